This design comes from an exercise in tuning for small area on the open sky130 flow, not from production work.
Only simulation tests tie the RTL to the original design; equivalence was not proved.
Order is by start time. A run may have started before the one above it ended, and the first run may already hold edits.
The series may have gaps, and a smaller design here may also do less where the tests do not look.
Power figures rest on the tool's default switching activity, not on a simulated workload.

==> flow/design.v <==
module alu_issue_ctrl (
    input  logic        clk,
    input  logic        reset,
    input  logic [31:0] instr,
    input  logic        instr_valid,
    output logic        instr_ready,
    input  logic        ext_we,
    input  logic [4:0]  ext_waddr,
    input  logic [31:0] ext_wdata,
    input  logic [4:0]  dbg_addr,
    output logic [31:0] dbg_data,
    output logic [31:0] scr1,
    output logic [31:0] scr2,
    output logic [5:0]  opcode,
    output logic [4:0]  sub_opcode,
    output logic        enable_execute,
    output logic        alu_reset,
    input  logic [31:0] alu_result,
    input  logic        alu_overflow,
    output logic        done,
    output logic        overflow,
    output logic        illegal
);
    localparam logic [5:0] OP_ARITH  = 6'b100000;
    localparam logic [5:0] OP_ADDI   = 6'b101000;
    localparam logic [5:0] OP_ORI    = 6'b101100;
    localparam logic [5:0] OP_XORI   = 6'b101011;
    localparam logic [5:0] OP_MOVI   = 6'b100010;
    localparam logic [4:0] SUB_ADD   = 5'b00000;
    localparam logic [4:0] SUB_SUB   = 5'b00001;
    localparam logic [4:0] SUB_AND   = 5'b00010;
    localparam logic [4:0] SUB_XOR   = 5'b00011;
    localparam logic [4:0] SUB_OR    = 5'b00100;
    localparam logic [4:0] SUB_SLLI  = 5'b01000;
    localparam logic [4:0] SUB_SRLI  = 5'b01001;
    localparam logic [4:0] SUB_ROTRI = 5'b01011;
    typedef enum logic [1:0] {
        S_IDLE   = 2'd0,
        S_DECODE = 2'd1,
        S_EXEC   = 2'd2,
        S_WB     = 2'd3
    } state_t;
    state_t      state;
    state_t      state_nxt;
    logic [31:0] instr_q;
    logic [31:0] result_q;
    logic        is_movi_q;
    logic [31:0] regs [32];
    logic [5:0]  dec_op;
    logic [4:0]  dec_rt;
    logic [4:0]  dec_ra;
    logic [4:0]  dec_rb;
    logic [4:0]  dec_sub;
    logic [14:0] dec_imm15;
    logic [19:0] dec_imm20;
    logic        dec_legal;
    logic        dec_movi;
    logic [31:0] dec_scr2;
    logic        unused_instr_bit;
    assign dec_op    = instr_q[30:25];
    assign dec_rt    = instr_q[24:20];
    assign dec_ra    = instr_q[19:15];
    assign dec_rb    = instr_q[14:10];
    assign dec_sub   = instr_q[4:0];
    assign dec_imm15 = instr_q[14:0];
    assign dec_imm20 = instr_q[19:0];
    assign unused_instr_bit = instr_q[31];
    assign dbg_data  = regs[dbg_addr];
    always_comb begin
        dec_legal = 1'b0;
        dec_movi  = 1'b0;
        dec_scr2  = '0;
        case (dec_op)
            OP_ARITH: begin
                case (dec_sub)
                    SUB_SLLI, SUB_SRLI, SUB_ROTRI: begin
                        dec_legal = 1'b1;
                        dec_scr2  = {27'b0, dec_rb};
                    end
                    SUB_ADD, SUB_SUB, SUB_AND, SUB_XOR, SUB_OR: begin
                        dec_legal = 1'b1;
                        dec_scr2  = regs[dec_rb];
                    end
                    default: ;
                endcase
            end
            OP_ADDI: begin
                dec_legal = 1'b1;
                dec_scr2  = {{17{dec_imm15[14]}}, dec_imm15};
            end
            OP_ORI, OP_XORI: begin
                dec_legal = 1'b1;
                dec_scr2  = {17'b0, dec_imm15};
            end
            OP_MOVI: begin
                dec_legal = 1'b1;
                dec_movi  = 1'b1;
            end
            default: ;
        endcase
    end
    always_ff @(posedge clk) begin
        if (reset) begin
            state <= S_IDLE;
        end else begin
            state <= state_nxt;
        end
    end
    always_comb begin
        state_nxt      = state;
        instr_ready    = 1'b0;
        enable_execute = 1'b0;
        alu_reset      = 1'b1;
        done           = 1'b0;
        illegal        = 1'b0;
        case (state)
            S_IDLE: begin
                instr_ready = 1'b1;
                if (instr_valid) begin
                    state_nxt = S_DECODE;
                end
            end
            S_DECODE: begin
                illegal   = ~dec_legal;
                state_nxt = dec_legal ? S_EXEC : S_IDLE;
            end
            S_EXEC: begin
                enable_execute = ~is_movi_q;
                alu_reset      = is_movi_q;
                state_nxt      = S_WB;
            end
            S_WB: begin
                done      = 1'b1;
                state_nxt = S_IDLE;
            end
            default: state_nxt = S_IDLE;
        endcase
    end
    always_ff @(posedge clk) begin
        if (reset) begin
            instr_q    <= '0;
            result_q   <= '0;
            is_movi_q  <= 1'b0;
            scr1       <= '0;
            scr2       <= '0;
            opcode     <= '0;
            sub_opcode <= '0;
            overflow   <= 1'b0;
            for (int i = 0; i < 32; i++) begin
                regs[i] <= '0;
            end
        end else begin
            case (state)
                S_IDLE: begin
                    if (instr_valid) begin
                        instr_q <= instr;
                    end
                    if (ext_we) begin
                        regs[ext_waddr] <= ext_wdata;
                    end
                end
                S_DECODE: begin
                    if (dec_legal) begin
                        is_movi_q <= dec_movi;
                        if (dec_movi) begin
                            result_q <= {{12{dec_imm20[19]}}, dec_imm20};
                        end else begin
                            scr1       <= regs[dec_ra];
                            scr2       <= dec_scr2;
                            opcode     <= dec_op;
                            sub_opcode <= dec_sub;
                        end
                    end
                end
                S_EXEC: begin
                    if (is_movi_q) begin
                        overflow <= 1'b0;
                    end else begin
                        result_q <= alu_result;
                        overflow <= alu_overflow;
                    end
                end
                S_WB: begin
                    regs[dec_rt] <= result_q;
                end
                default: ;
            endcase
        end
    end
endmodule
==> flow/run.sh <==
#!/bin/bash
# synth_recipe.tcl (not shown) runs the flow's synth.tcl, then flattens the netlist and writes it again
# the make line also repeats each setting of config.mk as NAME=value (left out here)
make -C /OpenROAD-flow-scripts/flow DESIGN_CONFIG=/design/flow/config.mk WORK_HOME=/design/flow/orfs CLKGATE_MAP_FILE= SYNTH_SCRIPT=/design/flow/synth_recipe.tcl finish
==> flow/config.mk <==
export PLATFORM = sky130hd
export DESIGN_NAME = alu_issue_ctrl
export DESIGN_NICKNAME = alu_issue_ctrl
export VERILOG_FILES = /design/flow/design.v
export SDC_FILE = /design/flow/constraint.sdc
export NUM_CORES = 4
export LEC_CHECK = 0
export CAP_MARGIN = 20
export CORE_MARGIN = 2
export CORE_UTILIZATION = 40
export SLEW_MARGIN = 20
==> flow/constraint.sdc <==
create_clock -name core_clock -period 6.0 [get_ports {clk}]
set_input_delay 1.2000 -clock core_clock [delete_from_list [all_inputs] [get_ports {clk}]]
set_output_delay 1.2000 -clock core_clock [all_outputs]
set_load 0.01 [all_outputs]
==> summary.txt, run 1 <==
Global routing
  • Met3 usage: 10.9%
  • Largest net degree at the start of global routing: 98
  • Layer with the highest usage: met2
  • Grt met2 use: 45.7%
  • Grt ovf: 0
  • Vias in the first global route: 46300
  • GR Util All Layers: 31.5%
  • First-pass GRT wire length: 367 mm
  • Initial antenna violation count: 7
  • M1 GR Usage: 42.0%

Power and ir drop
  • Pwr Total: between 20 and 25 mW
  • Power per cell area: 274 nW/um2
  • Internal Power: between 15 and 20 mW
  • Switching Fraction: around a quarter
  • Leakage dissipation: 24.6 nW
  • Sw power: 5.43 mW
  • Register share of total power: 45.4%
  • VDD IR-drop max: roughly 0.25 mV
  • Clock power frac: approximately two fifths
  • Gate power share: 13.7%

Yosys
  • Post-synthesis register bit count: 1171
  • Top cells by area, synth: edfxtp_1 (47%), mux4_2 (28%), nor2_1 (6.6%), dfxtp_1 (4.5%), mux2i_1 (2.6%)
  • Area leader, netlist: edfxtp_1
  • Yosys Warn Count: 1
  • Post-synth EDFFs: 1024
  • Most used DFF post-synth: edfxtp_1
  • Cell Area, Synth: 65700 um2
  • Syn nets: between 4000 and 5000
  • Syn Area/Cell: 14.1 um2
  • Seq/Total Area, Yosys: 51.3%
  • Synth unique cells: between 50 and 60
  • Yosys top cell area share: 46.8%
  • Async set-reset flop share out of synthesis: 0%
  • Cells after Synth: 4668

Die
  • # IOs: 224
  • Die ar.: 167000 um2
  • Core ar.: 163000 um2
  • Chip width: 409 um
  • Initial Util: roughly two fifths
  • Die height: between 400 and 500 um
  • Row cnt: 148

Placed design
  • IO Port Bufs: approximately 220
  • Post-DP HPWL: 159 mm
  • Gpl congestion: 0.905

Timing
  • Fin crit share: 85.8%
  • Slew margin rel.: 15.3%
  • Worst-margin pin slew: 1.25 ns
  • Final hold vios: 0
  • Worst hold margin: 0.459 ns
  • Fin. max-slew vios: 0
  • Setup tns final: 0 ns
  • Clk_skew: 0.0413 ns
  • Tmin final: between 5 and 6 ns
  • RSZ-0062 raised after global routing: no
  • FMAX: 194 MHz
  • Setup violations, final: 0

CTS
  • CTS Hold Bufs: 0
  • Clock buffer depth: 3
  • TritonCTS buffer count: between 100 and 150
  • Clock slew at reported path FFs: approximately 0.060 ns
  • Root buffer cell: clkbuf_16
  • H-tree depth reported by CTS: 4
  • Post-CTS setup repair buffer count: 0
  • Clk sinks: 1171
  • PostCTS Resize Cnt: 0
  • Clock latency on the worst-skew pair: about 0.8 ns
  • CTS tree: built

Worst hold path
  • Worst Hold End: opcode[0]$_SDFFE_PP0P_
  • Hold Crit Class: register to register
  • Hold_sp: opcode[0]$_SDFFE_PP0P_
  • Cell count of the worst hold path: 2

Critical path
  • Worst setup EP type: output pin
  • Worst Path Required: 4.80 ns
  • Worst reg2reg setup slack: 1.76 ns
  • Worst r2r src: state[0]$_SDFFE_PP0P_
  • Setup crit start kind: input pin
  • FF-to-FF End: regs[7][30]$_SDFFCE_PN0P_
  • Worst Path Buf+Inv: 3
  • CP max stage cell: mux4_2
  • Delay-heaviest family, CP: multiplexers
  • Critical path arrival: about 4.0 ns
  • CP Launch Point: dbg_addr[0]
  • Register-to-Register Path Depth: 6
  • Max FO, Critical Path: 44
  • CP peak stage delay: between 0.5 and 0.6 ns
  • Setup CP Type: input pin to output pin
  • CP most frequent cell: mux4_2
  • Critical-path cell list: buf_8 > buf_12 > mux4_2 > mux4_2 > mux2_2 > clkdlybuf4s50_1

Cells and area
  • Commonest cells after routing, fill and taps aside: nor2_1 (1150), edfxtp_1 (1024), mux4_2 (813), clkdlybuf4s50_1 (216), nand2_1 (152)
  • Most common cell after layout, fill and taps aside: nor2_1
  • Area Overhead vs Synth: 15.6%
  • Fraction of layout cells with a size suffix above 1: around 30%
  • Sequential cell area: 33700 um2
  • Fill cells: 14300
  • Final net count: 4814
  • Area of the multi-input gates: ~30000 um2

Route
  • Routed vias/inst: 6.89
  • DR WL/cell: between 30 and 40 um
  • Remaining DRCs: 0
  • Iter 0 DRT Violations: slightly below 8000
  • Routed wire length: 266 mm
  • Via count: 48200
  • Final ANT Viol Nets: 0
  • Drt pass-1 iters: 6

Status
  • Status: no timing/DRC/antenna violations

Job
  • Max Cap Viol: 0
power groups by stage:
stage	clock network, mW	logic, mW	registers, mW
CTS	8.50	2.78	9.42
finish	8.48	2.84	9.44
detailed placement	0	2.77	9.59
global route	8.80	2.91	9.46
floorplan	0	1.73	9.45
global placement	0	2.75	9.57
per-stage QoR:
step / std cells / setup slack [ns] / utilization [%] / instance area, um2
finish: 6990 / 0.852 / 46.6 / 75900
global route: 6988 / 0.781 / 46.6 / 75900
CTS: 6982 / 0.830 / 46.5 / 75700
detailed placement: 6737 / 0.832 / 43.8 / 71300
global placement: 6734 / 0.841 / 43.7 / 71200
floorplan: 4668 / 1.36 / - / 65700
synth_stat cells, types with 53 or more instances:
| cell type | number |
|---|---|
| nor3_1 | 79 |
| mux4_2 | 813 |
| a211oi_1 | 53 |
| buf_2 | 69 |
| a311oi_1 | 53 |
| a22oi_1 | 88 |
| nor2_1 | 1152 |
| mux2i_1 | 170 |
| edfxtp_1 | 1024 |
| clkbuf_1 | 390 |
| a21oi_1 | 71 |
| buf_1 | 58 |
| dfxtp_1 | 147 |
| mux2_2 | 96 |
| nand2_1 | 185 |
worst max path at each step:
stage | endpoint | slack [ns] | cells past startpoint
global route | dbg_data[3] | 0.78 | 6
floorplan | dbg_data[0] | 1.36 | 6
finish | dbg_data[3] | 0.85 | 6
global placement | dbg_data[3] | 0.84 | 6
detailed placement | dbg_data[3] | 0.83 | 6
CTS | dbg_data[3] | 0.83 | 6
worst reg2reg max path: cells and delay by family (launching register included):
family | cells | cell delay (ns)
buffers and inverters | 1 | 0.67
muxes | 1 | 0.90
DFF | 1 | 0.58
and+or+nand+nor | 4 | 1.81
per-layer routing:
layer / part of all wire [%] / wire length [um]
met2: 44 / 116000
met3: 15 / 40400
met4: 5.7 / 15200
met5: 0.020 / 52
met1: 36 / 94800
flip-flops by register name (all words and copies together), names as in the netlist, named ones only:
name,count
instr_q,31
is_movi_q,1
opcode,6
overflow,1
regs,1024
result_q,32
scr1,32
scr2,32
state,1
sub_opcode,5
final cells by class:
| type | instances | share of cell area, % |
|---|---|---|
| clock buffer | 178 | 4.80 |
| sequential | 1171 | 44.4 |
| multi-input combinational | 2970 | 40.2 |
| tap | 2175 | 3.59 |
| inverter | 4 | 0.0198 |
| timing repair buffer | 423 | 5.95 |
| clock inverter | 67 | 1.04 |
| antenna | 2 | 0.00660 |
kinds of logic (layout without fill, tap and decap cells):
| kind of cell | count (synthesis) | count (layout) | synth area share (%) |
|---|---|---|---|
| buf+inv | 527 | 672 | 3.18 |
| flops | 1171 | 1171 | 51.3 |
| mux | 1079 | 1079 | 32.1 |
| compound gates | 356 | 356 | 3.92 |
| other cells | 0 | 2 | 0 |
| simple gates | 1535 | 1535 | 9.45 |
==> inputs of run 2 (changes only) <==
==> flow/design.v (replaced) <==
module alu_issue_ctrl (
    input  logic        clk,
    input  logic        reset,
    input  logic [31:0] instr,
    input  logic        instr_valid,
    output logic        instr_ready,
    input  logic        ext_we,
    input  logic [4:0]  ext_waddr,
    input  logic [31:0] ext_wdata,
    input  logic [4:0]  dbg_addr,
    output logic [31:0] dbg_data,
    output logic [31:0] scr1,
    output logic [31:0] scr2,
    output logic [5:0]  opcode,
    output logic [4:0]  sub_opcode,
    output logic        enable_execute,
    output logic        alu_reset,
    input  logic [31:0] alu_result,
    input  logic        alu_overflow,
    output logic        done,
    output logic        overflow,
    output logic        illegal
);
    localparam logic [5:0] OP_ARITH  = 6'b100000;
    localparam logic [5:0] OP_ADDI   = 6'b101000;
    localparam logic [5:0] OP_ORI    = 6'b101100;
    localparam logic [5:0] OP_XORI   = 6'b101011;
    localparam logic [5:0] OP_MOVI   = 6'b100010;
    localparam logic [1:0] S_IDLE   = 2'd0;
    localparam logic [1:0] S_DECODE = 2'd1;
    localparam logic [1:0] S_EXEC   = 2'd2;
    localparam logic [1:0] S_WB     = 2'd3;
    logic [1:0]  state;
    logic [30:0] instr_q;
    logic [31:0] opres_q;    
    logic        ovf_q;
    logic [31:0] regs [32];
    logic [31:0] valid;
    logic st_idle, st_dec, st_exec, st_wb;
    assign st_idle = (state == S_IDLE);
    assign st_dec  = (state == S_DECODE);
    assign st_exec = (state == S_EXEC);
    assign st_wb   = (state == S_WB);
    logic [5:0]  q_op;
    logic [4:0]  q_rt, q_ra, q_rb, q_sub;
    assign q_op  = instr_q[30:25];
    assign q_rt  = instr_q[24:20];
    assign q_ra  = instr_q[19:15];
    assign q_rb  = instr_q[14:10];
    assign q_sub = instr_q[4:0];
    logic is_arith, arith_reg, arith_sh, is_addi, is_oxi, is_movi, legal;
    assign is_arith  = (q_op == OP_ARITH);
    assign arith_reg = is_arith && (q_sub == 5'b00000 || q_sub == 5'b00001 || q_sub == 5'b00010 ||
                                    q_sub == 5'b00011 || q_sub == 5'b00100);
    assign arith_sh  = is_arith && (q_sub == 5'b01000 || q_sub == 5'b01001 || q_sub == 5'b01011);
    assign is_addi   = (q_op == OP_ADDI);
    assign is_oxi    = (q_op == OP_ORI) || (q_op == OP_XORI);
    assign is_movi   = (q_op == OP_MOVI);
    assign legal     = arith_reg || arith_sh || is_addi || is_oxi || is_movi;
    always_ff @(posedge clk) begin
        if (reset) begin
            state <= S_IDLE;
        end else begin
            case (state)
                S_IDLE:   state <= instr_valid ? S_DECODE : S_IDLE;
                S_DECODE: state <= legal ? S_EXEC : S_IDLE;
                S_EXEC:   state <= S_WB;
                default:  state <= S_IDLE;
            endcase
        end
    end
    assign instr_ready    = st_idle;
    assign illegal        = st_dec && !legal;
    assign enable_execute = st_exec && !is_movi;
    assign alu_reset      = !enable_execute;
    assign done           = st_wb;
    assign opcode         = q_op;
    assign sub_opcode     = q_sub;
    assign overflow       = ovf_q;
    always_ff @(posedge clk) begin
        if (st_idle) instr_q <= instr[30:0];
    end
    logic [31:0] dsel, isel;
    logic [4:0]  iaddr;
    logic [31:0] drd, ird;
    assign iaddr = st_dec ? q_ra : q_rb;
    always_comb begin
        for (int i = 0; i < 32; i++) begin
            dsel[i] = valid[i] && (dbg_addr == i[4:0]);
            isel[i] = valid[i] && (iaddr == i[4:0]);
        end
    end
    for (genvar b = 0; b < 32; b++) begin : g_rd
        logic [31:0] col;
        for (genvar i = 0; i < 32; i++) begin : g_col
            assign col[i] = regs[i][b];
        end
        alu_issue_ctrl_rdbit u_dbg (.d(col), .sel(dsel), .q(drd[b]));
        alu_issue_ctrl_rdbit u_int (.d(col), .sel(isel), .q(ird[b]));
    end
    assign dbg_data = drd;
    always_ff @(posedge clk) begin
        opres_q <= st_dec ? ird : alu_result;
        ovf_q   <= alu_overflow && !is_movi;
    end
    assign scr1 = opres_q;
    always_comb begin
        if (arith_reg)     scr2 = ird;
        else if (arith_sh) scr2 = {27'b0, q_rb};
        else if (is_addi)  scr2 = {{17{instr_q[14]}}, instr_q[14:0]};
        else               scr2 = {17'b0, instr_q[14:0]};
    end
    logic        we;
    logic [4:0]  waddr;
    logic [31:0] wdata;
    logic [31:0] wsel;
    assign we    = (st_idle && ext_we) || st_wb;
    assign waddr = st_idle ? ext_waddr : q_rt;
    assign wdata = st_idle ? ext_wdata :
                   is_movi ? {{12{instr_q[19]}}, instr_q[19:0]} : opres_q;
    always_comb begin
        for (int i = 0; i < 32; i++) wsel[i] = we && (waddr == i[4:0]);
    end
    always_ff @(posedge clk) begin
        for (int i = 0; i < 32; i++) begin
            if (wsel[i]) regs[i] <= wdata;
        end
    end
    always_ff @(posedge clk) begin
        if (reset) valid <= '0;
        else       valid <= valid | wsel;
    end
endmodule
module alu_issue_ctrl_rdbit (
    input  logic [31:0] d,
    input  logic [31:0] sel,
    output logic        q
);
    logic [10:0] n;
    for (genvar k = 0; k < 10; k++) begin : g_aoi
        alu_issue_ctrl_aoi222 u_aoi (
            .a0(d[3*k]),   .b0(sel[3*k]),
            .a1(d[3*k+1]), .b1(sel[3*k+1]),
            .a2(d[3*k+2]), .b2(sel[3*k+2]),
            .y(n[k]));
    end
    alu_issue_ctrl_aoi22 u_aoi_last (
        .a0(d[30]), .b0(sel[30]),
        .a1(d[31]), .b1(sel[31]),
        .y(n[10]));
    assign q = ~&n;
endmodule
module alu_issue_ctrl_aoi222 (
    input  logic a0, b0, a1, b1, a2, b2,
    output logic y
);
    assign y = ~((a0 & b0) | (a1 & b1) | (a2 & b2));
endmodule
module alu_issue_ctrl_aoi22 (
    input  logic a0, b0, a1, b1,
    output logic y
);
    assign y = ~((a0 & b0) | (a1 & b1));
endmodule
--- a/flow/config.mk
+++ b/flow/config.mk
@@ -9,3 +9,4 @@
 export CORE_MARGIN = 2
 export CORE_UTILIZATION = 40
 export SLEW_MARGIN = 20
+export SYNTH_HIERARCHICAL = 1
==> summary.txt, run 2 <==
Status
  • Status: no timing/DRC/antenna violations

Route
  • Routed wire length: 174 mm (-35%)
  • Via count: 33800 (-30%)
  • Final ANT Viol Nets: 0 (unchanged)
  • WL met1: 61.9 mm (-35%)
  • Top routing layer in use: met4
  • Drt pass-1 iters: 14 (+8)
  • Met2 WL: 76.0 mm (-35%)
  • Routed vias/inst: 7.18 (+4.1%)
  • DR WL met3: 25.7 mm (-36%)
  • DR WL/cell: 37.0 um (-3.0%)
  • Remaining DRCs: 0 (unchanged)
  • Iter 0 DRT Violations: 7539 (-5.2%)

Yosys
  • Syn Area/Cell: 16.9 um2 (+20%)
  • Post-synth EDFFs: 1055 (+3.0%)
  • Seq/Total Area, Yosys: 73.5% (+22 points)
  • Top cells by area, synth: edfxtp_1 (71%), a222oi_1 (14%), dfxtp_1 (3.0%), a22oi_2 (1.8%), nand4_1 (1.8%)
  • Synth top cells by count: edfxtp_1 (1055), a222oi_1 (640), nand2_1 (138)
  • Most used DFF post-synth: edfxtp_1
  • Synth unique cells: 56 (+5.7%)
  • Top-count cell post-synth: edfxtp_1
  • Yosys top cell area share: 70.6% (+24 points)
  • Async set-reset flop share out of synthesis: 0% (unchanged)
  • Syn nets: 2765 (-42%)
  • Area leader, netlist: edfxtp_1
  • Post-synthesis register bit count: 1122 (-4.2%)
  • Cell Area, Synth: 44900 um2 (-32%)
  • Yosys Warn Count: 8 (+7)
  • Cells after Synth: 2654 (-43%)

CTS
  • Clock slew at reported path FFs: 0.06 ns (about the same)
  • CTS Hold Bufs: 0 (unchanged)
  • H-tree depth reported by CTS: 3 (-1)
  • TritonCTS buffer count: 112 (-16%)
  • CTS tree: built
  • Clock buffer depth: 3 (unchanged)
  • Clk sinks: 1122 (-4.2%)
  • Root buffer cell: clkbuf_16
  • Clock latency on the worst-skew pair: 0.73 ns (-0.08 ns)

Global routing
  • Grt ovf: 0 (unchanged)
  • Initial antenna violation count: 4 (-3)
  • Largest net degree at the start of global routing: 63 (-36%)
  • Vias in the first global route: 33100 (-29%)
  • GR Util All Layers: 29.0% (-2.5 points)
  • First-pass GRT wire length: 239 mm (-35%)

Cells and area
  • Top flop regs: regs: 1024 flops, opres_q: 32 flops, valid: 32 flops
  • Largest register FFs: 1024 (unchanged)
  • Most flops, register: regs
  • Area Overhead vs Synth: 22.1%
  • Sequential cell area: 33000 um2 (-2.1%)
  • Final net count: 3230 (-33%)
  • Most common cell after layout, fill and taps aside: edfxtp_1
  • Area of the multi-input gates: 11900 um2 (-61%)
  • Fill cells: 9183 (-36%)
  • Fraction of layout cells with a size suffix above 1: 15.9% (-14 points)
  • Commonest cells after routing, fill and taps aside: edfxtp_1 (1055), a222oi_1 (640), clkdlybuf4s50_1 (222), nand2_1 (138), buf_4 (132)

Timing
  • RSZ-0062 raised after global routing: no
  • Fin crit share: 99.3% (+14 points)
  • Tmin final: 5.96 ns (+0.812 ns)
  • Worst-margin pin slew: 1.18 ns (-0.0685 ns)
  • Fin. max-slew vios: 0 (unchanged)
  • Clk_skew: 0.0444 ns (+0.00307 ns)
  • Final hold vios: 0 (unchanged)
  • Setup tns final: 0 ns (unchanged)
  • Final worst slack: 0.0399 ns (-0.812 ns)
  • Setup violations, final: 0 (unchanged)
  • Slew margin rel.: 21.2% (+5.9 points)
  • FMAX: 168 MHz (-14%)

Job
  • Max Cap Viol: 0 (unchanged)

Die
  • Die height: 339 um (-17%)
  • Core ar.: 111000 um2 (-32%)
  • # IOs: 224 (unchanged)
  • Row cnt: 122 (-18%)
  • Chip width: 339 um (-17%)
  • Initial Util: 40.5% (+0.17 points)
  • Die ar.: 115000 um2 (-31%)

Critical path
  • Worst Path Required: 4.80 ns (about the same)
  • Max FO, Critical Path: 32 (-27%)
  • Critical path arrival: 4.76 ns (+0.81 ns)
  • Setup crit start kind: register
  • Worst setup EP type: output pin
  • Setup CP Type: register to output pin

Placed design
  • Setup WS pre-CTS: 0.316 ns (-0.517 ns)
  • IO Port Bufs: 222 (unchanged)
  • Gpl congestion: 0.915 (+1.0%)
  • Post-DP HPWL: 106 mm (-34%)

Power and ir drop
  • Pwr Total: 16.7 mW (-20%)
  • Leakage dissipation: 18.2 nW (-26%)
  • VDD IR-drop max: 0.284 mV (+12%)
  • Power per cell area: 304 nW/um2 (+11%)

Worst hold path
  • Hold Crit Class: register to register
## run 2: Yosys stat by module, one instance, submodules excluded
module,copies in the design,flops+latches,cells
alu_issue_ctrl_rdbit,64,0,4
alu_issue_ctrl_aoi222,640,0,1
alu_issue_ctrl,1,1122,1694
alu_issue_ctrl_aoi22,64,0,1
## run 2: what timing repair did
| action | CTS | global route |
|---|---|---|
| gates resized for setup | 3 | 6 |
| setup endpoints to repair | 30 | 24 |
| setup buffers | 0 | 2 |
| hold endpoints to repair | 0 | 0 |
| pin swaps | 0 | 1 |
## run 2: power breakdown
part	total [mW]	leakage, nW	internal (mW)	switching (mW)
Sequential	8.85	10.1	8.77	0.0742
Combinational	0.771	6.22	0.239	0.532
Clock	7.06	1.81	4.02	3.04
Total	16.7	18.2	13.0	3.64
## run 2: final cells by class
class                   count  area share, %
multi-input cells        1434           21.7
inverters                  46          0.319
repair buffers            403           7.62
well taps                1488           3.39
clock buffers             137           5.39
clock inverters            71           1.34
flip-flops and latches   1122           60.2
diodes                      3         0.0137
## run 2: kinds of logic (layout without fill, tap and decap cells)
kind of cell | after synthesis | count (layout) | synth area share [%]
AO/OA/AOI/OAI | 847 | 847 | 18.1
buffers and inverters | 98 | 657 | 1.05
flip-flops | 1122 | 1122 | 73.5
multiplexers | 20 | 20 | 0.449
other | 0 | 3 | 0
AND/OR/NAND/NOR | 567 | 567 | 6.84
## run 2: layer usage
layer	vias up	global-route usage [%]
li1	13500	-
met1	16800	37.9
met2	3049	43.1
met3	429	8.56
met4	0	16.2
met5	-	0
## run 2: worst max-delay path, stage by stage, from the launching register on
cell             delay, ns
edfxtp_1              0.55
inv_1                 0.21
a31oi_1               0.30
nor2_1                0.23
and3_1                0.24
buf_4                 0.31
a222oi_1              0.43
nand4_1               0.38
or3_1                 0.56
a221o_1               0.36
clkdlybuf4s50_1       0.49
## run 2: path summary, 6_finish.rpt
| kind | startpoint | end | slack (ns) | depth (start not counted) |
|---|---|---|---|---|
| setup / recovery | instr_q[13]$_DFFE_PP_ | scr2[4] | 0.04 | 10 |
| hold / removal | valid[4]$_SDFF_PP0_ | valid[4]$_SDFF_PP0_ | 0.49 | 2 |
| setup reg to reg | state[0]$_SDFF_PP0_ | regs[28][27]$_DFFE_PP_ | 1.81 | 7 |
| hold reg to reg | valid[4]$_SDFF_PP0_ | valid[4]$_SDFF_PP0_ | 0.49 | 2 |
## run 2: through the flow
stage	instance area, um2	hold WS (ns)	utilization [%]	cells
5_1_grt	54800	0.499	49.4	4701
6_report	54800	0.489	49.4	4704
3_3_place_gp	51000	0.463	45.9	4490
4_1_cts	54700	0.481	49.3	4699
3_5_place_dp	51000	0.472	46.0	4491
2_1_floorplan	44900	0.454	-	2654
==> inputs of run 3 (changes only) <==
--- a/flow/design.v
+++ b/flow/design.v
@@ -77,8 +77,15 @@
     assign opcode         = q_op;
     assign sub_opcode     = q_sub;
     assign overflow       = ovf_q;
+    logic [30:0] instr_nxt;
+    for (genvar b = 0; b < 31; b++) begin : g_iq
+        alu_issue_ctrl_ao22 u_hold (
+            .a0(instr_q[b]), .b0(!st_idle),
+            .a1(instr[b]),   .b1(st_idle),
+            .y(instr_nxt[b]));
+    end
     always_ff @(posedge clk) begin
-        if (st_idle) instr_q <= instr[30:0];
+        instr_q <= instr_nxt;
     end
     logic [31:0] dsel, isel;
     logic [4:0]  iaddr;
@@ -121,10 +128,19 @@
     always_comb begin
         for (int i = 0; i < 32; i++) wsel[i] = we && (waddr == i[4:0]);
     end
+    logic [31:0] wsel_n;
+    assign wsel_n = ~wsel;
+    logic [31:0] regs_nxt [32];
+    for (genvar i = 0; i < 32; i++) begin : g_reg
+        for (genvar b = 0; b < 32; b++) begin : g_bit
+            alu_issue_ctrl_ao22 u_hold (
+                .a0(regs[i][b]), .b0(wsel_n[i]),
+                .a1(wdata[b]),   .b1(wsel[i]),
+                .y(regs_nxt[i][b]));
+        end
+    end
     always_ff @(posedge clk) begin
-        for (int i = 0; i < 32; i++) begin
-            if (wsel[i]) regs[i] <= wdata;
-        end
+        for (int i = 0; i < 32; i++) regs[i] <= regs_nxt[i];
     end
     always_ff @(posedge clk) begin
         if (reset) valid <= '0;
@@ -162,3 +178,9 @@
 );
     assign y = ~((a0 & b0) | (a1 & b1));
 endmodule
+module alu_issue_ctrl_ao22 (
+    input  logic a0, b0, a1, b1,
+    output logic y
+);
+    assign y = (a0 & b0) | (a1 & b1);
+endmodule
--- a/flow/config.mk
+++ b/flow/config.mk
@@ -8,5 +8,6 @@
 export CAP_MARGIN = 20
 export CORE_MARGIN = 2
 export CORE_UTILIZATION = 40
+export CTS_BUF_LIST = sky130_fd_sc_hd__clkbuf_4 sky130_fd_sc_hd__clkbuf_8
 export SLEW_MARGIN = 20
 export SYNTH_HIERARCHICAL = 1
==> summary.txt, run 3 <==
Die
  • Chip width: 334 um (-1.5%)
  • Row cnt: 121 (-0.82%)
  • Initial Util: 40.2% (-0.26 points)
  • Die ar.: 112000 um2 (-2.9%)
  • Die height: 334 um (-1.5%)
  • Core ar.: 108000 um2 (-2.3%)
  • # IOs: 224 (unchanged)

Critical path
  • CP max stage cell: clkdlybuf4s50_1
  • CP most frequent cell: clkdlybuf4s50_1
  • Critical-path cell list: clkdlybuf4s50_1 > and2_0 > and3_2 > buf_12 > a222oi_1 > nand4_1 > or3_1 > clkdlybuf4s50_1
  • Delay-heaviest family, CP: simple AND/OR/NAND/NOR gates
  • FF-to-FF End: regs[3][10]$_DFF_P_
  • Max FO, Critical Path: 23 (-28%)
  • Critical path arrival: 4.84 ns (+0.08 ns)
  • Setup CP Type: input pin to output pin
  • Worst setup EP type: output pin
  • Setup crit start kind: input pin
  • Worst Path Buf+Inv: 3 (unchanged)
  • Worst reg2reg setup slack: 2.21 ns (+0.40 ns)
  • Worst Path Required: 4.80 ns (about the same)
  • Worst r2r src: state[0]$_SDFF_PP0_
  • CP Launch Point: dbg_addr[1]
  • Register-to-Register Path Depth: 10 (+3)
  • CP peak stage delay: 0.59 ns (+0.03 ns)

Yosys
  • Synth top cells by count: dfxtp_1 (1122), a22o_1 (1055), a222oi_1 (640)
  • Seq/Total Area, Yosys: 51.5% (-22 points)
  • Post-synthesis register bit count: 1122 (unchanged)
  • Cells after Synth: 3652 (+38%)
  • Async set-reset flop share out of synthesis: 0% (unchanged)
  • Syn nets: 3763 (+36%)
  • Cell Area, Synth: 43600 um2 (-2.9%)
  • Synth unique cells: 54 (-3.6%)
  • Most used DFF post-synth: dfxtp_1
  • Area leader, netlist: dfxtp_1
  • Post-synth EDFFs: 0 (-100%)
  • Syn Area/Cell: 11.9 um2 (-29%)
  • Yosys top cell area share: 51.5% (-19 points)
  • Top cells by area, synth: dfxtp_1 (52%), a22o_1 (21%), a222oi_1 (15%), a22oi_2 (1.8%), nand4_1 (1.8%)
  • Top-count cell post-synth: dfxtp_1
  • Yosys Warn Count: 10 (+2)

Worst hold path
  • Cell count of the worst hold path: 2 (unchanged)
  • Hold Crit Class: register to register
  • Hold_sp: valid[28]$_SDFF_PP0_
  • Worst Hold End: valid[28]$_SDFF_PP0_

Global routing
  • Initial antenna violation count: 24 (+20)
  • Vias in the first global route: 41100 (+24%)
  • First-pass GRT wire length: 298 mm (+24%)
  • Grt ovf: 0 (unchanged)
  • Largest net degree at the start of global routing: 49 (-22%)
  • GR Util All Layers: 36.4% (+7.4 points)

Cells and area
  • Largest register FFs: 1024 (unchanged)
  • Fraction of layout cells with a size suffix above 1: 18.7% (+2.8 points)
  • Commonest cells after routing, fill and taps aside: dfxtp_1 (1115), a22o_1 (1055), a222oi_1 (640), clkbuf_8 (230), clkdlybuf4s50_1 (220)
  • Area Overhead vs Synth: 24.5%
  • Final net count: 4375 (+35%)
  • Most flops, register: regs
  • Most common cell after layout, fill and taps aside: dfxtp_1
  • Top flop regs: regs: 1024 flops, opres_q: 32 flops, valid: 32 flops
  • Fin util: 50.1% (+0.65 points)
  • Design area: 54300 um2 (-1.0%)
  • Non-filler cells in the finished layout: 5825 (+24%)

CTS
  • Clk sinks: 1122 (unchanged)
  • Root buffer cell: clkbuf_8
  • Clock slew at reported path FFs: 0.06 ns (about the same)
  • CTS Hold Bufs: 0 (unchanged)
  • H-tree depth reported by CTS: 4 (+1)
  • TritonCTS buffer count: 186 (+66%)
  • Clock buffer depth: 3 (unchanged)
  • CTS tree: built
  • Clock latency on the worst-skew pair: 0.90 ns (+0.17 ns)

Timing
  • Setup violations, final: 3 (+3)
  • Worst-margin pin slew: 1.18 ns (-0.00441 ns)
  • Worst hold margin: 0.455 ns (-0.0343 ns)
  • Fin. max-slew vios: 0 (unchanged)
  • Fin crit share: 101% (+1.4 points)
  • Final hold vios: 0 (unchanged)
  • Clk_skew: 0.0574 ns (+0.0130 ns)
  • Tmin final: 6.04 ns (+0.0818 ns)
  • Setup tns final: -0.0668 ns (-0.0668 ns)
  • Final worst slack: -0.0419 ns (-0.0818 ns)
  • Slew margin rel.: 21.2% (about the same)
  • FMAX: 166 MHz (-1.4%)

Status
  • Status: complete, but fails checks
  • Violated checks: negative setup slack

Placed design
  • Placed cell area: 50000 um2 (-2.1%)
  • Inst Count DP: 5485 (+22%)
  • Setup WS pre-CTS: 0.200 ns (-0.116 ns)
  • Gpl congestion: 0.918 (+0.35%)
  • IO Port Bufs: 222 (unchanged)
  • Post-DP HPWL: 130 mm (+23%)

Route
  • DR WL/cell: 36.6 um (-1.0%)
  • Via count: 43500 (+29%)
  • Final ANT Viol Nets: 0 (unchanged)
  • Remaining DRCs: 0 (unchanged)
  • Drt pass-1 iters: 14 (unchanged)
  • Routed wire length: 213 mm (+23%)
  • Routed vias/inst: 7.47 (+4.1%)
  • Iter 0 DRT Violations: 8613 (+14%)

Job
  • Max Cap Viol: 0 (unchanged)

Power and ir drop
  • Pwr Total: 21.5 mW (+29%)
  • VDD IR-drop max: 0.177 mV (-38%)
  • Power per cell area: 395 nW/um2 (+30%)
  • Leakage dissipation: 21.4 nW (+18%)
run 3: worst max path at each step:
stage,cells past startpoint,end
after floorplan,10,scr2[4]
after global placement,8,dbg_data[0]
after detailed placement,8,dbg_data[26]
after CTS,11,scr2[12]
after global routing,11,scr2[12]
final,8,dbg_data[19]
run 3: per-module statistics from Yosys (local to each module, per instance):
module	area (um2)	cells	flops+latches
alu_issue_ctrl_aoi22	12.5	1	0
alu_issue_ctrl	25600	1637	1122
alu_issue_ctrl_rdbit	23.8	4	0
alu_issue_ctrl_aoi222	10.0	1	0
alu_issue_ctrl_ao22	8.76	1	0
run 3: power by group:
part | switching (mW) | total [mW] | internal, mW
combinational | 1.07 | 2.95 | 1.88
sequential | 1.71 | 11.3 | 9.57
clock | 3.24 | 7.22 | 3.99
run 3: timing repair:
action | CTS | global route
pin swaps | 11 | 19
cloned | 0 | 0
resized for setup | 33 | 43
endpoints found under the setup margin | 32 | 28
setup buffers | 3 | 0
run 3: final cells by class:
type	instances	area (um2)
flip-flops and latches	1122	22500
clock buffers	295	3650
inverters	74	283
well taps	1414	1770
clock inverters	34	298
repair buffers	468	4590
multi-input cells	2412	21200
diodes	6	15.0
fillers	9780	54100
run 3: cells by family (layout without fill, tap and decap cells):
kind of cell	after synthesis	in the layout	synth area share, %
buffers and inverters	118	871	1.20
other	0	6	0
muxes	52	52	1.29
AOI/OAI and AO/OA	1900	1900	39.8
DFF	1122	1122	51.5
and+or+nand+nor	459	459	6.12
xor gates and xnor gates	1	1	0.0201
run 3: metal layers:
layer | vias up | track usage, % | routed length [um]
met4 | 10 | 22.1 | 14100
met3 | 649 | 12.9 | 30900
met1 | 21300 | 46.9 | 80500
met2 | 3685 | 51.5 | 87500
met5 | - | 1.52 | 190
li1 | 17900 | - | -
run 3: worst reg2reg max path, cell delays in order, from the launching register on:
cell,delay [ns]
dfxtp_2,0.36
buf_4,0.21
or2_2,0.38
inv_6,0.52
o31ai_2,0.12
buf_4,0.22
nand3_2,0.09
buf_4,0.54
inv_1,0.67
buf_12,0.38
a22o_1,0.19
==> inputs of run 4 (changes only) <==
--- a/flow/design.v
+++ b/flow/design.v
@@ -97,13 +97,24 @@
             isel[i] = valid[i] && (iaddr == i[4:0]);
         end
     end
+    logic [31:0] dlast_n, ilast_n;
+    for (genvar b = 0; b < 32; b += 2) begin : g_last
+        alu_issue_ctrl_aoi22x2 u_dbg (
+            .a0(regs[30][b +: 2]), .b0(dsel[30]),
+            .a1(regs[31][b +: 2]), .b1(dsel[31]),
+            .y(dlast_n[b +: 2]));
+        alu_issue_ctrl_aoi22x2 u_int (
+            .a0(regs[30][b +: 2]), .b0(isel[30]),
+            .a1(regs[31][b +: 2]), .b1(isel[31]),
+            .y(ilast_n[b +: 2]));
+    end
     for (genvar b = 0; b < 32; b++) begin : g_rd
-        logic [31:0] col;
-        for (genvar i = 0; i < 32; i++) begin : g_col
+        logic [29:0] col;
+        for (genvar i = 0; i < 30; i++) begin : g_col
             assign col[i] = regs[i][b];
         end
-        alu_issue_ctrl_rdbit u_dbg (.d(col), .sel(dsel), .q(drd[b]));
-        alu_issue_ctrl_rdbit u_int (.d(col), .sel(isel), .q(ird[b]));
+        alu_issue_ctrl_rdbit u_dbg (.d(col), .sel(dsel[29:0]), .last_n(dlast_n[b]), .q(drd[b]));
+        alu_issue_ctrl_rdbit u_int (.d(col), .sel(isel[29:0]), .last_n(ilast_n[b]), .q(ird[b]));
     end
     assign dbg_data = drd;
     always_ff @(posedge clk) begin
@@ -148,8 +159,9 @@
     end
 endmodule
 module alu_issue_ctrl_rdbit (
-    input  logic [31:0] d,
-    input  logic [31:0] sel,
+    input  logic [29:0] d,
+    input  logic [29:0] sel,
+    input  logic        last_n,
     output logic        q
 );
     logic [10:0] n;
@@ -160,11 +172,17 @@
             .a2(d[3*k+2]), .b2(sel[3*k+2]),
             .y(n[k]));
     end
-    alu_issue_ctrl_aoi22 u_aoi_last (
-        .a0(d[30]), .b0(sel[30]),
-        .a1(d[31]), .b1(sel[31]),
-        .y(n[10]));
+    assign n[10] = last_n;
     assign q = ~&n;
+endmodule
+module alu_issue_ctrl_aoi22x2 (
+    input  logic [1:0] a0,
+    input  logic       b0,
+    input  logic [1:0] a1,
+    input  logic       b1,
+    output logic [1:0] y
+);
+    assign y = ~((a0 & {2{b0}}) | (a1 & {2{b1}}));
 endmodule
 module alu_issue_ctrl_aoi222 (
     input  logic a0, b0, a1, b1, a2, b2,
@@ -172,12 +190,6 @@
 );
     assign y = ~((a0 & b0) | (a1 & b1) | (a2 & b2));
 endmodule
-module alu_issue_ctrl_aoi22 (
-    input  logic a0, b0, a1, b1,
-    output logic y
-);
-    assign y = ~((a0 & b0) | (a1 & b1));
-endmodule
 module alu_issue_ctrl_ao22 (
     input  logic a0, b0, a1, b1,
     output logic y
==> flow/flow/run.sh (new file) <==
#!/bin/bash
# Own layout flow: the standard flow (standard.sh: unchanged synthesis,
# floorplan, power grid and tap cells, placement, routing) with two changes
# made through ORFS's own variables:
#  - ports are buffered with sky130_fd_sc_hd__buf_1 instead of the default
#    delay buffer
#  - clock tree synthesis clusters up to 16 flip-flops within 50 um under
#    each clkbuf_8 and inserts no dummy loads
# The make output goes to standard.log; each ORFS step logs under orfs/logs.
set -euo pipefail
export BUFFER_PORTS_ARGS="-buffer_cell sky130_fd_sc_hd__buf_1"
export CTS_ARGS="-sink_clustering_enable -repair_clock_nets -dont_use_dummy_load -sink_clustering_size 16 -sink_clustering_max_diameter 50 -buf_list {sky130_fd_sc_hd__clkbuf_8}"
bash standard.sh finish > standard.log 2>&1
==> flow/standard.sh (new file) <==
#!/bin/bash
# synth_recipe.tcl (not shown) runs the flow's synth.tcl, then flattens the netlist and writes it again
# the make line also repeats each setting of config.mk as NAME=value (left out here)
make -C /OpenROAD-flow-scripts/flow DESIGN_CONFIG=/design/flow/config.mk WORK_HOME=/design/flow/orfs CLKGATE_MAP_FILE= SYNTH_SCRIPT=/design/flow/synth_recipe.tcl "${@:-finish}"
--- a/flow/config.mk
+++ b/flow/config.mk
@@ -8,6 +8,5 @@
 export CAP_MARGIN = 20
 export CORE_MARGIN = 2
 export CORE_UTILIZATION = 40
-export CTS_BUF_LIST = sky130_fd_sc_hd__clkbuf_4 sky130_fd_sc_hd__clkbuf_8
 export SLEW_MARGIN = 20
 export SYNTH_HIERARCHICAL = 1
removed: flow/run.sh
==> summary.txt, run 4 <==
Status
  • Status: complete, but fails checks
  • Violated checks: negative setup slack

CTS
  • CTS tree: built
  • TritonCTS buffer count: 117 (-37%)
  • H-tree depth reported by CTS: 3 (-1)
  • Clock slew at reported path FFs: 0.07 ns (about the same)
  • CTS Hold Bufs: 0 (unchanged)
  • Clock buffer depth: 3 (unchanged)
  • Clock latency on the worst-skew pair: 0.83 ns (-0.07 ns)
  • Root buffer cell: clkbuf_8
  • Post-CTS setup repair buffer count: 0 (-3)
  • Clk sinks: 1122 (unchanged)

Timing
  • Slew margin rel.: 17.3% (-3.9 points)
  • Fin crit share: 101% (about the same)
  • Worst-margin pin slew: 1.24 ns (+0.0614 ns)
  • Setup violations, final: 2 (-1)
  • Final worst slack: -0.0372 ns (+0.00471 ns)
  • FMAX: 166 MHz (about the same)
  • Setup tns final: -0.0547 ns (+0.0121 ns)
  • Final hold vios: 0 (unchanged)
  • RSZ-0062 raised after global routing: no
  • Fin. max-slew vios: 0 (unchanged)
  • Clk_skew: 0.0944 ns (+0.0370 ns)
  • Tmin final: 6.04 ns (-0.00471 ns)

Die
  • Chip width: 333 um (-0.36%)
  • Die height: 333 um (-0.36%)
  • Initial Util: 40.4% (+0.15 points)
  • Die ar.: 111000 um2 (-0.73%)
  • Core ar.: 107000 um2 (-1.1%)
  • # IOs: 224 (unchanged)
  • Row cnt: 120 (-0.83%)

Route
  • Routed vias/inst: 7.77 (+3.9%)
  • Final ANT Viol Nets: 0 (unchanged)
  • Via count: 43200 (-0.62%)
  • DR WL/cell: 37.9 um (+3.5%)
  • Iter 0 DRT Violations: 9570 (+11%)
  • Remaining DRCs: 0 (unchanged)
  • Routed wire length: 211 mm (-1.0%)
  • Drt pass-1 iters: 12 (-2)

Yosys
  • Syn nets: 3763 (unchanged)
  • Cells after Synth: 3652 (unchanged)
  • Seq/Total Area, Yosys: 51.9% (+0.38 points)
  • Synth top cells by count: dfxtp_1 (1122), a22o_1 (1055), a222oi_1 (640)
  • Yosys top cell area share: 51.9% (+0.38 points)
  • Top cells by area, synth: dfxtp_1 (52%), a22o_1 (21%), a222oi_1 (15%), nand4_1 (1.9%), nand3_1 (1.1%)
  • Async set-reset flop share out of synthesis: 0% (unchanged)
  • Syn Area/Cell: 11.8 um2 (-0.73%)
  • Most used DFF post-synth: dfxtp_1
  • Yosys Warn Count: 10 (unchanged)
  • Post-synth EDFFs: 0 (unchanged)
  • Top-count cell post-synth: dfxtp_1
  • Post-synthesis register bit count: 1122 (unchanged)
  • Synth unique cells: 54 (unchanged)
  • Cell Area, Synth: 43300 um2 (-0.73%)
  • Area leader, netlist: dfxtp_1

Global routing
  • Vias in the first global route: 40600 (-1.1%)
  • Initial antenna violation count: 19 (-21%)
  • Grt met2 use: 48.8% (-2.7 points)
  • Layer with the highest usage: met2
  • Grt ovf: 0 (unchanged)
  • GR Util All Layers: 36.2% (-0.19 points)
  • M1 GR Usage: 46.3% (-0.63 points)
  • Largest net degree at the start of global routing: 60 (+22%)
  • First-pass GRT wire length: 296 mm (-0.83%)
  • Met3 usage: 13.7% (+0.73 points)

Cells and area
  • Largest register FFs: 1024 (unchanged)
  • Area Overhead vs Synth: 14.2%
  • Top flop regs: regs: 1024 flops, opres_q: 32 flops, valid: 32 flops
  • Most flops, register: regs
  • Fill cells: 10100 (+3.0%)
  • Commonest cells after routing, fill and taps aside: dfxtp_1 (1122), a22o_1 (1055), a222oi_1 (640), buf_1 (221), buf_4 (203)
  • Most common cell after layout, fill and taps aside: dfxtp_1
  • Final net count: 4273 (-2.3%)
  • Fraction of layout cells with a size suffix above 1: 12.2% (-6.5 points)

Critical path
  • Worst Path Required: 4.80 ns (about the same)
  • Max FO, Critical Path: 21 (-8.7%)
  • CP peak stage delay: 0.60 ns (about the same)
  • Critical-path cell list: nand2b_2 > a31oi_1 > nor2_1 > and3_2 > buf_4 > a222oi_1 > nand4_1 > or3_1 > a21o_1 > buf_1
  • Worst reg2reg setup slack: 1.43 ns (-0.78 ns)
  • Critical path arrival: 4.84 ns (about the same)
  • Setup crit start kind: register
  • Worst setup EP type: output pin
  • Setup CP Type: register to output pin
  • CP max stage cell: a31oi_1

Power and ir drop
  • VDD IR-drop max: 0.196 mV (+11%)
  • Power per cell area: 372 nW/um2 (-6.0%)
  • Leakage dissipation: 19.3 nW (-10%)
  • Pwr Total: 18.4 mW (-14%)

Placed design
  • Post-DP HPWL: 130 mm (about the same)
  • Gpl congestion: 0.946 (+3.1%)
  • IO Port Bufs: 222 (unchanged)

Job
  • Max Cap Viol: 0 (unchanged)

Worst hold path
  • Hold Crit Class: register to register
run 4: changes by cell type after synthesis:
cell,previous run,this run
a22oi_1,0,64
a22oi_2,64,0
run 4: layout make-up:
cell class | instances | area [um2] | share of cell area (%)
sequential | 1122 | 22500 | 45.4
timing repair buffer | 435 | 2550 | 5.16
clock buffer | 117 | 1610 | 3.26
multi-input combinational | 2412 | 20800 | 42.0
antenna | 6 | 15.0 | 0.0304
inverter | 74 | 280 | 0.567
tap | 1403 | 1760 | 3.55
run 4: cell families after synthesis:
family | share of synthesized area (%)
flops | 51.9
simple gates | 6.17
compound gates | 39.4
buf+inv | 1.21
xor+xnor | 0.0202
mux | 1.30
run 4: layer usage:
| metal | share of wire (%) | vias to the layer above |
|---|---|---|
| li1 | - | 17500 |
| met3 | 15 | 841 |
| met4 | 8.4 | 24 |
| met5 | 0.11 | - |
| met1 | 37 | 21100 |
| met2 | 39 | 3785 |
run 4: path summary, 6_finish.rpt:
check | from | depth (start not counted) | end
hold / removal | valid[18]$_SDFF_PP0_ | 2 | valid[18]$_SDFF_PP0_
hold reg to reg | valid[18]$_SDFF_PP0_ | 2 | valid[18]$_SDFF_PP0_
setup / recovery | state[0]$_SDFF_PP0_ | 10 | scr2[24]
setup reg to reg | state[0]$_SDFF_PP0_ | 9 | regs[24][19]$_DFF_P_
run 4: worst max-delay path: cells and delay by family, from the launching register on:
kind | cells | cell delay [ns]
and+or+nand+nor | 5 | 1.88
AOI/OAI and AO/OA | 3 | 1.26
DFF | 1 | 0.45
buffers and inverters | 2 | 0.43
run 4: timing repair:
action	CTS	global route
endpoints found under the setup margin	18	32
pin swaps	0	3
gates cloned	0	0
gates resized for setup	4	29
endpoints found under the hold margin	0	0
run 4: report_power, final:
group          internal [mW]  switching, mW
logic                   1.77           1.03
clock network           1.72           2.62
registers               9.55           1.67
total                   13.0           5.33
run 4: through the flow:
stage / hold WS (ns) / utilization, % / instances / setup WS [ns] / instance area, um2
3_3_place_gp: 0.438 / 44.5 / 5446 / 0.611 / 47700
6_report: 0.453 / 46.1 / 5569 / -0.0372 / 49400
5_1_grt: 0.476 / 46.1 / 5565 / 0.0201 / 49400
2_1_floorplan: 0.430 / - / 3652 / 1.84 / 43300
3_5_place_dp: 0.444 / 44.5 / 5446 / 0.595 / 47700
4_1_cts: 0.452 / 46.0 / 5563 / -0.00146 / 49300
run 4: per-module statistics from Yosys (local to each module, per instance):
module,flops+latches,cells inside
alu_issue_ctrl,1122,1637
alu_issue_ctrl_aoi22x2,0,2
alu_issue_ctrl_ao22,0,1
alu_issue_ctrl_aoi222,0,1
alu_issue_ctrl_rdbit,0,4
==> inputs of run 5 (changes only) <==
--- a/flow/design.v
+++ b/flow/design.v
@@ -88,9 +88,11 @@
         instr_q <= instr_nxt;
     end
     logic [31:0] dsel, isel;
-    logic [4:0]  iaddr;
+    logic [4:0]  iaddr;     
     logic [31:0] drd, ird;
-    assign iaddr = st_dec ? q_ra : q_rb;
+    always_ff @(posedge clk) begin
+        iaddr <= st_idle ? instr[19:15] : q_rb;
+    end
     always_comb begin
         for (int i = 0; i < 32; i++) begin
             dsel[i] = valid[i] && (dbg_addr == i[4:0]);
@@ -117,8 +119,15 @@
         alu_issue_ctrl_rdbit u_int (.d(col), .sel(isel[29:0]), .last_n(ilast_n[b]), .q(ird[b]));
     end
     assign dbg_data = drd;
-    always_ff @(posedge clk) begin
-        opres_q <= st_dec ? ird : alu_result;
+    logic [31:0] opres_nxt;
+    for (genvar b = 0; b < 32; b++) begin : g_opres
+        alu_issue_ctrl_ao22 u_sel (
+            .a0(ird[b]),        .b0(!state[1]),
+            .a1(alu_result[b]), .b1(state[1]),
+            .y(opres_nxt[b]));
+    end
+    always_ff @(posedge clk) begin
+        opres_q <= opres_nxt;
         ovf_q   <= alu_overflow && !is_movi;
     end
     assign scr1 = opres_q;
==> summary.txt, run 5 <==
Timing
  • Tmin final: 5.83 ns (-0.205 ns)
  • Clk_skew: 0.100 ns (+0.00583 ns)
  • FMAX: 171 MHz (+3.5%)
  • Setup violations, final: 0 (-2)
  • Worst-margin pin slew: 1.32 ns (+0.0831 ns)
  • Setup tns final: 0 ns (+0.0547 ns)
  • Slew margin rel.: 11.8% (-5.4 points)
  • Final worst slack: 0.168 ns (+0.205 ns)
  • Final hold vios: 0 (unchanged)
  • Worst hold margin: 0.456 ns (+0.00243 ns)
  • Fin. max-slew vios: 0 (unchanged)
  • RSZ-0062 raised after global routing: no
  • Fin crit share: 97.2% (-3.4 points)

Global routing
  • Grt ovf: 0 (unchanged)
  • Largest net degree at the start of global routing: 64 (+6.7%)
  • GR Util All Layers: 35.6% (-0.55 points)
  • Initial antenna violation count: 8 (-11)
  • Vias in the first global route: 40200 (-1.0%)
  • First-pass GRT wire length: 290 mm (-1.7%)

Die
  • Die ar.: 111000 um2 (about the same)
  • # IOs: 224 (unchanged)
  • Core ar.: 107000 um2 (-0.14%)
  • Initial Util: 40.4% (about the same)
  • Chip width: 333 um (about the same)
  • Row cnt: 120 (unchanged)
  • Die height: 333 um (about the same)

Cells and area
  • Most flops, register: regs
  • Final net count: 4227 (-1.1%)
  • Fraction of layout cells with a size suffix above 1: 10.8% (-1.4 points)
  • Fin util: 45.8% (-0.33 points)
  • Top flop regs: regs: 1024 flops, opres_q: 32 flops, valid: 32 flops
  • Commonest cells after routing, fill and taps aside: dfxtp_1 (1126), a22o_1 (1088), a222oi_1 (640), buf_1 (221), buf_4 (167)
  • Largest register FFs: 1024 (unchanged)
  • Area Overhead vs Synth: 13.4%
  • Most common cell after layout, fill and taps aside: dfxtp_1

Yosys
  • Top cells by area, synth: dfxtp_1 (52%), a22o_1 (22%), a222oi_1 (15%), nand4_1 (1.9%), nand3_1 (1.1%)
  • Yosys Warn Count: 10 (unchanged)
  • Post-synth EDFFs: 0 (unchanged)
  • Synth top cells by count: dfxtp_1 (1127), a22o_1 (1088), a222oi_1 (640)
  • Seq/Total Area, Yosys: 52.2% (+0.28 points)
  • Area leader, netlist: dfxtp_1
  • Async set-reset flop share out of synthesis: 0% (unchanged)
  • Syn nets: 3753 (-0.27%)
  • Synth unique cells: 51 (-5.6%)
  • Most used DFF post-synth: dfxtp_1
  • Cells after Synth: 3642 (-0.27%)
  • Yosys top cell area share: 52.2% (+0.28 points)
  • Syn Area/Cell: 11.9 um2 (+0.17%)
  • Top-count cell post-synth: dfxtp_1
  • Post-synthesis register bit count: 1127 (+0.45%)
  • Cell Area, Synth: 43200 um2 (-0.10%)

CTS
  • Clk sinks: 1127 (+0.45%)
  • CTS Hold Bufs: 0 (unchanged)
  • H-tree depth reported by CTS: 3 (unchanged)
  • PostCTS Resize Cnt: 0 (-4)
  • Clock latency on the worst-skew pair: 0.83 ns (about the same)
  • CTS tree: built
  • Clock buffer depth: 3 (unchanged)
  • Post-CTS setup repair buffer count: 0 (unchanged)
  • TritonCTS buffer count: 112 (-4.3%)
  • Root buffer cell: clkbuf_8
  • Clock slew at reported path FFs: 0.10 ns (+0.03 ns)

Route
  • Final ANT Viol Nets: 0 (unchanged)
  • DR WL met3: 29.1 mm (-9.9%)
  • DR WL/cell: 37.7 um (-0.42%)
  • WL met1: 78.2 mm (-0.52%)
  • Drt pass-1 iters: 14 (+2)
  • Via count: 42900 (-0.90%)
  • Iter 0 DRT Violations: 9069 (-5.2%)
  • Routed vias/inst: 7.76 (-0.11%)
  • Routed wire length: 208 mm (-1.2%)
  • Met2 WL: 84.1 mm (+2.4%)
  • Remaining DRCs: 0 (unchanged)
  • Top routing layer in use: met5

Critical path
  • Critical path arrival: 4.63 ns (-0.21 ns)
  • Worst setup EP type: output pin
  • Worst r2r src: state[1]$_SDFF_PP0_
  • CP endpoint: scr2[19]
  • CP Launch Point: iaddr[0]$_DFF_P_
  • FF-to-FF End: regs[17][29]$_DFF_P_
  • Setup crit start kind: register
  • Max FO, Critical Path: 15 (-29%)
  • Setup CP Type: register to output pin
  • Worst reg2reg setup slack: 1.23 ns (-0.20 ns)
  • Worst Path Required: 4.80 ns (about the same)
  • Register-to-Register Path Depth: 8 (-1)

Placed design
  • Setup WS pre-CTS: 0.632 ns (+0.0372 ns)
  • Gpl congestion: 0.929 (-1.8%)
  • Post-DP HPWL: 123 mm (-5.7%)
  • IO Port Bufs: 222 (unchanged)

Power and ir drop
  • VDD IR-drop max: 0.176 mV (-10%)
  • Power per cell area: 380 nW/um2 (+2.4%)
  • Leakage dissipation: 19.2 nW (-0.22%)

Worst hold path
  • Hold_sp: valid[24]$_SDFF_PP0_
  • Hold Crit Class: register to register

Job
  • Max Cap Viol: 0 (unchanged)

Status
  • Status: no timing/DRC/antenna violations
## run 5: routing by layer
metal | vias up | track usage [%]
met1 | 21100 | 46.3
met3 | 744 | 9.93
met5 | - | 0
met2 | 3620 | 50.7
li1 | 17400 | -
met4 | 2 | 25.1
## run 5: cell families after synthesis
family,after synthesis,synth area share [%]
flops,1127,52.2
compound gates,1919,39.9
buf+inv,108,1.11
mux,22,0.515
simple gates,464,6.24
xor+xnor,2,0.0405
## run 5: how the worst min path moves through the flow
| stage | end | slack, ns | depth (start not counted) |
|---|---|---|---|
| finish | valid[24]$_SDFF_PP0_ | 0.46 | 2 |
| global route | valid[18]$_SDFF_PP0_ | 0.47 | 2 |
| CTS | valid[30]$_SDFF_PP0_ | 0.46 | 2 |
| detailed placement | valid[14]$_SDFF_PP0_ | 0.44 | 2 |
| global placement | valid[30]$_SDFF_PP0_ | 0.44 | 2 |
| floorplan | valid[0]$_SDFF_PP0_ | 0.43 | 2 |
## run 5: Yosys stat by module, one instance, submodules excluded
module	times used	cells inside
alu_issue_ctrl_ao22	1087	1
alu_issue_ctrl_rdbit	64	4
alu_issue_ctrl_aoi222	640	1
alu_issue_ctrl	1	1595
alu_issue_ctrl_aoi22x2	32	2
## run 5: stage by stage
step	std cells	power (mW)	instance area, um2
final	5525	18.6	49000
after floorplan	3642	13.5	43200
after global routing	5519	19.4	49000
after detailed placement	5403	14.4	47400
after global placement	5403	14.2	47400
after CTS	5515	18.5	48900
## run 5: power by group
part / internal (mW) / switching (mW)
registers: 9.76 / 1.80
clock network: 1.65 / 2.60
logic: 1.88 / 0.961
## run 5: cell type report
| type | count | area, um2 |
|---|---|---|
| tap | 1403 | 1760 |
| multi-input combinational | 2407 | 20600 |
| sequential | 1127 | 22600 |
| antenna | 8 | 20.0 |
| timing repair buffer | 398 | 2280 |
| fill | 9969 | 58100 |
| inverter | 70 | 268 |
| clock buffer | 112 | 1540 |
## run 5: worst max-delay path, stage by stage (launching register included)
cell	delay, ns
dfxtp_1	0.37
and2_0	0.41
and3_1	0.70
buf_4	0.40
a222oi_1	0.33
nand4_1	0.52
or3_1	0.71
a21o_1	0.22
buf_1	0.13
==> inputs of run 6 (changes only) <==
--- a/flow/config.mk
+++ b/flow/config.mk
@@ -5,8 +5,8 @@
 export SDC_FILE = /design/flow/constraint.sdc
 export NUM_CORES = 4
 export LEC_CHECK = 0
-export CAP_MARGIN = 20
+export CAP_MARGIN = 0
 export CORE_MARGIN = 2
 export CORE_UTILIZATION = 40
-export SLEW_MARGIN = 20
+export SLEW_MARGIN = 0
 export SYNTH_HIERARCHICAL = 1
==> summary.txt, run 6 <==
Critical path
  • CP max stage cell: or3_1
  • CP peak stage delay: 0.71 ns (about the same)
  • Worst reg2reg setup slack: 1.28 ns (+0.05 ns)
  • Worst setup EP type: output pin
  • Worst Path Required: 4.80 ns (about the same)
  • Worst Path Buf+Inv: 2 (unchanged)
  • Setup crit start kind: register
  • Critical-path cell list: and2_0 > and3_1 > buf_4 > a222oi_1 > nand4_1 > or3_1 > a21o_1 > buf_1
  • Critical path arrival: 4.65 ns (+0.02 ns)
  • Max FO, Critical Path: 15 (unchanged)
  • Delay-heaviest family, CP: simple AND/OR/NAND/NOR gates
  • Setup CP Type: register to output pin

Timing
  • FMAX: 171 MHz (-0.36%)
  • Fin crit share: 97.5% (+0.35 points)
  • Slew margin rel.: 8.44% (-3.4 points)
  • Final hold vios: 0 (unchanged)
  • Worst-margin pin slew: 1.37 ns (+0.0495 ns)
  • Setup tns final: 0 ns (unchanged)
  • RSZ-0062 raised after global routing: no
  • Tmin final: 5.85 ns (+0.0208 ns)
  • Setup violations, final: 0 (unchanged)
  • Clk_skew: 0.104 ns (+0.00407 ns)
  • Fin. max-slew vios: 0 (unchanged)

Yosys
  • Adder-Cell Fraction of Synth Area: 0% (unchanged)
  • Post-synthesis xor/xnor area fraction: 0.0405% (unchanged)
  • Yosys top cell area share: 52.2% (unchanged)
  • Seq/Total Area, Yosys: 52.2% (unchanged)
  • Area leader, netlist: dfxtp_1
  • Top cells by area, synth: dfxtp_1 (52%), a22o_1 (22%), a222oi_1 (15%), nand4_1 (1.9%), nand3_1 (1.1%)
  • Multiplexer area fraction after synthesis: 0.515% (unchanged)
  • Synth top cells by count: dfxtp_1 (1127), a22o_1 (1088), a222oi_1 (640)
  • Yosys Warn Count: 10 (unchanged)
  • Main combinational cell family by area after synthesis: compound AO/OA/AOI/OAI gates
  • Async set-reset flop share out of synthesis: 0% (unchanged)
  • Syn Area/Cell: 11.9 um2 (unchanged)
  • Cell Area, Synth: 43200 um2 (unchanged)
  • Post-synthesis register bit count: 1127 (unchanged)
  • Most used DFF post-synth: dfxtp_1
  • Synth unique cells: 51 (unchanged)
  • Cells after Synth: 3642 (unchanged)
  • Syn nets: 3753 (unchanged)
  • Simple-gate area share of the yosys netlist: 6.24% (unchanged)
  • Post-synth EDFFs: 0 (unchanged)
  • Compound-Gate Fraction of Synth Area: 39.9% (unchanged)
  • Top-count cell post-synth: dfxtp_1

Die
  • Initial Util: 40.4% (unchanged)
  • Core ar.: 107000 um2 (unchanged)
  • Die height: 333 um (unchanged)
  • # IOs: 224 (unchanged)
  • Chip width: 333 um (unchanged)
  • Row cnt: 120 (unchanged)
  • Die ar.: 111000 um2 (unchanged)

Placed design
  • IO Port Bufs: 222 (unchanged)
  • Post-DP HPWL: 123 mm (unchanged)
  • Gpl congestion: 0.929 (unchanged)

CTS
  • H-tree depth reported by CTS: 3 (unchanged)
  • CTS tree: built
  • Clock slew at reported path FFs: 0.10 ns (about the same)
  • Clk sinks: 1127 (unchanged)
  • CTS Hold Bufs: 0 (unchanged)
  • TritonCTS buffer count: 112 (unchanged)
  • Clock buffer depth: 3 (unchanged)
  • PostCTS Resize Cnt: 0 (unchanged)
  • Clock latency on the worst-skew pair: 0.83 ns (about the same)
  • Root buffer cell: clkbuf_8
  • Post-CTS setup repair buffer count: 0 (unchanged)

Route
  • Routed vias/inst: 7.77 (+0.12%)
  • Via count: 42900 (+0.086%)
  • Remaining DRCs: 0 (unchanged)
  • Drt pass-1 iters: 11 (-3)
  • DR WL/cell: 37.7 um (about the same)
  • Routed wire length: 208 mm (about the same)
  • Iter 0 DRT Violations: 9445 (+4.1%)
  • Final ANT Viol Nets: 0 (unchanged)

Global routing
  • Largest net degree at the start of global routing: 64 (unchanged)
  • First-pass GRT wire length: 290 mm (unchanged)
  • Grt ovf: 0 (unchanged)
  • Vias in the first global route: 40200 (unchanged)
  • GR Util All Layers: 35.6% (unchanged)
  • Initial antenna violation count: 8 (unchanged)

Cells and area
  • Largest register FFs: 1024 (unchanged)
  • Most flops, register: regs
  • Top flop regs: regs: 1024 flops, opres_q: 32 flops, valid: 32 flops
  • Commonest cells after routing, fill and taps aside: dfxtp_1 (1126), a22o_1 (1088), a222oi_1 (640), buf_1 (221), buf_4 (167)
  • Final net count: 4225 (-0.047%)
  • Area Overhead vs Synth: 13.2%
  • Fraction of layout cells with a size suffix above 1: 10.7% (-0.068 points)
  • Fill cells: 9974 (+0.050%)
  • Most common cell after layout, fill and taps aside: dfxtp_1

Power and ir drop
  • Pwr Total: 18.6 mW (about the same)
  • Leakage dissipation: 19.2 nW (about the same)
  • VDD IR-drop max: 0.175 mV (-0.48%)
  • Power per cell area: 381 nW/um2 (about the same)

Job
  • Max Cap Viol: 0 (unchanged)

Worst hold path
  • Hold Crit Class: register to register

Status
  • Status: no timing/DRC/antenna violations
[run 6: cell counts after synthesis]
No cell type changed its count.
[run 6: logic make-up (layout without fill, tap and decap cells)]
family	after synthesis	count (layout)
muxes	22	22
and+or+nand+nor	464	464
xor gates and xnor gates	2	2
buffers and inverters	108	578
AOI/OAI and AO/OA	1919	1919
other	0	8
DFF	1127	1127
[run 6: per-stage QoR]
stage | cell area, um2 | instances | hold slack, ns | util (%) | setup slack, ns
after floorplan | 43200 | 3642 | 0.430 | - | 1.92
after global placement | 47400 | 5403 | 0.437 | 44.3 | 0.634
after detailed placement | 47400 | 5403 | 0.444 | 44.3 | 0.632
after CTS | 48900 | 5515 | 0.457 | 45.7 | 0.417
after global routing | 48900 | 5517 | 0.473 | 45.7 | 0.244
final | 48900 | 5523 | 0.456 | 45.7 | 0.147
[run 6: power by group]
part           internal [mW]  switching [mW]
clock network           1.65            2.60
registers               9.76            1.80
logic                   1.87           0.961
total                   13.3            5.36
[run 6: Yosys stat by module, one instance, submodules excluded]
module | area, um2 | copies in the design
alu_issue_ctrl | 25300 | 1
alu_issue_ctrl_rdbit | 23.8 | 64
alu_issue_ctrl_aoi222 | 10.0 | 640
alu_issue_ctrl_ao22 | 8.76 | 1087
alu_issue_ctrl_aoi22x2 | 15.0 | 32
[run 6: area by class of cell]
class                   count  area (um2)  share of cell area, %
repair buffers            396        2230                   4.55
well taps                1403        1760                   3.59
clock buffers             112        1540                   3.15
flip-flops and latches   1127       22600                   46.1
multi-input cells        2407       20600                   42.0
inverters                  70         268                  0.547
diodes                      8        20.0                 0.0409
[run 6: per-layer routing]
layer | GRT usage, % | vias up | share of wire (%)
met5 | 0 | - | 0.0062
met4 | 25.1 | 2 | 8.0
met3 | 9.93 | 735 | 14
met2 | 50.7 | 3649 | 41
met1 | 46.3 | 21100 | 37
li1 | - | 17400 | -
[run 6: final timing paths]
path,start,end,cells after the start
worst max-delay path,iaddr[0]$_DFF_P_,scr2[19],8
worst min register to register,valid[24]$_SDFF_PP0_,valid[24]$_SDFF_PP0_,2
worst min-delay path,valid[24]$_SDFF_PP0_,valid[24]$_SDFF_PP0_,2
worst max register to register,state[1]$_SDFF_PP0_,regs[5][30]$_DFF_P_,8
[run 6: worst register-to-register path: stages (launching register included)]
cell and delay, ns:
dfxtp_2 0.88, or2_2 0.49, inv_6 0.28, o21ai_1 0.83, nand3_2 0.10, buf_4 0.38
inv_1 1.08, buf_4 0.41, a22o_1 0.16
==> inputs of run 7 (changes only) <==
--- a/flow/design.v
+++ b/flow/design.v
@@ -31,72 +31,87 @@
     localparam logic [1:0] S_EXEC   = 2'd2;
     localparam logic [1:0] S_WB     = 2'd3;
     logic [1:0]  state;
-    logic [30:0] instr_q;
     logic [31:0] opres_q;    
     logic        ovf_q;
     logic [31:0] regs [32];
-    logic [31:0] valid;
     logic st_idle, st_dec, st_exec, st_wb;
     assign st_idle = (state == S_IDLE);
     assign st_dec  = (state == S_DECODE);
     assign st_exec = (state == S_EXEC);
     assign st_wb   = (state == S_WB);
-    logic [5:0]  q_op;
-    logic [4:0]  q_rt, q_ra, q_rb, q_sub;
-    assign q_op  = instr_q[30:25];
-    assign q_rt  = instr_q[24:20];
-    assign q_ra  = instr_q[19:15];
-    assign q_rb  = instr_q[14:10];
-    assign q_sub = instr_q[4:0];
-    logic is_arith, arith_reg, arith_sh, is_addi, is_oxi, is_movi, legal;
-    assign is_arith  = (q_op == OP_ARITH);
-    assign arith_reg = is_arith && (q_sub == 5'b00000 || q_sub == 5'b00001 || q_sub == 5'b00010 ||
-                                    q_sub == 5'b00011 || q_sub == 5'b00100);
-    assign arith_sh  = is_arith && (q_sub == 5'b01000 || q_sub == 5'b01001 || q_sub == 5'b01011);
-    assign is_addi   = (q_op == OP_ADDI);
-    assign is_oxi    = (q_op == OP_ORI) || (q_op == OP_XORI);
-    assign is_movi   = (q_op == OP_MOVI);
-    assign legal     = arith_reg || arith_sh || is_addi || is_oxi || is_movi;
+    logic [5:0]  in_op;
+    logic [4:0]  in_sub;
+    logic        in_arith, in_legal, in_movi;
+    logic [1:0]  in_kind;    
+    assign in_op    = instr[30:25];
+    assign in_sub   = instr[4:0];
+    assign in_arith = (in_op == OP_ARITH);
+    assign in_movi  = (in_op == OP_MOVI);
+    assign in_legal = (in_arith && (in_sub == 5'b00000 || in_sub == 5'b00001 ||
+                                    in_sub == 5'b00010 || in_sub == 5'b00011 ||
+                                    in_sub == 5'b00100 || in_sub == 5'b01000 ||
+                                    in_sub == 5'b01001 || in_sub == 5'b01011)) ||
+                      in_op == OP_ADDI || in_op == OP_ORI || in_op == OP_XORI || in_movi;
+    assign in_kind  = {in_op == OP_ORI || in_op == OP_XORI, in_op == OP_ADDI || in_op == OP_XORI};
+    localparam int IQW = 5 + 15 + 1 + 1 + 2;
+    logic [IQW-1:0] iq, iq_in, iq_nxt;
+    assign iq_in = {instr[24:20], instr[14:0], in_legal, in_movi, in_kind};
+    for (genvar b = 0; b < IQW; b++) begin : g_iq
+        alu_issue_ctrl_ao22 u_hold (
+            .a0(iq[b]),    .b0(!st_idle),
+            .a1(iq_in[b]), .b1(st_idle),
+            .y(iq_nxt[b]));
+    end
+    always_ff @(posedge clk) begin
+        iq <= iq_nxt;
+    end
+    logic [4:0]  q_rt, q_rb, q_sub;
+    logic [14:0] q_imm;
+    logic        is_legal, is_movi;
+    logic [1:0]  q_kind;
+    assign {q_rt, q_imm, is_legal, is_movi, q_kind} = iq;
+    assign q_rb  = q_imm[14:10];
+    assign q_sub = q_imm[4:0];
     always_ff @(posedge clk) begin
         if (reset) begin
             state <= S_IDLE;
         end else begin
             case (state)
                 S_IDLE:   state <= instr_valid ? S_DECODE : S_IDLE;
-                S_DECODE: state <= legal ? S_EXEC : S_IDLE;
+                S_DECODE: state <= is_legal ? S_EXEC : S_IDLE;
                 S_EXEC:   state <= S_WB;
                 default:  state <= S_IDLE;
             endcase
         end
     end
     assign instr_ready    = st_idle;
-    assign illegal        = st_dec && !legal;
+    assign illegal        = st_dec && !is_legal;
     assign enable_execute = st_exec && !is_movi;
     assign alu_reset      = !enable_execute;
     assign done           = st_wb;
-    assign opcode         = q_op;
+    assign opcode         = {2'b10, q_kind != 2'd0, q_kind == 2'd2, q_kind == 2'd3, q_kind == 2'd3};
     assign sub_opcode     = q_sub;
     assign overflow       = ovf_q;
-    logic [30:0] instr_nxt;
-    for (genvar b = 0; b < 31; b++) begin : g_iq
-        alu_issue_ctrl_ao22 u_hold (
-            .a0(instr_q[b]), .b0(!st_idle),
-            .a1(instr[b]),   .b1(st_idle),
-            .y(instr_nxt[b]));
-    end
-    always_ff @(posedge clk) begin
-        instr_q <= instr_nxt;
-    end
     logic [31:0] dsel, isel;
     logic [4:0]  iaddr;     
     logic [31:0] drd, ird;
-    always_ff @(posedge clk) begin
-        iaddr <= st_idle ? instr[19:15] : q_rb;
+    logic [4:0] iaddr_in, iaddr_nxt;
+    logic       iaddr_hold;
+    assign iaddr_in   = st_idle ? instr[19:15] : q_rb;
+    assign iaddr_hold = !st_idle && is_movi;
+    for (genvar b = 0; b < 5; b++) begin : g_iaddr
+        alu_issue_ctrl_ao22 u_hold (
+            .a0(iaddr[b]),    .b0(iaddr_hold),
+            .a1(iaddr_in[b]), .b1(!iaddr_hold),
+            .y(iaddr_nxt[b]));
+    end
+    always_ff @(posedge clk) begin
+        iaddr <= iaddr_nxt;
     end
     always_comb begin
         for (int i = 0; i < 32; i++) begin
-            dsel[i] = valid[i] && (dbg_addr == i[4:0]);
-            isel[i] = valid[i] && (iaddr == i[4:0]);
+            dsel[i] = (dbg_addr == i[4:0]);
+            isel[i] = (iaddr == i[4:0]);
         end
     end
     logic [31:0] dlast_n, ilast_n;
@@ -132,10 +147,9 @@
     end
     assign scr1 = opres_q;
     always_comb begin
-        if (arith_reg)     scr2 = ird;
-        else if (arith_sh) scr2 = {27'b0, q_rb};
-        else if (is_addi)  scr2 = {{17{instr_q[14]}}, instr_q[14:0]};
-        else               scr2 = {17'b0, instr_q[14:0]};
+        if (q_kind == 2'd0) scr2 = q_sub[3] ? {27'b0, q_rb} : ird;
+        else if (q_kind == 2'd1) scr2 = {{17{q_imm[14]}}, q_imm};
+        else                scr2 = {17'b0, q_imm};
     end
     logic        we;
     logic [4:0]  waddr;
@@ -144,27 +158,24 @@
     assign we    = (st_idle && ext_we) || st_wb;
     assign waddr = st_idle ? ext_waddr : q_rt;
     assign wdata = st_idle ? ext_wdata :
-                   is_movi ? {{12{instr_q[19]}}, instr_q[19:0]} : opres_q;
+                   is_movi ? {{12{iaddr[4]}}, iaddr, q_imm} : opres_q;
     always_comb begin
         for (int i = 0; i < 32; i++) wsel[i] = we && (waddr == i[4:0]);
     end
-    logic [31:0] wsel_n;
-    assign wsel_n = ~wsel;
+    logic [31:0] rhold, rload;
+    assign rhold = reset ? '0 : ~wsel;
+    assign rload = reset ? '0 : wsel;
     logic [31:0] regs_nxt [32];
     for (genvar i = 0; i < 32; i++) begin : g_reg
         for (genvar b = 0; b < 32; b++) begin : g_bit
             alu_issue_ctrl_ao22 u_hold (
-                .a0(regs[i][b]), .b0(wsel_n[i]),
-                .a1(wdata[b]),   .b1(wsel[i]),
+                .a0(regs[i][b]), .b0(rhold[i]),
+                .a1(wdata[b]),   .b1(rload[i]),
                 .y(regs_nxt[i][b]));
         end
     end
     always_ff @(posedge clk) begin
         for (int i = 0; i < 32; i++) regs[i] <= regs_nxt[i];
-    end
-    always_ff @(posedge clk) begin
-        if (reset) valid <= '0;
-        else       valid <= valid | wsel;
     end
 endmodule
 module alu_issue_ctrl_rdbit (
==> summary.txt, run 7 <==
Status
  • Status: no timing/DRC/antenna violations

Timing
  • Worst-margin pin slew: 1.37 ns (-0.00231 ns)
  • Setup violations, final: 0 (unchanged)
  • Fin crit share: 94.8% (-2.8 points)
  • Setup tns final: 0 ns (unchanged)
  • Worst hold margin: 0.510 ns (+0.0544 ns)
  • Fin. max-slew vios: 0 (unchanged)
  • Final hold vios: 0 (unchanged)
  • Slew margin rel.: 8.48% (+0.038 points)
  • Clk_skew: 0.175 ns (+0.0706 ns)
  • Tmin final: 5.69 ns (-0.167 ns)
  • Final worst slack: 0.315 ns (+0.167 ns)
  • RSZ-0062 raised after global routing: no
  • FMAX: 176 MHz (+2.9%)

Yosys
  • Post-synthesis register bit count: 1088 (-3.5%)
  • Post-synth EDFFs: 0 (unchanged)
  • Top cells by area, synth: dfxtp_1 (52%), a22o_1 (23%), a222oi_1 (15%), nand4_1 (1.9%), a22oi_1 (1.1%)
  • Most used DFF post-synth: dfxtp_1
  • Cells after Synth: 3604 (-1.0%)
  • Syn Area/Cell: 11.7 um2 (-1.4%)
  • Area leader, netlist: dfxtp_1
  • Yosys top cell area share: 51.7% (-0.54 points)
  • Synth top cells by count: a22o_1 (1095), dfxtp_1 (1088), a222oi_1 (640)
  • Synth unique cells: 43 (-16%)
  • Seq/Total Area, Yosys: 51.7% (-0.54 points)
  • Top-count cell post-synth: a22o_1
  • Syn nets: 3715 (-1.0%)
  • Yosys Warn Count: 10 (unchanged)
  • Cell Area, Synth: 42200 um2 (-2.4%)
  • Async set-reset flop share out of synthesis: 0% (unchanged)

Die
  • Core ar.: 105000 um2 (-1.9%)
  • Row cnt: 119 (-0.83%)
  • Die height: 329 um (-1.2%)
  • Initial Util: 40.2% (-0.21 points)
  • Die ar.: 108000 um2 (-2.4%)
  • Chip width: 329 um (-1.2%)
  • # IOs: 224 (unchanged)

Route
  • DR WL/cell: 38.3 um (+1.5%)
  • Drt pass-1 iters: 12 (+1)
  • Routed vias/inst: 7.78 (+0.15%)
  • Via count: 42700 (-0.48%)
  • Iter 0 DRT Violations: 9451 (+0.064%)
  • Routed wire length: 210 mm (+0.87%)
  • Remaining DRCs: 0 (unchanged)
  • Final ANT Viol Nets: 0 (unchanged)

Power and ir drop
  • Gate power share: 9.2% (-6.0 points)
  • Sw power: 3.57 mW (-33%)
  • Internal Power: 9.23 mW (-31%)
  • Switching Fraction: 27.9% (-0.85 points)
  • Clock power frac: 33.2% (+10 points)
  • Register share of total power: 57.6% (-4.4 points)
  • Leakage dissipation: 17.4 nW (-9.4%)
  • Power per cell area: 262 nW/um2 (-31%)
  • VDD IR-drop max: 0.167 mV (-4.5%)

CTS
  • Clock slew at reported path FFs: 0.07 ns (-0.03 ns)
  • Post-CTS setup repair buffer count: 0 (unchanged)
  • H-tree depth reported by CTS: 3 (unchanged)
  • PostCTS Resize Cnt: 0 (unchanged)
  • Root buffer cell: clkbuf_8
  • Clock buffer depth: 3 (unchanged)
  • Clock latency on the worst-skew pair: 0.86 ns (+0.03 ns)
  • TritonCTS buffer count: 117 (+4.5%)
  • CTS Hold Bufs: 0 (unchanged)
  • CTS tree: built
  • Clk sinks: 1088 (-3.5%)

Global routing
  • Initial antenna violation count: 15 (+7)
  • Vias in the first global route: 40100 (-0.42%)
  • First-pass GRT wire length: 292 mm (+0.46%)
  • Grt ovf: 0 (unchanged)
  • Largest net degree at the start of global routing: 68 (+6.3%)
  • GR Util All Layers: 37.1% (+1.5 points)

Critical path
  • Critical-path cell list: nand2b_1 > nor2_4 > buf_4 > a222oi_1 > nand4_1 > or3_1 > a21o_1 > buf_1
  • Worst setup EP type: output pin
  • CP peak stage delay: 0.73 ns (+0.02 ns)
  • Max FO, Critical Path: 17 (+2)
  • Worst Path Buf+Inv: 2 (unchanged)
  • Critical path arrival: 4.49 ns (-0.16 ns)
  • CP max stage cell: nand2b_1
  • Delay-heaviest family, CP: simple AND/OR/NAND/NOR gates
  • Setup crit start kind: register
  • Setup CP Type: register to output pin
  • Worst Path Required: 4.80 ns (about the same)

Cells and area
  • Area Overhead vs Synth: 16.0%
  • Non-filler cells in the finished layout: 5488 (-0.63%)
  • Final net count: 4199 (-0.62%)
  • Most common cell after layout, fill and taps aside: a22o_1
  • Fin util: 46.6% (+0.88 points)
  • Commonest cells after routing, fill and taps aside: a22o_1 (1095), dfxtp_1 (1086), a222oi_1 (640), buf_1 (219), buf_4 (187)
  • Fraction of layout cells with a size suffix above 1: 12.0% (+1.3 points)
  • Most flops, register: regs
  • Largest register FFs: 1024 (unchanged)
  • Top flop regs: regs: 1024 flops, opres_q: 32 flops, iq: 24 flops

Worst hold path
  • Hold Crit Class: register to register

Placed design
  • IO Port Bufs: 220 (-0.90%)
  • Post-DP HPWL: 127 mm (+3.7%)
  • Gpl congestion: 0.960 (+3.4%)
  • Setup WS pre-CTS: 0.784 ns (+0.152 ns)
  • Inst Count DP: 5360 (-0.80%)

Job
  • Max Cap Viol: 0 (unchanged)
run 7: cell count changes in the layout (fill, tap and decap cells not counted), sizes merged, moves of 6 or more:
| cell | delta |
|---|---|
| inv | -64 |
| nor2 | +114 |
| buf | +19 |
| o21ai | +6 |
| nand2b | +7 |
| nand2 | +20 |
| nand3 | -29 |
| and3 | -65 |
| nand3b | +6 |
| dfxtp | -39 |
run 7: worst reg2reg max path: stages (launching register included):
cell	delay, ns
dfxtp_2	0.85
or2_2	0.29
inv_6	0.21
o21ai_0	0.66
nand2_1	0.29
nor2_4	0.90
buf_4	0.40
a22o_1	0.16
run 7: final cells by class:
| class | count | area, um2 |
|---|---|---|
| repair buffers | 415 | 2390 |
| inverters | 6 | 27.5 |
| fillers | 9708 | 56100 |
| well taps | 1391 | 1740 |
| flip-flops and latches | 1088 | 21800 |
| multi-input cells | 2460 | 21300 |
| diodes | 11 | 27.5 |
| clock buffers | 117 | 1610 |
run 7: per-module statistics from Yosys, one instance, submodules excluded:
module / cells inside / flops+latches / times used / area [um2]
alu_issue_ctrl: 1559 / 1088 / 1 / 24200
alu_issue_ctrl_ao22: 1 / 0 / 1085 / 8.76
alu_issue_ctrl_aoi222: 1 / 0 / 640 / 10.0
alu_issue_ctrl_aoi22x2: 2 / 0 / 32 / 15.0
alu_issue_ctrl_rdbit: 4 / 0 / 64 / 23.8
run 7: per-stage QoR:
step | instance area [um2] | power (mW)
floorplan | 42200 | 7.98
global placement | 47300 | 8.64
detailed placement | 47300 | 8.65
CTS | 48900 | 12.7
global route | 48900 | 13.1
finish | 48900 | 12.8
run 7: per-layer routing:
metal | up-vias | wire length (um) | global-route usage [%]
met5 | - | 80 | 0
met1 | 20800 | 78700 | 47.7
met4 | 12 | 16200 | 25.6
met2 | 3723 | 85600 | 52.4
li1 | 17300 | - | -
met3 | 798 | 29700 | 12.1
run 7: power groups by stage:
stage	Sequential [mW]	Clock (mW)	Combinational (mW)
finish	7.37	4.25	1.18
global route	7.38	4.53	1.18
CTS	7.37	4.26	1.12
detailed placement	7.53	0	1.11
global placement	7.53	0	1.11
floorplan	7.50	0	0.478
run 7: final timing paths:
kind	start	to	slack (ns)	depth (start not counted)
worst max-delay path	iaddr[1]$_DFF_P_	scr2[27]	0.31	8
worst min-delay path	regs[24][7]$_DFF_P_	regs[24][7]$_DFF_P_	0.51	1
worst max register to register	state[1]$_SDFF_PP0_	regs[13][30]$_DFF_P_	2.21	7
worst min register to register	regs[24][7]$_DFF_P_	regs[24][7]$_DFF_P_	0.51	1
run 7: cells by family after synthesis:
| logic type | share of synthesized area (%) |
|---|---|
| AND/OR/NAND/NOR | 6.34 |
| AO/OA/AOI/OAI | 40.8 |
| XOR/XNOR | 0.0208 |
| buffers and inverters | 0.626 |
| other | 0.0178 |
| flip-flops | 51.7 |
| multiplexers | 0.546 |
==> inputs of run 8 (changes only) <==
--- a/flow/config.mk
+++ b/flow/config.mk
@@ -7,6 +7,6 @@
 export LEC_CHECK = 0
 export CAP_MARGIN = 0
 export CORE_MARGIN = 2
-export CORE_UTILIZATION = 40
+export CORE_UTILIZATION = 45
 export SLEW_MARGIN = 0
 export SYNTH_HIERARCHICAL = 1
==> summary.txt, run 8 <==
Status
  • Status: no timing/DRC/antenna violations

Job
  • Max Cap Viol: 0 (unchanged)

Global routing
  • First-pass GRT wire length: 291 mm (-0.17%)
  • Vias in the first global route: 40600 (+1.2%)
  • Grt ovf: 0 (unchanged)
  • Largest net degree at the start of global routing: 45 (-34%)
  • Initial antenna violation count: 22 (+7)
  • GR Util All Layers: 41.8% (+4.7 points)

Critical path
  • Setup CP Type: register to output pin
  • Setup crit start kind: register
  • Worst reg2reg setup slack: 1.93 ns (-0.28 ns)
  • Worst Path Buf+Inv: 2 (unchanged)
  • Worst setup EP type: output pin
  • CP peak stage delay: 0.73 ns (about the same)
  • Critical-path cell list: nand2b_1 > nor2_4 > buf_4 > a222oi_1 > nand4_1 > or3_1 > a21o_1 > buf_1
  • Delay-heaviest family, CP: simple AND/OR/NAND/NOR gates
  • Register-to-Register Path Depth: 7 (unchanged)
  • CP Depth: 8 (unchanged)
  • CP max stage cell: or3_1
  • Max FO, Critical Path: 23 (+6)
  • Critical path arrival: 4.73 ns (+0.24 ns)
  • Worst Path Required: 4.80 ns (about the same)

Die
  • # IOs: 224 (unchanged)
  • Initial Util: 45.3% (+5.1 points)
  • Die height: 310 um (-5.6%)
  • Chip width: 310 um (-5.6%)
  • Row cnt: 112 (-5.9%)
  • Core ar.: 93000 um2 (-11%)
  • Die ar.: 96200 um2 (-11%)

Timing
  • Slew margin rel.: 6.53% (-2.0 points)
  • Worst-margin pin slew: 1.40 ns (+0.0292 ns)
  • Setup tns final: 0 ns (unchanged)
  • Fin crit share: 98.8% (+4.1 points)
  • Tmin final: 5.93 ns (+0.243 ns)
  • Final hold vios: 0 (unchanged)
  • FMAX: 169 MHz (-4.1%)
  • Fin. max-slew vios: 0 (unchanged)
  • Clk_skew: 0.125 ns (-0.0503 ns)
  • Setup violations, final: 0 (unchanged)
  • RSZ-0062 raised after global routing: no

Cells and area
  • Commonest cells after routing, fill and taps aside: a22o_1 (1095), dfxtp_1 (1086), a222oi_1 (640), buf_1 (219), buf_4 (189)
  • Fraction of layout cells with a size suffix above 1: 12.0% (-0.046 points)
  • Largest register FFs: 1024 (unchanged)
  • Fin util: 52.3% (+5.7 points)
  • Area Overhead vs Synth: 15.5%
  • Final net count: 4198 (-0.024%)
  • Top flop regs: regs: 1024 flops, opres_q: 32 flops, iq: 24 flops
  • Most common cell after layout, fill and taps aside: a22o_1
  • Non-filler cells in the finished layout: 5353 (-2.5%)
  • Most flops, register: regs

Yosys
  • Top cells by area, synth: dfxtp_1 (52%), a22o_1 (23%), a222oi_1 (15%), nand4_1 (1.9%), a22oi_1 (1.1%)
  • Async set-reset flop share out of synthesis: 0% (unchanged)
  • Syn Area/Cell: 11.7 um2 (unchanged)
  • Seq/Total Area, Yosys: 51.7% (unchanged)
  • Synth top cells by count: a22o_1 (1095), dfxtp_1 (1088), a222oi_1 (640)
  • Top-count cell post-synth: a22o_1
  • Post-synth EDFFs: 0 (unchanged)
  • Yosys top cell area share: 51.7% (unchanged)
  • Cell Area, Synth: 42200 um2 (unchanged)
  • Yosys Warn Count: 10 (unchanged)
  • Cells after Synth: 3604 (unchanged)
  • Area leader, netlist: dfxtp_1
  • Syn nets: 3715 (unchanged)
  • Most used DFF post-synth: dfxtp_1
  • Synth unique cells: 43 (unchanged)
  • Post-synthesis register bit count: 1088 (unchanged)

Power and ir drop
  • Sw power: 3.57 mW (about the same)
  • Leakage dissipation: 17.4 nW (about the same)
  • Power per cell area: 263 nW/um2 (+0.45%)
  • Gate power share: 9.2% (about the same)
  • Register share of total power: 57.6% (about the same)
  • Internal Power: 9.23 mW (about the same)
  • Pwr Total: 12.8 mW (about the same)
  • VDD IR-drop max: 0.170 mV (+1.7%)
  • Switching Fraction: 27.9% (about the same)
  • Clock power frac: 33.2% (about the same)

CTS
  • CTS tree: built
  • PostCTS Resize Cnt: 0 (unchanged)
  • Clock slew at reported path FFs: 0.08 ns (about the same)
  • Clock latency on the worst-skew pair: 0.85 ns (about the same)
  • H-tree depth reported by CTS: 3 (unchanged)
  • Clock buffer depth: 3 (unchanged)
  • TritonCTS buffer count: 117 (unchanged)
  • CTS Hold Bufs: 0 (unchanged)
  • Clk sinks: 1088 (unchanged)
  • Post-CTS setup repair buffer count: 0 (unchanged)
  • Root buffer cell: clkbuf_8

Placed design
  • Inst Count DP: 5222 (-2.6%)
  • IO Port Bufs: 220 (unchanged)
  • Gpl congestion: 0.909 (-5.4%)
  • Post-DP HPWL: 126 mm (-0.99%)

Route
  • Via count: 43000 (+0.74%)
  • Routed wire length: 210 mm (-0.17%)
  • Final ANT Viol Nets: 0 (unchanged)
  • Routed vias/inst: 8.03 (+3.3%)
  • WL met1: 75.0 mm (-4.8%)
  • DR WL/cell: 39.2 um (+2.4%)
  • Remaining DRCs: 0 (unchanged)
  • Met2 WL: 86.1 mm (+0.59%)
  • Iter 0 DRT Violations: 8826 (-6.6%)
  • DR WL met3: 30.9 mm (+4.0%)
  • Top routing layer in use: met5
  • Drt pass-1 iters: 11 (-1)

Worst hold path
  • Hold Crit Class: register to register
  • Cell count of the worst hold path: 1 (unchanged)
-- run 8: cell counts after synthesis --
Identical to the previous run, type by type.
-- run 8: power by group through the flow --
stage	Combinational, mW	Sequential [mW]	Clock, mW
2_1_floorplan	0.478	7.50	0
3_3_place_gp	1.11	7.53	0
3_5_place_dp	1.11	7.53	0
4_1_cts	1.11	7.37	4.26
5_1_grt	1.17	7.38	4.52
6_report	1.18	7.37	4.25
-- run 8: path summary, 6_finish.rpt --
check | endpoint | start
setup reg to reg | opres_q[18]$_DFF_P_ | iaddr[1]$_DFF_P_
setup / recovery | scr2[18] | iaddr[1]$_DFF_P_
hold reg to reg | regs[28][12]$_DFF_P_ | regs[28][12]$_DFF_P_
hold / removal | regs[28][12]$_DFF_P_ | regs[28][12]$_DFF_P_
-- run 8: metal layers --
layer | up-vias | global-route usage [%]
met2 | 3744 | 59.6
li1 | 17300 | -
met4 | 12 | 32.9
met1 | 21000 | 50.8
met5 | - | 0
met3 | 921 | 15.4
-- run 8: kinds of logic (layout without fill, tap and decap cells) --
logic type	Yosys count	after routing	share of synthesized area [%]
other	2	16	0.0178
AOI/OAI and AO/OA	1926	1926	40.8
buffers and inverters	56	537	0.626
xor gates and xnor gates	1	1	0.0208
muxes	23	23	0.546
DFF	1088	1088	51.7
and+or+nand+nor	508	508	6.34
-- run 8: layout make-up --
type	instances	area, um2
antenna	14	35.0
inverter	6	25.0
clock buffer	117	1610
timing repair buffer	414	2350
sequential	1088	21800
tap	1254	1570
fill	8486	44400
multi-input combinational	2460	21300
-- run 8: modules after synthesis, one instance, submodules excluded --
module	copies in the design	area, um2	flip-flops and latches	cells inside
alu_issue_ctrl_rdbit	64	23.8	0	4
alu_issue_ctrl_aoi222	640	10.0	0	1
alu_issue_ctrl	1	24200	1088	1559
alu_issue_ctrl_aoi22x2	32	15.0	0	2
alu_issue_ctrl_ao22	1085	8.76	0	1
-- run 8: per-stage QoR --
step                setup slack, ns  hold slack, ns  cell area (um2)
floorplan                      1.59           0.454            42200
global placement              0.689           0.488            47100
detailed placement            0.689           0.492            47100
CTS                           0.448           0.513            48700
global route                  0.115           0.518            48700
finish                       0.0716           0.511            48700

afterwards: timing with drivers on the ports:
The flow's constraints put no driver on any port. The routed layouts listed below were extracted and timed again, unchanged, in two steps.
Step 1, drivers: a clkbuf_16 drives clk and a buf_2 each remaining input, both assumed.
Step 2 adds t to the input delays and takes it off the output delays; t is the mean of the earliest and latest rising clock arrival at the registers after step 1. Input paths then give back, and output paths get back, about the clock's delay inside the block.
Slacks: ideal / step 1 / step 2; pairs: ideal / step 1.
run	t, ns	slack for setup (ns)	slew at the worst register clock pin (ns)	worst slew at a driven data input, ns
run 1	0.875	0.852 / 0.750 / 0.750	0.07 / 0.07	0.11
run 2	0.776	0.040 / -0.033 / 0.197	0.07 / 0.07	0.06
run 3	0.941	-0.042 / -0.100 / -0.065	0.07 / 0.07	0.12
run 4	0.868	-0.037 / -0.111 / 0.221	0.11 / 0.11	0.21
run 5	0.854	0.168 / 0.093 / 0.201	0.11 / 0.11	0.06
run 6	0.853	0.147 / 0.072 / 0.263	0.11 / 0.11	0.06
run 7	0.839	0.315 / 0.250 / 0.438	0.10 / 0.10	0.12
run 8	0.863	0.072 / 0.007 / 0.284	0.11 / 0.11	0.17
For run 1, which loses most, drivers alone change the setup slack by -0.102 ns; drivers and shift together by -0.102 ns.
